This is an optimization exercise on Yosys and OpenROAD, whose aim is small area, a short achievable clock period and few clock cycles per item, not a production implementation. Function was checked by simulation only, so behaviour that the tests miss may differ from the original. The runs stand in the order in which they began. Some may have run side by side, so a run need not build on the results above it, and the first need not be the original design. Not every run is shown, and edits may drop behaviour that the tests do not exercise. Power is estimated from default activity; no workload was simulated. The clock port is modelled as an ideal driver; clocking choices that lean on that would not hold on a real chip.

### design.v
module data_mem_responder #(
  parameter int ADDR_W = 8
) (
  input  logic              clk,
  input  logic              reset,
  input  logic              req_valid,
  output logic              req_ready,
  input  logic              req_we,
  input  logic [1:0]        req_whb,
  input  logic              req_signed,
  input  logic [ADDR_W-1:0] req_addr,
  input  logic [31:0]       req_wdata,
  output logic              rsp_valid,
  output logic [31:0]       rsp_rdata,
  output logic              rsp_err
);
  localparam int ROW_W = ADDR_W - 2;
  localparam int ROWS  = 2 ** ROW_W;
  assign req_ready = 1'b1;
  assign rsp_err   = 1'b0;
  logic             a_v;
  logic             a_load;
  logic [1:0]       a_whb;
  logic             a_sgn;
  logic [1:0]       a_off;
  logic [ROW_W-1:0] a_row [4];
  logic [3:0]       a_bwe;
  logic [7:0]       a_wb  [4];
  logic [ROW_W-1:0] row_inc;
  assign row_inc = req_addr[ADDR_W-1:2] + ROW_W'(1);
  always_ff @(posedge clk) begin
    a_v    <= req_valid & ~reset;
    a_load <= ~req_we;
    a_whb  <= req_whb;
    a_sgn  <= req_signed;
    a_off  <= req_addr[1:0];
  end
  for (genvar b = 0; b < 4; b++) begin : g_a
    logic [1:0] idx;
    logic       used;
    assign idx  = 2'(b) - req_addr[1:0];
    always_comb begin
      case (req_whb)
        2'b00:   used = (idx == 2'd0);
        2'b01:   used = ~idx[1];
        default: used = 1'b1;
      endcase
    end
    always_ff @(posedge clk) begin
      a_row[b] <= (2'(b) < req_addr[1:0]) ? row_inc : req_addr[ADDR_W-1:2];
      a_bwe[b] <= req_valid & ~reset & req_we & used;
      a_wb[b]  <= req_wdata[8*idx +: 8];
    end
  end
  logic       b_v;
  logic       b_load;
  logic [1:0] b_whb;
  logic       b_sgn;
  logic [1:0] b_off;
  logic [7:0] b_raw [4];
  always_ff @(posedge clk) begin
    b_v    <= a_v & ~reset;
    b_load <= a_load;
    b_whb  <= a_whb;
    b_sgn  <= a_sgn;
    b_off  <= a_off;
  end
  for (genvar b = 0; b < 4; b++) begin : g_bank
    logic [7:0] mem [0:ROWS-1];
    always_ff @(posedge clk) begin
      if (a_bwe[b]) mem[a_row[b]] <= a_wb[b];
      b_raw[b] <= mem[a_row[b]];
    end
  end
  logic [31:0] al;
  logic [31:0] ld;
  for (genvar j = 0; j < 4; j++) begin : g_c
    assign al[8*j +: 8] = b_raw[2'(j) + b_off];
  end
  always_comb begin
    case (b_whb)
      2'b00:   ld = {{24{b_sgn & al[7]}},  al[7:0]};
      2'b01:   ld = {{16{b_sgn & al[15]}}, al[15:0]};
      default: ld = al;
    endcase
  end
  always_ff @(posedge clk) begin
    rsp_valid <= b_v & ~reset;
    rsp_rdata <= b_load ? ld : 32'd0;
  end
endmodule
### constraint.sdc
create_clock -name core_clock -period 8.0 [get_ports {clk}]
set_input_delay 1.6000 -clock core_clock [delete_from_list [all_inputs] [get_ports {clk}]]
set_output_delay 1.6000 -clock core_clock [all_outputs]
set_load 0.01 [all_outputs]
### config.mk
export PLATFORM = sky130hd
export DESIGN_NAME = data_mem_responder
export DESIGN_NICKNAME = data_mem_responder
export VERILOG_FILES = /design/flow/design.v
export SDC_FILE = /design/flow/constraint.sdc
export NUM_CORES = 4
export LEC_CHECK = 0
export CAP_MARGIN = 20
export CORE_MARGIN = 2
export CORE_UTILIZATION = 45
export PLACE_DENSITY = 0.6
export SLEW_MARGIN = 20
### run.sh
#!/bin/bash
# synth_recipe.tcl (not shown) runs the flow's synth.tcl, then flattens the netlist and writes it again
# the make line also repeats each setting of config.mk as NAME=value (left out here)
make -C /OpenROAD-flow-scripts/flow DESIGN_CONFIG=/design/flow/config.mk WORK_HOME=/design/flow/orfs CLKGATE_MAP_FILE= SYNTH_SCRIPT=/design/flow/synth_recipe.tcl finish
==> out/metrics.cfg, run 1 <==
[run_status]
outcome = timing/DRC/antenna clean

[route]
wire_per_inst_um = 30.16
firstDrtPassIters = 6
wl_um = 235300
wl_met3_um = 17780
route.detailed.drc = 0
met2_length_um = 113700
top_layer = met4
vias = 48910
viasPerCell = 6.270
met1_length_um = 94130
drt_iter0_drc = 6054
postRouteAntennaNets = 0

[grt]
grt_max_degree = 65
antenna_found_initial = 7
grt_pass1_wl_um = 341600
overflow = 0
grt_util_all_layers = 0.2430
first_global_vias = 47640

[hold_path]
holdPathStages = 0
hold_class = reg2reg

[sta]
tns_ps = 0
skew_ps = 37.59
setup_viol = 0
grt_setup_unrepaired = no
max_freq_ghz = 0.2396
slew_viol_final = 0
report.final.hold_viol_count = 0
maxSlewHeadroom = 0.2702
worst_pin_slew_ps = 1092
fin_crit_sh = 0.5217
fin_crit_ps = 4173

[setup_path]
crit_arrival_ps = 4640
required_ps = 8470
path_max_fanout = 43
reg2regPathDepth = 5
cp-end-kind = register
crit_type = reg2reg
start_kind = register

[logic_synthesis]
yosysSeqAreaShare = 0.7602
synth-edff-count = 2048
avgSynthCellArea_um2 = 16.55
synth_flop_cell = edfxtp_1
syn_inst = 5110
yosysUniqueCellTypes = 80
syn_nets = 5163
ys_ff_latch = 2187
async_reset_ff_frac = 0
syn-cell-area_um2 = 84560
ys_warn_count = 4

[power_and_ir_drop]
p_leak_nw = 29.31
peakVddDrop_v = 0.0001963
power_mw = 25.34
powerDensity_nw_per_um2 = 267.5

[die]
std_cell_rows = 159
coreArea_um2 = 187200
die_x_um = 437.5
initial_core_util = 0.4517
dieArea_um2 = 191400
ios = 82
fp.dieH_um = 437.5

[clock_network]
cts-root-buf = clkbuf_16
numCtsBuffers = 218
insertion_delay_ps = 850
htree_levels = 4
clock-sinks = 2187
cts_tree = built
hold_buffers = 0
clk_path_buf_depth = 3
cts-resized-gates = 0
post_cts_buffers = 0
path_clk_slew_ps = 60

[finish]
layout.nets = 5167
final_common_cell = edfxtp_1
final_core_util = 0.5059
final_cell_area_um2 = 94700
fill_cells = 15180
drive_gt1_frac = 0.1293
syn_to_final_growth_pct = 11.99
instances_no_fill = 7801
final_cell_mix = 2048 x edfxtp_1, 429 x nor2_1, 356 x a22oi_1

[flow_run]
max-cap-violations = 0

[place]
place_inst = 7388
gp_congestion = 0.8785
io_buffers = 79
place_area_um2 = 87610
hpwl_um = 141900

-- worst paths after layout --
path,slack [ps],start,endpoint
min,320,a_off[0],b_off[0]
min reg2reg,320,a_off[0],b_off[0]
max,3830,a_row[1][1],g_bank[1].mem[23][7]
max reg2reg,3830,a_row[1][1],g_bank[1].mem[23][7]
-- where the power goes --
group	total, mW	switching, mW	internal, mW
Combinational	2.20	1.55	0.654
Sequential	13.0	0.195	12.9
Clock	10.1	4.29	5.79
-- worst max-delay path: stages, from the launching register on --
cell	delay, ps
dfxtp_4	760
buf_4	560
and2_2	510
buf_4	440
nand3_1	650
nor2_1	810
-- sequential cells by signal (all words and copies together), names as in the netlist --
name        count
a_wb           32
a_row          24
a_whb           2
a_load          1
b_load          1
b_whb           2
b_raw          32
b_v             1
g_bank.mem   2048
a_bwe           4
b_sgn           1
a_v             1
rsp_rdata      32
a_off           2
rsp_valid       1
b_off           2
a_sgn           1
-- per-stage QoR --
stage               hold slack, ps  setup slack [ps]
detailed placement           312.1              3672
CTS                          318.1              3936
global placement             311.5              3724
finish                       316.8              3827
global route                 323.0              3701
floorplan                    309.6              4075
-- cell usage after synthesis, drive strengths merged (19+ instances only) --
cell type     n  area, um2
a211oi       30      225.2
a21boi       26      195.2
a21oi       133      665.6
a221oi      338       2979
a22o         59      516.8
a22oi       356       2673
and2         19      121.4
buf         228       1234
clkbuf      173      650.6
dfxtp       139       2783
edfxtp     2048      61500
mux2         61      686.9
mux2i       142       1421
mux4        102       2297
nand2       124      465.5
nand3        42      210.2
nor2        437       1645
nor2b        35      219.0
nor3         42      215.2
o21ai       160      800.8
o221ai       41      359.1
o22ai       110      688.2
-- final cells by class --
class | instances | area, um2 | area share
sequential | 2187 | 64360 | 0.6796
multi-input combinational | 2507 | 18510 | 0.1955
clock buffer | 279 | 5888 | 0.06218
tap | 2495 | 3122 | 0.03296
timing repair buffer | 185 | 1594 | 0.01683
clock inverter | 125 | 1151 | 0.01216
inverter | 15 | 56.30 | 0.0005945
antenna | 8 | 20.02 | 0.0002114
-- cell families after synthesis --
| family | share of synthesized area |
|---|---|
| AO/OA/AOI/OAI | 0.1191 |
| XOR/XNOR | 0.001554 |
| adder cells (fa/ha/maj) | 0.0008878 |
| buffers and inverters | 0.02295 |
| flip-flops | 0.7602 |
| multiplexers | 0.05210 |
| other | 0.00008881 |
| AND/OR/NAND/NOR | 0.04313 |
-- metal layers --
metal / track usage / vias to the layer above
li1: - / 20900
met1: 0.3337 / 25250
met2: 0.3903 / 2350
met3: 0.03713 / 405
met4: 0.09672 / 0
met5: 0 / -
Testbench counts, summed over its fixed seeds: cycles 12,024, requests 12,000.
==> run 2: changes to the inputs <==
--- a/design.v
+++ b/design.v
@@ -16,3 +16,3 @@
 );
-  localparam int ROW_W = ADDR_W - 2;
+  localparam int ROW_W = ADDR_W - 2;    
   localparam int ROWS  = 2 ** ROW_W;
@@ -20,10 +20,11 @@
   assign rsp_err   = 1'b0;
-  logic             a_v;
-  logic             a_load;
-  logic [1:0]       a_whb;
-  logic             a_sgn;
-  logic [1:0]       a_off;
-  logic [ROW_W-1:0] a_row [4];
-  logic [3:0]       a_bwe;
-  logic [7:0]       a_wb  [4];
+  logic       a_v;
+  logic       a_load;
+  logic [1:0] a_whb;
+  logic       a_sgn;
+  logic [1:0] a_off;
+  logic [7:0] a_hi [4];      
+  logic [7:0] a_lo [4];      
+  logic [7:0] a_low [4];     
+  logic [7:0] a_wb [4];
   logic [ROW_W-1:0] row_inc;
@@ -38,15 +39,19 @@
   for (genvar b = 0; b < 4; b++) begin : g_a
-    logic [1:0] idx;
-    logic       used;
-    assign idx  = 2'(b) - req_addr[1:0];
+    logic [1:0]       idx;
+    logic             wr;
+    logic [ROW_W-1:0] row;
+    assign idx = 2'(b) - req_addr[1:0];
+    assign row = (2'(b) < req_addr[1:0]) ? row_inc : req_addr[ADDR_W-1:2];
     always_comb begin
       case (req_whb)
-        2'b00:   used = (idx == 2'd0);
-        2'b01:   used = ~idx[1];
-        default: used = 1'b1;
+        2'b00:   wr = (idx == 2'd0);
+        2'b01:   wr = ~idx[1];
+        default: wr = 1'b1;
       endcase
+      wr = wr & req_valid & ~reset & req_we;
     end
     always_ff @(posedge clk) begin
-      a_row[b] <= (2'(b) < req_addr[1:0]) ? row_inc : req_addr[ADDR_W-1:2];
-      a_bwe[b] <= req_valid & ~reset & req_we & used;
+      a_hi[b]  <= 8'd1 << row[5:3];
+      a_lo[b]  <= 8'd1 << row[2:0];
+      a_low[b] <= {8{wr}} & (8'd1 << row[2:0]);
       a_wb[b]  <= req_wdata[8*idx +: 8];
@@ -68,7 +73,21 @@
   for (genvar b = 0; b < 4; b++) begin : g_bank
-    logic [7:0] mem [0:ROWS-1];
-    always_ff @(posedge clk) begin
-      if (a_bwe[b]) mem[a_row[b]] <= a_wb[b];
-      b_raw[b] <= mem[a_row[b]];
+    logic [8*ROWS-1:0] mem;
+    logic [7:0]        rd;
+    for (genvar r = 0; r < ROWS; r++) begin : g_row
+      always_ff @(posedge clk) begin
+        if (a_hi[b][r / 8] & a_low[b][r % 8]) mem[8*r +: 8] <= a_wb[b];
+      end
     end
+    for (genvar k = 0; k < 8; k++) begin : g_bit
+      logic [7:0] grp;
+      for (genvar g = 0; g < 8; g++) begin : g_grp
+        logic [7:0] col;
+        for (genvar i = 0; i < 8; i++) begin : g_i
+          assign col[i] = mem[8*(8*g + i) + k];
+        end
+        dmr_sel8 u_lo (.d(col), .s(a_lo[b]), .y(grp[g]));
+      end
+      dmr_sel8 u_hi (.d(grp), .s(a_hi[b]), .y(rd[k]));
+    end
+    always_ff @(posedge clk) b_raw[b] <= rd;
   end
@@ -91 +110,8 @@
 endmodule
+module dmr_sel8 (
+  input  logic [7:0] d,
+  input  logic [7:0] s,
+  output logic       y
+);
+  assign y = |(d & s);
+endmodule
--- a/config.mk
+++ b/config.mk
@@ -11,2 +11,5 @@
 export PLACE_DENSITY = 0.6
+export SETUP_SLACK_MARGIN = 4.5
 export SLEW_MARGIN = 20
+export SYNTH_HIERARCHICAL = 1
+export SYNTH_MINIMUM_KEEP_SIZE = 0
==> run 2 against run 1 <==
Against the previous run: cell count down 7.6%; synthesized cell count down 15%; hold slack better by 11 ps; fmax up 23%; largest power group unchanged; largest cell class unchanged; sequential share of layout area up 3.3 points; still clean on timing, DRC and antenna; sequential power up 3%; register-to-register slack better by 1600 ps.
==> out/metrics.cfg, run 2 <==
[hold_path]
hp-start = a_load
hold_class = reg2reg
min_to = b_load
holdPathStages = 0

[route]
wire_per_inst_um = 29.16
firstDrtPassIters = 6
drt_iter0_drc = 5642
vias = 44380
postRouteAntennaNets = 0
route.detailed.drc = 0
viasPerCell = 6.154
wl_um = 210300

[setup_path]
cp-end-kind = output pin
crit_family = buffers and inverters
max_stage_delay_ps = 560
crit_slowest_cell = clkdlybuf4s50_1
reg2regPathDepth = 5
crit_type = reg2out
reg2reg_slack_ps = 5420
r2r-end = b_raw[2][4]
path_max_fanout = 1
r2r_start = a_lo[2][6]
start_kind = register
crit_arrival_ps = 1790
path_cells = clkdlybuf4s50_1
required_ps = 6400
critical_path_buf_inv_count = 1

[grt]
grt_use_met3 = 0.03683
grt_max_degree = 65
grtUsageMet2 = 0.3603
first_global_vias = 42670
grt_pass1_wl_um = 303000
busiest_layer = met2
overflow = 0
use_met1 = 0.3203
grt_util_all_layers = 0.2246
antenna_found_initial = 19

[die]
initial_core_util = 0.4536
ios = 82
std_cell_rows = 155
fp.dieH_um = 428.5
coreArea_um2 = 178800
dieArea_um2 = 183600
die_x_um = 428.5

[logic_synthesis]
synthMostInstantiatedCell = edfxtp_1
avgSynthCellArea_um2 = 18.75
async_reset_ff_frac = 0
synth_top_area_share = 0.7583
synth_flop_cell = edfxtp_1
ys_top_cells_by_count = 2048 x edfxtp_1, 1152 x a22oi_1, 292 x nand4_1
syn_inst = 4325
ys_warn_count = 17
synth-edff-count = 2048
syn_nets = 4384
syn-cell-area_um2 = 81100
yosysSeqAreaShare = 0.8094
synth_top_cell_by_area = edfxtp_1
yosysUniqueCellTypes = 49
ys_ff_latch = 2255
synth.area.top_cells = edfxtp_1 76%, a22oi_1 11%, dfxtp_1 5.1%

[power_and_ir_drop]
internal-power_mw = 19.29
switchingPower_mw = 5.732
sw_frac_of_total = 0.2290
peakVddDrop_v = 0.0002207
combPwrFrac = 0.063
p_leak_nw = 28.39
power_frac_clock = 0.402
p_seq_frac = 0.535
powerDensity_nw_per_um2 = 271.3

[finish]
syn_to_final_growth_pct = 13.75
drive_gt1_frac = 0.1090
instances_no_fill = 7211
fill_cells = 14320
final_cell_mix = 2048 x edfxtp_1, 1152 x a22oi_1, 292 x nand4_1
largest_reg_flops = 2048
layout.nets = 4714
final_common_cell = edfxtp_1

[place]
gp_congestion = 0.8034
io_buffers = 79
hpwl_um = 121000
place_inst = 6787

[sta]
skew_ps = 37.85
tns_ps = 0
whs_ps = 327.4
setup_viol = 0
max_freq_ghz = 0.2950
grt_setup_unrepaired = no
fin_crit_ps = 3390
maxSlewHeadroom = 0.3542
worst_pin_slew_ps = 965.7
report.final.hold_viol_count = 0
fin_crit_sh = 0.4237
slew_viol_final = 0

[clock_network]
clock-sinks = 2255
cts-root-buf = clkbuf_16
numCtsBuffers = 221
cts_tree = built
hold_buffers = 0
clk_path_buf_depth = 3
path_clk_slew_ps = 60
insertion_delay_ps = 870
htree_levels = 4

[run_status]
outcome = timing/DRC/antenna clean

[flow_run]
max-cap-violations = 0

[run 2: changes by cell type after synthesis, moves of 59 or more]
cell / delta
mux2i_1: -135
a22oi_1: +796
and2_1: +255
nand2_1: -89
a221oi_1: -335
a22o_1: -59
dfxtp_1: +68
o22ai_1: -110
clkbuf_1: -168
buf_2: -127
o21ai_0: -145
a21oi_1: -110
nor2_1: -395
nand4_1: +274
[run 2: metal layers]
metal	vias to the layer above	part of all wire
met5	-	0.00016
met4	4	0.023
met3	296	0.072
met2	1788	0.49
met1	23040	0.42
li1	19250	-
[run 2: cells by family after synthesis]
kind of cell    share of synthesized area
buf+inv                          0.003980
fa+ha+maj                        0.001851
compound gates                     0.1108
mux                               0.01928
other cells                    0.00009260
flops                              0.8094
xor+xnor                         0.001188
simple gates                      0.05347
[run 2: how the worst max path moves through the flow]
stage	start	end	slack [ps]	cells after the start
after floorplan	req_addr[0]	a_low[2][4]	4710	8
after global placement	req_addr[0]	a_low[0][3]	3690	8
after detailed placement	req_addr[0]	a_low[0][7]	3630	8
after CTS	rsp_rdata[16]	rsp_rdata[16]	4510	1
after global routing	req_addr[2]	a_low[1][1]	4500	5
final	rsp_rdata[16]	rsp_rdata[16]	4610	1
[run 2: power by group through the flow]
stage	clock, mW	sequential, mW	combinational (mW)
2_1_floorplan	0	13.8	0.548
3_3_place_gp	0	13.6	1.56
3_5_place_dp	0	13.6	1.58
4_1_cts	10.2	13.4	1.58
5_1_grt	10.6	13.4	1.67
6_report	10.1	13.4	1.58
[run 2: per-stage QoR]
step           total power [mW]  cell area (um2)  utilization  setup slack, ps
6_report                  25.03            92260       0.5160             4610
5_1_grt                   25.69            92250       0.5159             4504
4_1_cts                   25.14            92230       0.5158             4513
3_5_place_dp              15.22            85150       0.4762             3630
3_3_place_gp              15.19            85150       0.4762             3686
2_1_floorplan             14.35            81100            -             4713
[run 2: final cells by class]
type                            count  area, um2  share of cell area
Tap cell                         2355       2947             0.03194
Sequential cell                  2255      65750              0.7127
Multi-Input combinational cell   2022      15150              0.1642
Antenna cell                        4      10.01           0.0001085
Timing Repair Buffer              146       1287             0.01396
Clock buffer                      305       6055             0.06563
Clock inverter                    115       1030             0.01116
Inverter                            9      33.78           0.0003662
[run 2: modules after synthesis, one instance, submodules excluded]
module	cell area [um2]	times used
data_mem_responder	70650	1
dmr_sel8	36.28	288
[run 2: timing repair]
action	CTS	global route
hold endpoints to repair	0	0
endpoints found under the setup margin	1	8
setup buffers	0	0
gates resized for setup	1	2
Testbench counts for the RTL of run 2, summed over its fixed seeds: cycles 12,024, requests 12,000.
==> run 3: changes to the inputs <==
--- a/config.mk
+++ b/config.mk
@@ -9,5 +9,7 @@
 export CORE_MARGIN = 2
-export CORE_UTILIZATION = 45
-export PLACE_DENSITY = 0.6
-export SETUP_SLACK_MARGIN = 4.5
+export CORE_UTILIZATION = 50
+export CTS_CLUSTER_DIAMETER = 100
+export CTS_CLUSTER_SIZE = 24
+export PLACE_DENSITY = 0.65
+export SETUP_SLACK_MARGIN = 4.8
 export SLEW_MARGIN = 20
==> run 3 against run 2 <==
Against the previous run: core utilization up 3.1 points; final area down 4.8%; clock skew down 6.7 ps; largest cell class unchanged.
==> out/metrics.cfg, run 3 <==
[sta]
slew_viol_final = 0
setup_viol = 0
maxSlewHeadroom = 0.3371
fin_crit_sh = 0.3790
tns_ps = 0
worst_slack_ps = 4968
report.final.hold_viol_count = 0
worst_pin_slew_ps = 994.4
skew_ps = 31.11
max_freq_ghz = 0.3299
fin_crit_ps = 3032
grt_setup_unrepaired = no

[clock_network]
numCtsBuffers = 103
cts_tree = built
hold_buffers = 0
htree_levels = 3
path_clk_slew_ps = 90
clock-sinks = 2255
insertion_delay_ps = 750
clk_path_buf_depth = 3
cts-root-buf = clkbuf_16

[place]
place_inst = 6590
hpwl_um = 116600
pre_cts_ws_ps = 3824
io_buffers = 79
gp_congestion = 0.8127

[finish]
final_core_util = 0.5466
syn_to_final_growth_pct = 8.349
largest_reg_flops = 2048
final_cell_mix = 2048 x edfxtp_1, 1152 x a22oi_1, 292 x nand4_1
drive_gt1_frac = 0.07030
regArea_um2 = 65740
multi_input_area_um2 = 15160
instances_no_fill = 6791
final_common_cell = edfxtp_1
fill_cells = 12480
layout.nets = 4594

[power_and_ir_drop]
p_leak_nw = 26.49
peakVddDrop_v = 0.0001542
powerDensity_nw_per_um2 = 237.9

[die]
die_x_um = 406.7
dieArea_um2 = 165400
ios = 82
fp.dieH_um = 406.7
std_cell_rows = 147
initial_core_util = 0.5045
coreArea_um2 = 160800

[setup_path]
crit_arrival_ps = 3660
critPathMostFrequentCell = buf_4
start_kind = primary input
r2r-end = b_raw[2][6]
crit_type = in2reg
reg2reg_slack_ps = 5350
required_ps = 8620
crit_slowest_cell = buf_4
reg2regPathDepth = 5
max_stage_delay_ps = 400
cp-end-kind = register
path_max_fanout = 31
path_cells = buf_2, buf_4, inv_1, ha_1, buf_4, mux2_2, o221ai_2, nor2_1
r2r_start = a_lo[2][0]

[logic_synthesis]
avgSynthCellArea_um2 = 18.75
synthMostInstantiatedCell = edfxtp_1
async_reset_ff_frac = 0
syn_nets = 4384
synth-edff-count = 2048
ys_top_cells_by_count = 2048 x edfxtp_1, 1152 x a22oi_1, 292 x nand4_1
synth_top_cell_by_area = edfxtp_1
syn_inst = 4325
ys_warn_count = 17
yosysSeqAreaShare = 0.8094
yosysUniqueCellTypes = 49
synth.area.top_cells = edfxtp_1 76%, a22oi_1 11%, dfxtp_1 5.1%
synth_flop_cell = edfxtp_1
syn-cell-area_um2 = 81100
synth_top_area_share = 0.7583
ys_ff_latch = 2255

[grt]
antenna_found_initial = 21
grt_max_degree = 65
grt_util_all_layers = 0.2408
grt_pass1_wl_um = 291100
overflow = 0
first_global_vias = 41740

[route]
firstDrtPassIters = 6
wire_per_inst_um = 29.49
postRouteAntennaNets = 0
route.detailed.drc = 0
vias = 43780
drt_iter0_drc = 5847
wl_um = 200300
viasPerCell = 6.446

[hold_path]
min_to = b_off[0]
hp-start = a_off[0]
holdPathStages = 0
hold_class = reg2reg

[flow_run]
max-cap-violations = 0

[run_status]
outcome = timing/DRC/antenna clean

## run 3: metal layers
metal | wire length (um) | track usage | up-vias
met5 | 103 | 0 | -
met4 | 4780 | 0.05660 | 16
met3 | 17120 | 0.04011 | 254
met2 | 92450 | 0.3672 | 1943
met1 | 85820 | 0.3654 | 22700
li1 | - | - | 18870
## run 3: logic make-up after synthesis
family                   share of synthesized area
AO/OA/AOI/OAI                               0.1108
XOR/XNOR                                  0.001188
adder cells (fa/ha/maj)                   0.001851
buffers and inverters                     0.003980
flip-flops                                  0.8094
multiplexers                               0.01928
other                                   0.00009260
AND/OR/NAND/NOR                            0.05347
## run 3: worst max-delay path by stage
stage | start | endpoint | slack, ps | depth (start not counted)
6_report | req_addr[1] | a_low[2][2] | 4970 | 8
3_3_place_gp | req_addr[4] | a_low[1][1] | 3880 | 5
3_5_place_dp | req_addr[2] | a_low[1][3] | 3820 | 6
5_1_grt | req_addr[1] | a_low[2][3] | 4810 | 8
2_1_floorplan | req_addr[0] | a_low[0][0] | 4810 | 8
4_1_cts | req_addr[3] | a_low[0][2] | 4810 | 5
## run 3: critical path, delay by kind of cell
kind | cells | cell delay, ps
AND/OR/NAND/NOR | 1 | 70
AO/OA/AOI/OAI | 1 | 290
buffers and inverters | 4 | 970
adder cells (fa/ha/maj) | 1 | 350
multiplexers | 1 | 330
## run 3: power breakdown
group          switching (mW)  internal (mW)  leakage [nW]
Sequential              0.170           13.2          20.1
Combinational            1.13          0.425          4.94
Clock                    3.48           2.53          1.43
Total                    4.78           16.1          26.5
## run 3: what timing repair did
item	4_1_cts	5_1_grt
setup buffers	0	0
gates resized for setup	36	7
endpoints found under the setup margin	59	29
## run 3: final cells by class
| class | instances | area share |
|---|---|---|
| Antenna cell | 8 | 0.0002278 |
| Clock buffer | 189 | 0.03373 |
| Clock inverter | 4 | 0.0004272 |
| Inverter | 9 | 0.0003844 |
| Multi-Input combinational cell | 2022 | 0.1725 |
| Sequential cell | 2255 | 0.7481 |
| Tap cell | 2160 | 0.03076 |
| Timing Repair Buffer | 144 | 0.01393 |
## run 3: Yosys stat by module (local to each module, per instance)
module,copies in the design,area [um2]
dmr_sel8,288,36.28
data_mem_responder,1,70650
## run 3: per-stage QoR
stage	hold WS (ps)	instance area, um2	total power, mW
after floorplan	309.6	81120	14.35
after global placement	310.1	84890	15.14
after detailed placement	316.4	84890	15.17
after CTS	330.5	87850	20.95
after global routing	334.3	87850	21.45
final	321.1	87870	20.90
==> run 4: changes to the inputs <==
--- a/design.v
+++ b/design.v
@@ -29,4 +29,7 @@
   logic [7:0] a_wb [4];
-  logic [ROW_W-1:0] row_inc;
-  assign row_inc = req_addr[ADDR_W-1:2] + ROW_W'(1);
+  logic [7:0] hi0, lo0, hi1, lo1;
+  assign hi0 = 8'd1 << req_addr[7:5];
+  assign lo0 = 8'd1 << req_addr[4:2];
+  assign lo1 = {lo0[6:0], lo0[7]};
+  assign hi1 = lo0[7] ? {hi0[6:0], hi0[7]} : hi0;
   always_ff @(posedge clk) begin
@@ -39,7 +42,9 @@
   for (genvar b = 0; b < 4; b++) begin : g_a
-    logic [1:0]       idx;
-    logic             wr;
-    logic [ROW_W-1:0] row;
+    logic [1:0] idx;     
+    logic       nxt;     
+    logic       wr;
+    logic [7:0] lo;
     assign idx = 2'(b) - req_addr[1:0];
-    assign row = (2'(b) < req_addr[1:0]) ? row_inc : req_addr[ADDR_W-1:2];
+    assign nxt = 2'(b) < req_addr[1:0];
+    assign lo  = nxt ? lo1 : lo0;
     always_comb begin
@@ -53,5 +58,5 @@
     always_ff @(posedge clk) begin
-      a_hi[b]  <= 8'd1 << row[5:3];
-      a_lo[b]  <= 8'd1 << row[2:0];
-      a_low[b] <= {8{wr}} & (8'd1 << row[2:0]);
+      a_hi[b]  <= nxt ? hi1 : hi0;
+      a_lo[b]  <= lo;
+      a_low[b] <= {8{wr}} & lo;
       a_wb[b]  <= req_wdata[8*idx +: 8];
@@ -115,3 +120,14 @@
 );
-  assign y = |(d & s);
+  logic n0, n1, n2;
+  dmr_aoi222 u0 (.a(d[2:0]), .b(s[2:0]), .y(n0));
+  dmr_aoi222 u1 (.a(d[5:3]), .b(s[5:3]), .y(n1));
+  assign n2 = ~((d[6] & s[6]) | (d[7] & s[7]));
+  assign y  = ~(n0 & n1 & n2);
 endmodule
+module dmr_aoi222 (
+  input  logic [2:0] a,
+  input  logic [2:0] b,
+  output logic       y
+);
+  assign y = ~|(a & b);
+endmodule
--- a/config.mk
+++ b/config.mk
@@ -9,7 +9,7 @@
 export CORE_MARGIN = 2
-export CORE_UTILIZATION = 50
+export CORE_UTILIZATION = 65
 export CTS_CLUSTER_DIAMETER = 100
 export CTS_CLUSTER_SIZE = 24
-export PLACE_DENSITY = 0.65
-export SETUP_SLACK_MARGIN = 4.8
+export PLACE_DENSITY = 0.75
+export SETUP_SLACK_MARGIN = 5
 export SLEW_MARGIN = 20
==> run 4 against run 3 <==
Against the previous run: still clean; non-clock buffer count up 8; synthesized area down 1.5%; hold slack better by 11 ps; via count down 0.79%; cell count down 12%; final area down 1.9%; total power down 1.1%; register-to-register slack worse by 200 ps; largest cell class unchanged.
==> out/metrics.cfg, run 4 <==
[run_status]
outcome = timing/DRC/antenna clean

[grt]
overflow = 0
antenna_found_initial = 18
grt_max_degree = 65
first_global_vias = 41300
grt_util_all_layers = 0.2966
grt_pass1_wl_um = 275300

[power_and_ir_drop]
internal-power_mw = 16.15
p_seq_frac = 0.644
switchingPower_mw = 4.525
powerDensity_nw_per_um2 = 239.8
power_mw = 20.67
peakVddDrop_v = 0.0001941
power_frac_clock = 0.291
p_leak_nw = 26.85
combPwrFrac = 0.065
sw_frac_of_total = 0.2189

[sta]
fin_crit_ps = 2946
grt_setup_unrepaired = no
skew_ps = 29.23
maxSlewHeadroom = 0.3542
report.final.hold_viol_count = 0
slew_viol_final = 0
worst_pin_slew_ps = 968.8
max_freq_ghz = 0.3395
tns_ps = 0
fin_crit_sh = 0.3682
setup_viol = 0

[route]
wire_per_inst_um = 31.35
route.detailed.drc = 0
viasPerCell = 7.267
postRouteAntennaNets = 0
vias = 43430
firstDrtPassIters = 14
drt_iter0_drc = 9630
wl_um = 187400

[logic_synthesis]
synth-edff-count = 2048
yosysUniqueCellTypes = 49
avgSynthCellArea_um2 = 19.79
synth_top_area_share = 0.7699
async_reset_ff_frac = 0
synthMostInstantiatedCell = edfxtp_1
syn_inst = 4036
synth_flop_cell = edfxtp_1
ys_warn_count = 17
yosysSeqAreaShare = 0.8217
ys_ff_latch = 2255
syn-cell-area_um2 = 79880
synth_top_cell_by_area = edfxtp_1
syn_nets = 4089
synth.area.top_cells = edfxtp_1 77%, a222oi_1 7.2%, dfxtp_1 5.2%
ys_top_cells_by_count = 2048 x edfxtp_1, 576 x a222oi_1, 290 x nand3_1

[setup_path]
crit_start = rsp_rdata[17]
max_stage_delay_ps = 350
r2r_start = a_lo[2][3]
crit_family = flip-flops
path_max_fanout = 1
crit_type = reg2out
reg2regPathDepth = 5
required_ps = 6400
critical_path_buf_inv_count = 1
crit_slowest_cell = dfxtp_1
path_cells = dlygate4sd2_1
path_depth = 1
start_kind = register
crit_arrival_ps = 1350
cp-end-kind = output pin

[clock_network]
path_clk_slew_ps = 90
clk_path_buf_depth = 3
insertion_delay_ps = 730
cts_tree = built
numCtsBuffers = 104
cts-root-buf = clkbuf_16
htree_levels = 3
clock-sinks = 2255

[die]
ios = 82
coreArea_um2 = 121900
dieArea_um2 = 125700
std_cell_rows = 128
die_x_um = 354.6
initial_core_util = 0.6554
fp.dieH_um = 354.6

[finish]
final_common_cell = edfxtp_1
largest_reg_flops = 2048
drive_gt1_frac = 0.07938
final_cell_mix = 2048 x edfxtp_1, 576 x a222oi_1, 290 x nand3_1
syn_to_final_growth_pct = 7.905
layout.nets = 4308

[place]
io_buffers = 79
gp_congestion = 0.8485
hpwl_um = 107400

[hold_path]
holdPathStages = 0
hp-start = a_off[0]
hold_class = reg2reg

[flow_run]
max-cap-violations = 0

-- run 4: cell types whose count changed in the layout (fill, tap and decap cells not counted), sizes merged, moves of 36 or more --
| cell | previous run | this run |
|---|---|---|
| a22oi | 1152 | 288 |
| nor2 | 40 | 4 |
| a222oi | 0 | 576 |
| nand4 | 292 | 2 |
| nand2 | 35 | 99 |
| nand3 | 8 | 291 |
-- run 4: modules after synthesis (local to each module, per instance) --
module,area (um2),times used
data_mem_responder,70510,1
dmr_sel8,12.51,288
dmr_aoi222,10.01,576
-- run 4: final cells by class --
| type | count | area, um2 |
|---|---|---|
| multi-input combinational | 1729 | 13930 |
| inverter | 13 | 58.81 |
| antenna | 6 | 15.01 |
| tap | 1625 | 2033 |
| clock buffer | 192 | 3039 |
| sequential | 2255 | 65730 |
| timing repair buffer | 152 | 1328 |
| clock inverter | 5 | 63.81 |
| fill | 7345 | 35680 |
-- run 4: what timing repair did --
action                                  in CTS  in global routing
endpoints found under the setup margin      64                 26
pin swaps                                    0                  1
gates resized for setup                     36                  7
hold buffers                                 0                  0
setup buffers                                3                  4
-- run 4: path summary, 6_finish.rpt --
check,slack (ps),endpoint
hold / removal,330,b_off[0]
hold reg to reg,330,b_off[0]
setup reg to reg,5150,b_raw[2][3]
setup / recovery,5050,rsp_rdata[17]
-- run 4: kinds of logic after synthesis --
| kind of cell | share of synthesized area |
|---|---|
| other | 0.00009401 |
| AND/OR/NAND/NOR | 0.04885 |
| adder cells (fa/ha/maj) | 0.0009398 |
| buffers and inverters | 0.004150 |
| flip-flops | 0.8217 |
| multiplexers | 0.01920 |
| AO/OA/AOI/OAI | 0.1050 |
-- run 4: power by group through the flow --
stage	registers (mW)	clock network, mW	logic [mW]
finish	13.3	6.02	1.35
global placement	13.6	0	1.30
detailed placement	13.6	0	1.34
global route	13.3	6.46	1.42
CTS	13.3	6.07	1.33
floorplan	13.8	0	0.463
-- run 4: metrics by stage --
stage / instance area [um2] / setup slack [ps] / utilization / instances / hold WS, ps
2_1_floorplan: 79950 / 5000 / - / 4036 / 309.6
3_3_place_gp: 83020 / 3960 / 0.6812 / 5767 / 310.1
3_5_place_dp: 83020 / 3911 / 0.6812 / 5767 / 312.0
4_1_cts: 86120 / 5017 / 0.7066 / 5967 / 330.1
5_1_grt: 86180 / 5001 / 0.7071 / 5971 / 345.0
6_report: 86200 / 5054 / 0.7073 / 5977 / 331.6
-- run 4: worst register-to-register path: stages, from the launching register on --
cell      delay (ps)
dfxtp_2          320
buf_4            340
a222oi_1         530
nand3_1          230
a222oi_1         760
nand3_1          430
-- run 4: routing by layer --
metal / share of wire / routed length [um] / global-route usage / vias up
met5: 0.00031 / 59 / 0 / -
met4: 0.025 / 4756 / 0.07178 / 10
met3: 0.12 / 22910 / 0.05306 / 275
met2: 0.47 / 88150 / 0.4572 / 2889
met1: 0.38 / 71490 / 0.4506 / 22000
li1: - / - / - / 18260
Testbench counts for the RTL of run 4, summed over its fixed seeds: cycles 12,024, requests 12,000.
==> run 5: changes to the inputs <==
--- a/design.v
+++ b/design.v
@@ -81,5 +81,11 @@
     for (genvar r = 0; r < ROWS; r++) begin : g_row
-      always_ff @(posedge clk) begin
-        if (a_hi[b][r / 8] & a_low[b][r % 8]) mem[8*r +: 8] <= a_wb[b];
+      logic       we, hold;
+      logic [7:0] nxt;
+      assign we   = a_hi[b][r / 8] & a_low[b][r % 8];
+      assign hold = ~a_hi[b][r / 8] | ~a_low[b][r % 8];
+      for (genvar k = 0; k < 8; k++) begin : g_k
+        dmr_hold u_h (.we(we), .hold(hold), .d(a_wb[b][k]), .q(mem[8*r + k]),
+                      .y(nxt[k]));
       end
+      always_ff @(posedge clk) mem[8*r +: 8] <= nxt;
     end
@@ -133 +139,10 @@
 endmodule
+module dmr_hold (
+  input  logic we,
+  input  logic hold,
+  input  logic d,
+  input  logic q,
+  output logic y
+);
+  assign y = (we & d) | (hold & q);
+endmodule
==> run 5 against run 4 <==
Against the previous run: hold slack got worse by 1.5 ps; sequential share of layout area fell by 22 points; synthesized area fell by 2.5%; register-to-register slack got worse by 50 ps; clock power fell by 3%; combinational power rose by 9%; sequential cell count did not move; die area fell by 2.5%; final area fell by 3.2%; sequential power fell by 9%; worst setup slack got worse by 17 ps; core utilization fell by 0.77 points; critical endpoint is now rsp_rdata[20]; largest cell class unchanged.
==> out/metrics.cfg, run 5 <==
[logic_synthesis]
synth-xor-area-share = 0
async_reset_ff_frac = 0
synth_flop_cell = dfxtp_1
syn-cell-area_um2 = 77890
synthMuxAreaShare = 0.01969
syn_nets = 6457
yosysSeqAreaShare = 0.5796
syn_inst = 6404
synth-compound-area-share = 0.3380
synthMostInstantiatedCell = dfxtp_1
synth-edff-count = 0
ys_warn_count = 17
ys_ff_latch = 2255
synthAdderAreaFrac = 0.0009638
ys_top_cells_by_count = 2255 x dfxtp_1, 2048 x a22o_1, 576 x a222oi_1
synthSimpleGateAreaFrac = 0.04188
synth.area.top_cells = dfxtp_1 58%, a22o_1 23%, a222oi_1 7.4%
avgSynthCellArea_um2 = 12.16
synth_top_area_share = 0.5796
synth_top_cell_by_area = dfxtp_1
synth_comb_area_leader = compound AO/OA/AOI/OAI gates
yosysUniqueCellTypes = 49

[grt]
grt_util_all_layers = 0.3682
grt_use_met3 = 0.06574
grt_max_degree = 65
grtUsageMet2 = 0.5379
overflow = 0
antenna_found_initial = 12
use_met1 = 0.5459
grt_pass1_wl_um = 355600
busiest_layer = met1
first_global_vias = 57980

[route]
route.detailed.drc = 0
viasPerCell = 7.545
drt_iter0_drc = 11270
wire_per_inst_um = 28.75
postRouteAntennaNets = 0
firstDrtPassIters = 15
wl_um = 235100
vias = 61700

[place]
gp_congestion = 0.8686
hpwl_um = 138900
io_buffers = 79

[setup_path]
crit_family = flip-flops
crit_arrival_ps = 1360
crit_slowest_cell = dfxtp_1
required_ps = 6400
cp-end-kind = output pin
max_stage_delay_ps = 350
start_kind = register
critical_path_buf_inv_count = 1
path_cells = dlygate4sd2_1
path_max_fanout = 1
crit_type = reg2out

[clock_network]
clk_path_buf_depth = 3
clock-sinks = 2255
cts_tree = built
cts-root-buf = clkbuf_16
numCtsBuffers = 103
path_clk_slew_ps = 90
htree_levels = 3
insertion_delay_ps = 750
hold_buffers = 0

[sta]
grt_setup_unrepaired = no
maxSlewHeadroom = 0.2486
skew_ps = 26.34
report.final.hold_viol_count = 0
slew_viol_final = 0
fin_crit_ps = 2963
max_freq_ghz = 0.3375
setup_viol = 0
tns_ps = 0
whs_ps = 330.1
fin_crit_sh = 0.3703
worst_pin_slew_ps = 1126

[die]
ios = 82
dieArea_um2 = 122600
initial_core_util = 0.6527
fp.dieH_um = 350.2
std_cell_rows = 127
die_x_um = 350.2
coreArea_um2 = 119300

[power_and_ir_drop]
p_leak_nw = 33.73
internal-power_mw = 14.63
switchingPower_mw = 4.776
p_seq_frac = 0.624
power_frac_clock = 0.300
combPwrFrac = 0.076
power_mw = 19.41
powerDensity_nw_per_um2 = 232.5
peakVddDrop_v = 0.0001868
sw_frac_of_total = 0.2461

[finish]
regArea_um2 = 45230
final_cell_mix = 2189 x dfxtp_1, 2048 x a22o_1, 576 x a222oi_1
syn_to_final_growth_pct = 7.169
final_core_util = 0.6995
largest_reg_flops = 2048
final_common_cell = dfxtp_1
fill_cells = 8776
layout.nets = 6604
drive_gt1_frac = 0.05078
multi_input_area_um2 = 31230

[hold_path]
hold_class = reg2reg

[run_status]
outcome = timing/DRC/antenna clean

[flow_run]
max-cap-violations = 0

-- run 5: cell count changes in the layout (fill, tap and decap cells not counted), moves of 2 or more --
cell             change
a22o_1            +2048
dfxtp_1           +2048
edfxtp_1          -2048
and2_1             -256
inv_1              +256
nand2_1            +256
clkbuf_1            -81
clkdlybuf4s15_1      -6
dlygate4sd2_1        +6
buf_4                -5
clkbuf_16            -2
diode_2              +2
-- run 5: metrics by stage --
| step | cell area, um2 | setup WS [ps] | std cells |
|---|---|---|---|
| global route | 83460 | 5001 | 8170 |
| global placement | 80740 | 3986 | 8056 |
| CTS | 83450 | 5015 | 8170 |
| finish | 83480 | 5037 | 8178 |
| detailed placement | 80740 | 3970 | 8056 |
| floorplan | 77960 | 5003 | 6404 |
-- run 5: area by class of cell --
type / instances / share of cell area
diodes: 8 / 0.0002398
clock buffers: 109 / 0.03217
well taps: 1612 / 0.02416
flip-flops and latches: 2255 / 0.5418
repair buffers: 145 / 0.01502
inverters: 269 / 0.01219
clock inverters: 3 / 0.0003148
multi-input cells: 3777 / 0.3741
-- run 5: final timing paths --
kind / from / to / slack (ps) / cells after the start
setup / recovery: rsp_rdata[20] / rsp_rdata[20] / 5040 / 1
hold / removal: a_off[0] / b_off[0] / 330 / 0
setup reg to reg: a_lo[2][3] / b_raw[2][6] / 5100 / 5
hold reg to reg: a_off[0] / b_off[0] / 330 / 0
-- run 5: what timing repair did --
item                       4_1_cts  5_1_grt
setup buffers                    2        0
setup endpoints to repair       51        8
gates resized for setup         35        1
-- run 5: kinds of logic (layout without fill, tap and decap cells) --
logic type               Yosys count  after routing
buffers and inverters            372            526
multiplexers                      71             71
AND/OR/NAND/NOR                  709            709
AO/OA/AOI/OAI                   2989           2989
flip-flops                      2255           2255
other                              2             10
adder cells (fa/ha/maj)            6              6
-- run 5: power groups by stage --
stage	Clock, mW	Combinational, mW	Sequential, mW
after floorplan	0	0.617	12.5
after global placement	0	1.39	12.3
after detailed placement	0	1.42	12.3
after CTS	5.86	1.42	12.1
after global routing	6.26	1.54	12.2
final	5.83	1.47	12.1
-- run 5: per-module statistics from Yosys, one instance, submodules excluded --
module              flops+latches  times used  cells inside
data_mem_responder           2255           1          3204
dmr_hold                        0        2048             1
dmr_sel8                        0         288             2
dmr_aoi222                      0         576             1
-- run 5: per-layer routing --
metal  vias to the layer above  wire, um  share of wire
li1                      26950         -              -
met1                     30400     98730           0.42
met2                      3870    100600           0.43
met3                       467     27460           0.12
met4                        12      8221          0.035
met5                         -        70        0.00030
Testbench counts for the RTL of run 5, summed over its fixed seeds: cycles 12,024, requests 12,000.
==> run 6: changes to the inputs <==
==> flow/run.sh (new file) <==
#!/bin/bash
# Layout flow: the standard ORFS flow (standard.sh, unchanged synthesis),
# with three settings changed through the environment:
#   - port buffers are buf_2 cells (the default pick is a delay cell),
#   - CTS clusters up to 27 sinks within 110 um and adds no dummy loads,
#   - setup repair aims for 5.3 ns of slack at the 8 ns clock.
# The whole output goes to standard_flow.log here; ORFS's per-step logs are
# under orfs/logs.
set -euo pipefail
export BUFFER_PORTS_ARGS="-buffer_cell sky130_fd_sc_hd__buf_2"
export CTS_ARGS="-sink_clustering_enable -repair_clock_nets -dont_use_dummy_load -sink_clustering_size 27 -sink_clustering_max_diameter 110"
export SETUP_SLACK_MARGIN=5.3
bash standard.sh > standard_flow.log 2>&1
==> standard.sh (new file) <==
#!/bin/bash
# synth_recipe.tcl (not shown) runs the flow's synth.tcl, then flattens the netlist and writes it again
# the make line also repeats each setting of config.mk as NAME=value (left out here)
make -C /OpenROAD-flow-scripts/flow DESIGN_CONFIG=/design/flow/config.mk WORK_HOME=/design/flow/orfs CLKGATE_MAP_FILE= SYNTH_SCRIPT=/design/flow/synth_recipe.tcl "${@:-finish}"
--- a/config.mk
+++ b/config.mk
@@ -9,7 +9,4 @@
 export CORE_MARGIN = 2
-export CORE_UTILIZATION = 65
-export CTS_CLUSTER_DIAMETER = 100
-export CTS_CLUSTER_SIZE = 24
-export PLACE_DENSITY = 0.75
-export SETUP_SLACK_MARGIN = 5
+export CORE_UTILIZATION = 55
+export PLACE_DENSITY = 0.68
 export SLEW_MARGIN = 20
removed: run.sh
==> run 6 against run 5 <==
Against the previous run: synthesized cell count is the same; combinational power is essentially flat; final area shrank 0.16%; total power shrank 1.7%; hold slack gained 4.3 ps; global-route usage shrank 5.5 points; clock power shrank 6.0%; via count shrank 1.3%; sequential power is essentially flat; still clean on timing, DRC and antenna; sequential share of layout area grew 0.12 points.
==> out/metrics.cfg, run 6 <==
[run_status]
outcome = timing/DRC/antenna clean

[die]
std_cell_rows = 138
initial_core_util = 0.5522
coreArea_um2 = 141100
ios = 82
die_x_um = 380.3
dieArea_um2 = 144700
fp.dieH_um = 380.3

[hold_path]
hold_class = reg2reg
hp-start = a_off[0]
min_to = b_off[0]
holdPathStages = 0

[logic_synthesis]
async_reset_ff_frac = 0
ys_ff_latch = 2255
synth_top_cell_by_area = dfxtp_1
ys_warn_count = 17
syn-cell-area_um2 = 77890
syn_nets = 6457
synth_flop_cell = dfxtp_1
yosysSeqAreaShare = 0.5796
avgSynthCellArea_um2 = 12.16
syn_inst = 6404
synth.area.top_cells = dfxtp_1 58%, a22o_1 23%, a222oi_1 7.4%
synth_top_area_share = 0.5796
yosysUniqueCellTypes = 49
synthMostInstantiatedCell = dfxtp_1
ys_top_cells_by_count = 2255 x dfxtp_1, 2048 x a22o_1, 576 x a222oi_1
synth-edff-count = 0

[place]
gp_congestion = 0.8585
hpwl_um = 141600
pre_cts_ws_ps = 4039
io_buffers = 79

[clock_network]
insertion_delay_ps = 730
htree_levels = 3
clk_path_buf_depth = 3
hold_buffers = 0
cts-root-buf = clkbuf_16
clock-sinks = 2255
path_clk_slew_ps = 110
numCtsBuffers = 93
cts_tree = built

[route]
vias = 60880
wire_per_inst_um = 28.12
drt_iter0_drc = 9191
firstDrtPassIters = 11
viasPerCell = 7.214
wl_um = 237300
route.detailed.drc = 0
postRouteAntennaNets = 0

[sta]
max_freq_ghz = 0.3521
worst_slack_ps = 5160
setup_viol = 0
maxSlewHeadroom = 0.2657
tns_ps = 0
fin_crit_ps = 2840
worst_pin_slew_ps = 1101
fin_crit_sh = 0.3550
slew_viol_final = 0
grt_setup_unrepaired = yes
report.final.hold_viol_count = 0
skew_ps = 57.59

[setup_path]
max_stage_delay_ps = 370
r2r_start = a_lo[0][0]
cp-end-kind = output pin
reg2reg_slack_ps = 5340
crit_arrival_ps = 1240
critical_path_buf_inv_count = 1
r2r-end = b_raw[0][1]
path_cells = buf_6
path_max_fanout = 1
start_kind = register
crit_type = reg2out
required_ps = 6400
crit_family = flip-flops
reg2regPathDepth = 5
crit_slowest_cell = dfxtp_4

[power_and_ir_drop]
switchingPower_mw = 4.739
powerDensity_nw_per_um2 = 228.9
sw_frac_of_total = 0.2485
combPwrFrac = 0.078
p_seq_frac = 0.635
p_leak_nw = 33.52
peakVddDrop_v = 0.0002185
internal-power_mw = 14.33
power_frac_clock = 0.287

[flow_run]
max-cap-violations = 0

[finish]
final_common_cell = dfxtp_1
final_cell_mix = 2169 x dfxtp_1, 2048 x a22o_1, 576 x a222oi_1
largest_reg_flops = 2048
syn_to_final_growth_pct = 6.992
drive_gt1_frac = 0.06431
layout.nets = 6601

[grt]
grt_pass1_wl_um = 360800
overflow = 0
grt_util_all_layers = 0.3131
antenna_found_initial = 8
first_global_vias = 57500
grt_max_degree = 65

[run 6: cell count changes in the layout (fill, tap and decap cells not counted), sizes merged]
cell	before	now
clkdlybuf4s50	44	0
inv	271	268
dlygate4sd2	33	0
clkbuf	109	93
buf	68	152
diode	8	4
[run 6: how the worst max path moves through the flow]
stage                      start      endpoint  slack, ps  cells after the start
global placement     req_addr[0]    a_hi[2][3]       4040                      5
global route        rsp_rdata[6]  rsp_rdata[6]       5140                      1
detailed placement   req_addr[0]    a_hi[2][3]       4040                      5
CTS                 rsp_rdata[6]  rsp_rdata[6]       5120                      1
finish              rsp_rdata[6]  rsp_rdata[6]       5160                      1
floorplan            req_addr[0]    a_wb[2][5]       5000                      7
[run 6: cell families after synthesis]
family / Yosys count / synth area share
AOI/OAI and AO/OA: 2989 / 0.3380
adders and majority gates: 6 / 0.0009638
buffers and inverters: 372 / 0.01984
DFF: 2255 / 0.5796
muxes: 71 / 0.01969
other: 2 / 0.00009641
and+or+nand+nor: 709 / 0.04188
[run 6: cell type report]
class	count	area [um2]
Antenna cell	4	10.01
Tap cell	1890	2365
Timing Repair Buffer	152	1114
Inverter	269	1020
Fill cell	11490	57730
Clock buffer	93	2327
Multi-Input combinational cell	3777	31250
Sequential cell	2255	45260
[run 6: repair_timing]
| action | in CTS | in global routing |
|---|---|---|
| setup buffers | 5 | 1 |
| pin swaps | 2 | 4 |
| endpoints found under the setup margin | 73 | 64 |
| endpoints found under the hold margin | 0 | 0 |
| gates resized for setup | 22 | 28 |
[run 6: through the flow]
stage	utilization	power, mW	area (um2)	hold WS [ps]	cells
detailed placement	0.5725	13.78	80760	313.2	8337
finish	0.5908	19.07	83340	334.4	8440
CTS	0.5898	19.08	83200	334.9	8435
floorplan	-	13.11	77990	309.6	6404
global placement	0.5725	13.74	80760	311.6	8337
global route	0.5907	19.64	83330	337.3	8436
[run 6: modules after synthesis, one instance, submodules excluded]
module,cells,times used
dmr_aoi222,1,576
data_mem_responder,3204,1
dmr_sel8,2,288
dmr_hold,1,2048
[run 6: power by group through the flow]
stage / registers (mW) / clock network [mW] / logic [mW]
floorplan: 12.5 / 0 / 0.618
global placement: 12.3 / 0 / 1.40
detailed placement: 12.3 / 0 / 1.44
CTS: 12.1 / 5.55 / 1.44
global route: 12.2 / 5.92 / 1.56
finish: 12.1 / 5.48 / 1.49
[run 6: metal layers]
layer | global-route usage | routed length (um) | vias up
met5 | 0 | 77 | -
met4 | 0.09105 | 6306 | 10
met3 | 0.05178 | 24760 | 323
met2 | 0.4579 | 101800 | 3312
met1 | 0.4733 | 104400 | 30290
li1 | - | - | 26950
==> run 7: changes to the inputs <==
--- a/design.v
+++ b/design.v
@@ -27,3 +27,3 @@
   logic [7:0] a_lo [4];      
-  logic [7:0] a_low [4];     
+  logic [3:0] a_wr;          
   logic [7:0] a_wb [4];
@@ -60,3 +60,3 @@
       a_lo[b]  <= lo;
-      a_low[b] <= {8{wr}} & lo;
+      a_wr[b]  <= wr;
       a_wb[b]  <= req_wdata[8*idx +: 8];
@@ -79,2 +79,4 @@
     logic [8*ROWS-1:0] mem;
+    logic [7:0]        low;      
+    assign low = a_lo[b] & {8{a_wr[b]}};
     logic [7:0]        rd;
@@ -83,4 +85,4 @@
       logic [7:0] nxt;
-      assign we   = a_hi[b][r / 8] & a_low[b][r % 8];
-      assign hold = ~a_hi[b][r / 8] | ~a_low[b][r % 8];
+      assign we   = a_hi[b][r / 8] & low[r % 8];
+      assign hold = ~a_hi[b][r / 8] | ~low[r % 8];
       for (genvar k = 0; k < 8; k++) begin : g_k
==> run 7 against run 6 <==
Against the previous run: non-clock buffer count decreased by 12; sequential power about the same; hold slack improved by 3.4 ps; fmax increased by 1.4%; global-route usage about the same; critical path depth unchanged; clock skew decreased by 8.3 ps; largest cell class unchanged; largest power group unchanged; routed wire length decreased by 1.4%.
==> out/metrics.cfg, run 7 <==
[run_status]
outcome = timing/DRC/antenna clean

[hold_path]
hp-start = a_load
holdPathStages = 0
min_to = b_load
hold_class = reg2reg

[grt]
grt_util_all_layers = 0.3127
antenna_found_initial = 10
overflow = 0
grt_pass1_wl_um = 353000
first_global_vias = 56660
grt_max_degree = 66

[logic_synthesis]
ys_warn_count = 15
yosysUniqueCellTypes = 39
synth_flop_cell = dfxtp_1
syn_nets = 6407
syn_inst = 6355
ys_ff_latch = 2227
syn-cell-area_um2 = 77230
synth-edff-count = 0
async_reset_ff_frac = 0
synth.area.top_cells = dfxtp_1 58%, a22o_1 23%, a222oi_1 7.5%
yosysSeqAreaShare = 0.5773
avgSynthCellArea_um2 = 12.15
synth_top_area_share = 0.5773
ys_top_cells_by_count = 2227 x dfxtp_1, 2048 x a22o_1, 576 x a222oi_1
synth_top_cell_by_area = dfxtp_1
synthMostInstantiatedCell = dfxtp_1

[sta]
report.final.hold_viol_count = 0
worst_slack_ps = 5199
grt_setup_unrepaired = yes
skew_ps = 49.29
setup_viol = 0
tns_ps = 0
worst_pin_slew_ps = 1127
fin_crit_ps = 2801
max_freq_ghz = 0.3570
fin_crit_sh = 0.3501
whs_ps = 337.8
maxSlewHeadroom = 0.2484
slew_viol_final = 0

[place]
gp_congestion = 0.8755
io_buffers = 79
pre_cts_ws_ps = 4115
hpwl_um = 137700

[setup_path]
r2r-end = b_raw[1][3]
reg2regPathDepth = 5
crit_slowest_cell = dfxtp_1
path_cells = buf_2
cp-end-kind = output pin
required_ps = 6400
crit_family = flip-flops
start_kind = register
crit_arrival_ps = 1200
r2r_start = a_lo[1][4]
crit_type = reg2out
critical_path_buf_inv_count = 1
path_max_fanout = 1
max_stage_delay_ps = 330
reg2reg_slack_ps = 5220

[power_and_ir_drop]
peakVddDrop_v = 0.0001608
powerDensity_nw_per_um2 = 229.0
p_leak_nw = 33.20

[die]
coreArea_um2 = 139400
dieArea_um2 = 143400
fp.dieH_um = 378.7
std_cell_rows = 137
ios = 82
die_x_um = 378.7
initial_core_util = 0.5542

[route]
firstDrtPassIters = 13
met1_length_um = 102900
wire_per_inst_um = 27.98
postRouteAntennaNets = 0
route.detailed.drc = 0
viasPerCell = 7.228
top_layer = met5
wl_um = 234100
vias = 60460
met2_length_um = 99640
wl_met3_um = 24280
drt_iter0_drc = 9656

[finish]
layout.nets = 6539
final_common_cell = dfxtp_1
drive_gt1_frac = 0.06492
final_cell_mix = 2148 x dfxtp_1, 2048 x a22o_1, 576 x a222oi_1
syn_to_final_growth_pct = 6.798
largest_reg_flops = 2048

[clock_network]
numCtsBuffers = 92
path_clk_slew_ps = 100
clk_path_buf_depth = 3
htree_levels = 3
insertion_delay_ps = 750
clock-sinks = 2227
cts_tree = built
cts-root-buf = clkbuf_16
hold_buffers = 0

[flow_run]
max-cap-violations = 0

[run 7: cell count changes after synthesis, sizes merged, moves of 8 or more]
cell,change
and2,+32
nand2,-29
dfxtp,-28
a21oi,-20
o21ai,+16
nand2b,-12
nor2b,-11
buf,-10
clkbuf,+9
inv,+8
[run 7: area by class of cell]
class / count / area (um2)
Inverter: 276 / 1039
Sequential cell: 2227 / 44710
Antenna cell: 4 / 10.01
Timing Repair Buffer: 140 / 964.7
Fill cell: 11420 / 56880
Tap cell: 1876 / 2347
Clock buffer: 92 / 2302
Multi-Input combinational cell: 3750 / 31110
[run 7: logic make-up after synthesis]
family / synth area share
compound gates: 0.3402
other cells: 0.00009724
buf+inv: 0.02059
simple gates: 0.04089
fa+ha+maj: 0.0008100
mux: 0.02019
flops: 0.5773
[run 7: routing by layer]
metal,track usage,vias up
li1,-,26730
met3,0.05374,392
met4,0.1043,6
met1,0.4710,30020
met5,0,-
met2,0.4508,3316
[run 7: per-stage QoR]
step                      instances  power, mW  utilization  instance area, um2
after detailed placement       8265      13.66       0.5739               79970
final                          8365      18.89       0.5919               82480
after CTS                      8360      18.91       0.5909               82350
after global routing           8362      19.46       0.5918               82480
after global placement         8265      13.62       0.5739               79970
after floorplan                6355      13.00            -               77300
[run 7: modules after synthesis, one instance, submodules excluded]
module | cell area (um2) | copies in the design
dmr_aoi222 | 10.01 | 576
data_mem_responder | 49930 | 1
dmr_sel8 | 12.51 | 288
dmr_hold | 8.758 | 2048
[run 7: worst max path at each step]
| stage | from | to | slack [ps] | depth (start not counted) |
|---|---|---|---|---|
| final | rsp_rdata[20] | rsp_rdata[20] | 5200 | 1 |
| after CTS | rsp_rdata[17] | rsp_rdata[17] | 5160 | 1 |
| after floorplan | req_addr[0] | a_wb[2][6] | 4990 | 7 |
| after global routing | rsp_valid | rsp_valid | 5160 | 1 |
| after detailed placement | req_addr[0] | a_hi[2][3] | 4110 | 5 |
| after global placement | req_addr[0] | a_hi[0][3] | 4170 | 6 |
[run 7: power by group]
part           internal, mW  switching, mW  total (mW)
combinational         0.505          0.834        1.34
sequential             11.6          0.524        12.1
clock                  2.07           3.35        5.42
total                  14.2           4.70        18.9
[run 7: repair_timing]
action                     in CTS  in global routing
hold endpoints to repair        0                  0
cloned                          0                  0
setup buffers                   3                  1
pin swaps                       3                  9
resized for setup              25                 40
setup endpoints to repair     492                706
Testbench counts for the RTL of run 7, summed over its fixed seeds: cycles 12,024, requests 12,000.
==> run 8: changes to the inputs <==
==> flow/run.sh (replaced) <==
#!/bin/bash
# Layout flow: the standard ORFS flow (standard.sh, unchanged synthesis),
# with three settings changed through the environment:
#   - port buffers are buf_2 cells (the default pick is a delay cell),
#   - CTS clusters up to 30 sinks within 110 um and adds no dummy loads,
#   - setup repair aims for 5.25 ns of slack at the 8 ns clock.
# The whole output goes to standard_flow.log here; ORFS's per-step logs are
# under orfs/logs.
set -euo pipefail
export BUFFER_PORTS_ARGS="-buffer_cell sky130_fd_sc_hd__buf_2"
export CTS_ARGS="-sink_clustering_enable -repair_clock_nets -dont_use_dummy_load -sink_clustering_size 30 -sink_clustering_max_diameter 110"
export SETUP_SLACK_MARGIN=5.25
bash standard.sh > standard_flow.log 2>&1
==> run 8 against run 7 <==
Against the previous run: via count is 0.29% lower; routed wire length fell by 0.42%; critical path depth increased by 4; register-to-register slack worse by 60 ps; global-route usage decreased by 0.13 points; fmax down 1.5%; sequential share of layout area increased by 0.061 points.
==> out/metrics.cfg, run 8 <==
[sta]
max_freq_ghz = 0.3518
fin_crit_sh = 0.3554
grt_setup_unrepaired = yes
setup_viol = 0
maxSlewHeadroom = 0.2721
report.final.hold_viol_count = 0
skew_ps = 66.08
worst_slack_ps = 5157
slew_viol_final = 0
worst_pin_slew_ps = 1092
fin_crit_ps = 2843
tns_ps = 0

[logic_synthesis]
synth_top_area_share = 0.5773
synthMuxAreaShare = 0.02019
ys_ff_latch = 2227
ys_warn_count = 15
synthSimpleGateAreaFrac = 0.04089
syn_inst = 6355
synthAdderAreaFrac = 0.0008100
yosysSeqAreaShare = 0.5773
synth.area.top_cells = dfxtp_1 58%, a22o_1 23%, a222oi_1 7.5%
synth-edff-count = 0
syn-cell-area_um2 = 77230
avgSynthCellArea_um2 = 12.15
async_reset_ff_frac = 0
synthMostInstantiatedCell = dfxtp_1
synth_flop_cell = dfxtp_1
synth_top_cell_by_area = dfxtp_1
synth-compound-area-share = 0.3402
synth-xor-area-share = 0
synth_comb_area_leader = compound AO/OA/AOI/OAI gates
yosysUniqueCellTypes = 39
syn_nets = 6407
ys_top_cells_by_count = 2227 x dfxtp_1, 2048 x a22o_1, 576 x a222oi_1

[place]
place_inst = 8275
io_buffers = 79
gp_congestion = 0.8457
pre_cts_ws_ps = 4063
hpwl_um = 141900

[clock_network]
hold_buffers = 0
path_clk_slew_ps = 110
htree_levels = 3
cts_tree = built
insertion_delay_ps = 750
clk_path_buf_depth = 3
numCtsBuffers = 84
cts-root-buf = clkbuf_16
clock-sinks = 2227

[setup_path]
crit_arrival_ps = 3390
path_max_fanout = 65
reg2reg_slack_ps = 5160
required_ps = 8550
r2r_start = a_lo[2][5]
start_kind = register
crit_type = reg2reg
cp-end-kind = register
r2r-end = b_raw[2][6]
reg2regPathDepth = 5

[hold_path]
hold_class = reg2reg
hp-start = a_off[0]
holdPathStages = 0
min_to = b_off[0]

[route]
drt_iter0_drc = 9321
route.detailed.drc = 0
vias = 60290
viasPerCell = 7.204
wl_um = 233100
wire_per_inst_um = 27.85
postRouteAntennaNets = 0
firstDrtPassIters = 11

[finish]
syn_to_final_growth_pct = 6.642
drive_gt1_frac = 0.06459
final_core_util = 0.5910
largest_reg_flops = 2048
final_common_cell = dfxtp_1
instances_no_fill = 8369
fill_cells = 11440
layout.nets = 6541
final_cell_mix = 2146 x dfxtp_1, 2048 x a22o_1, 576 x a222oi_1

[die]
dieArea_um2 = 143400
ios = 82
fp.dieH_um = 378.7
std_cell_rows = 137
die_x_um = 378.7
initial_core_util = 0.5542
coreArea_um2 = 139400

[power_and_ir_drop]
internal-power_mw = 14.03
sw_frac_of_total = 0.2493
power_frac_clock = 0.279
peakVddDrop_v = 0.0001917
p_leak_nw = 33.15
power_mw = 18.68
p_seq_frac = 0.643
switchingPower_mw = 4.657
combPwrFrac = 0.077
powerDensity_nw_per_um2 = 226.9

[grt]
grt_max_degree = 66
first_global_vias = 56450
grt_pass1_wl_um = 353500
antenna_found_initial = 15
grt_util_all_layers = 0.3113
overflow = 0

[run_status]
outcome = timing/DRC/antenna clean

[flow_run]
max-cap-violations = 0

-- run 8: routing by layer --
layer	up-vias	GRT usage	routed length, um
li1	26750	-	-
met2	3073	0.4567	99580
met3	424	0.05550	22110
met4	20	0.09037	7145
met5	-	0	127
met1	30020	0.4663	104100
-- run 8: per-stage QoR --
| step | hold WS [ps] | cell area, um2 |
|---|---|---|
| 6_report | 333.2 | 82360 |
| 3_3_place_gp | 309.9 | 80020 |
| 5_1_grt | 337.4 | 82360 |
| 3_5_place_dp | 312.0 | 80020 |
| 2_1_floorplan | 309.6 | 77300 |
| 4_1_cts | 333.7 | 82210 |
-- run 8: how the worst max path moves through the flow --
| stage | start | to | slack, ps | cells after the start |
|---|---|---|---|---|
| floorplan | req_addr[0] | a_wb[2][6] | 4990 | 7 |
| global placement | req_addr[0] | a_hi[2][3] | 4080 | 5 |
| detailed placement | req_addr[0] | a_hi[2][3] | 4060 | 5 |
| CTS | rsp_rdata[26] | rsp_rdata[26] | 5170 | 1 |
| global route | rsp_rdata[26] | rsp_rdata[26] | 5180 | 1 |
| finish | a_lo[2][5] | b_raw[2][6] | 5160 | 5 |
-- run 8: what timing repair did --
action                                  4_1_cts  5_1_grt
resized for setup                            21       49
setup buffers                                 4        0
pin swaps                                     2        5
cloned                                        0        0
endpoints found under the setup margin      497      935
hold endpoints to repair                      0        0
-- run 8: cell type report --
| cell class | count | area [um2] | area share |
|---|---|---|---|
| multi-input combinational | 3750 | 31100 | 0.3776 |
| timing repair buffer | 150 | 1062 | 0.01290 |
| antenna | 6 | 15.01 | 0.0001823 |
| clock buffer | 84 | 2102 | 0.02552 |
| tap | 1876 | 2347 | 0.02850 |
| inverter | 276 | 1039 | 0.01261 |
| sequential | 2227 | 44690 | 0.5426 |
-- run 8: cells by family (layout without fill, tap and decap cells) --
kind of cell / after synthesis / in the layout
AO/OA/AOI/OAI: 2984 / 2984
adder cells (fa/ha/maj): 5 / 5
buffers and inverters: 378 / 510
flip-flops: 2227 / 2227
multiplexers: 74 / 74
other: 2 / 8
AND/OR/NAND/NOR: 685 / 685
-- run 8: critical path: stages (launching register included) --
cell and delay [ps]:
dfxtp_2 330, buf_4 340, a222oi_1 600, nand3_1 250, a222oi_1 770, nand3_1 260
-- run 8: power groups by stage --
| stage | logic, mW | clock network, mW | registers (mW) |
|---|---|---|---|
| final | 1.45 | 5.22 | 12.0 |
| after global routing | 1.52 | 5.64 | 12.1 |
| after detailed placement | 1.40 | 0 | 12.2 |
| after global placement | 1.37 | 0 | 12.2 |
| after floorplan | 0.626 | 0 | 12.4 |
| after CTS | 1.41 | 5.28 | 12.0 |
-- run 8: per-module statistics from Yosys (local to each module, per instance) --
module              cells  area (um2)  flip-flops and latches  copies in the design
data_mem_responder   3155       49930                    2227                     1
dmr_aoi222              1       10.01                       0                   576
dmr_hold                1       8.758                       0                  2048
dmr_sel8                2       12.51                       0                   288
==> run 9: changes to the inputs <==
--- a/config.mk
+++ b/config.mk
@@ -9,4 +9,4 @@
 export CORE_MARGIN = 2
-export CORE_UTILIZATION = 55
-export PLACE_DENSITY = 0.68
+export CORE_UTILIZATION = 62
+export PLACE_DENSITY = 0.72
 export SLEW_MARGIN = 20
==> run 9 against run 8 <==
Against the previous run: cell count is 2.6% lower; die area is 11% lower; routed wire length is 0.85% higher; combinational power hardly changed; worst setup slack better by 23 ps; critical path depth stayed put; non-clock buffer count is 3 higher; fmax is 0.83% higher; sequential power hardly changed; global-route usage is 4.1 points higher; hold slack better by 7.3 ps.
==> out/metrics.cfg, run 9 <==
[logic_synthesis]
synth_top_cell_by_area = dfxtp_1
syn_inst = 6355
ys_warn_count = 15
synthSimpleGateAreaFrac = 0.04089
syn_nets = 6407
synth_top_area_share = 0.5773
ys_ff_latch = 2227
syn-cell-area_um2 = 77230
yosysSeqAreaShare = 0.5773
synthAdderAreaFrac = 0.0008100
synth_comb_area_leader = compound AO/OA/AOI/OAI gates
synth-compound-area-share = 0.3402
synthMuxAreaShare = 0.02019
synthMostInstantiatedCell = dfxtp_1
avgSynthCellArea_um2 = 12.15
yosysUniqueCellTypes = 39
synth-edff-count = 0
synth-xor-area-share = 0
synth.area.top_cells = dfxtp_1 58%, a22o_1 23%, a222oi_1 7.5%
async_reset_ff_frac = 0
synth_flop_cell = dfxtp_1
ys_top_cells_by_count = 2227 x dfxtp_1, 2048 x a22o_1, 576 x a222oi_1

[clock_network]
cts-root-buf = clkbuf_16
htree_levels = 3
numCtsBuffers = 84
hold_buffers = 0
insertion_delay_ps = 720
cts_tree = built
clock-sinks = 2227
path_clk_slew_ps = 110
clk_path_buf_depth = 3

[grt]
grt_pass1_wl_um = 353800
grt_max_degree = 66
overflow = 0
first_global_vias = 56400
grtUsageMet2 = 0.5144
busiest_layer = met1
grt_use_met3 = 0.06913
use_met1 = 0.5212
antenna_found_initial = 33
grt_util_all_layers = 0.3519

[sta]
fin_crit_ps = 2819
grt_setup_unrepaired = yes
worst_slack_ps = 5181
fin_crit_sh = 0.3524
worst_pin_slew_ps = 1071
maxSlewHeadroom = 0.2862
report.final.hold_viol_count = 0
setup_viol = 0
max_freq_ghz = 0.3547
skew_ps = 73.31
slew_viol_final = 0
tns_ps = 0

[hold_path]
min_to = b_sgn
hold_class = reg2reg
holdPathStages = 0
hp-start = a_sgn

[finish]
final_cell_mix = 2140 x dfxtp_1, 2048 x a22o_1, 576 x a222oi_1
drive_gt1_frac = 0.06672
syn_to_final_growth_pct = 6.584
layout.nets = 6544
largest_reg_flops = 2048
final_common_cell = dfxtp_1

[power_and_ir_drop]
switchingPower_mw = 4.617
internal-power_mw = 14.04
p_seq_frac = 0.642
power_frac_clock = 0.278
powerDensity_nw_per_um2 = 226.6
combPwrFrac = 0.079
sw_frac_of_total = 0.2475
peakVddDrop_v = 0.0002374
p_leak_nw = 33.26

[route]
drt_iter0_drc = 10980
firstDrtPassIters = 14
viasPerCell = 7.489
wl_um = 235100
postRouteAntennaNets = 0
wire_per_inst_um = 28.85
route.detailed.drc = 0
vias = 61020

[die]
dieArea_um2 = 127400
coreArea_um2 = 123600
die_x_um = 356.9
std_cell_rows = 129
initial_core_util = 0.6247
fp.dieH_um = 356.9
ios = 82

[setup_path]
cp-end-kind = register
crit_arrival_ps = 3340
crit_start = a_lo[1][0]
path_max_fanout = 36
required_ps = 8520
r2r_start = a_lo[1][0]
reg2regPathDepth = 5
start_kind = register
reg2reg_slack_ps = 5180
r2r-end = b_raw[1][0]
crit_type = reg2reg

[flow_run]
max-cap-violations = 0

[run_status]
outcome = timing/DRC/antenna clean

[place]
hpwl_um = 140100
pre_cts_ws_ps = 3993
gp_congestion = 0.8665
io_buffers = 79

run 9: cell counts after synthesis:
No cell type changed its count.
run 9: routing by layer:
metal | vias to the layer above | part of all wire
li1 | 26790 | -
met1 | 30270 | 0.43
met2 | 3476 | 0.43
met3 | 457 | 0.11
met4 | 26 | 0.035
met5 | - | 0.00068
run 9: stage by stage:
| stage | instances | hold slack, ps | instance area, um2 | total power, mW | utilization |
|---|---|---|---|---|---|
| floorplan | 6355 | 309.6 | 77300 | 13.00 | - |
| global placement | 8036 | 310.6 | 79720 | 13.58 | 0.6448 |
| detailed placement | 8036 | 312.1 | 79730 | 13.63 | 0.6448 |
| CTS | 8122 | 340.6 | 82050 | 18.65 | 0.6637 |
| global route | 8134 | 350.1 | 82280 | 19.22 | 0.6655 |
| finish | 8148 | 340.6 | 82320 | 18.65 | 0.6658 |
run 9: cells by family after synthesis:
group / after synthesis
AOI/OAI and AO/OA: 2984
adders and majority gates: 5
DFF: 2227
buffers and inverters: 378
muxes: 74
other: 2
and+or+nand+nor: 685
run 9: power groups by stage:
stage | Sequential, mW | Combinational (mW) | Clock (mW)
finish | 12.0 | 1.48 | 5.19
CTS | 12.0 | 1.42 | 5.26
global placement | 12.2 | 1.38 | 0
floorplan | 12.4 | 0.626 | 0
detailed placement | 12.2 | 1.42 | 0
global route | 12.0 | 1.55 | 5.64
run 9: layout make-up:
type,count,area [um2]
diodes,21,52.55
clock buffers,84,2102
fillers,9399,41320
inverters,276,1039
multi-input cells,3750,31140
flip-flops and latches,2227,44700
well taps,1637,2048
repair buffers,153,1239
run 9: Yosys stat by module, one instance, submodules excluded:
module	cell area, um2	cells inside	times used
dmr_hold	8.758	1	2048
dmr_aoi222	10.01	1	576
dmr_sel8	12.51	2	288
data_mem_responder	49930	3155	1
run 9: how the worst max path moves through the flow:
stage	end	slack, ps	depth (start not counted)
2_1_floorplan	a_wb[2][6]	4990	7
3_5_place_dp	a_hi[2][3]	3990	4
3_3_place_gp	a_hi[2][3]	3770	4
4_1_cts	rsp_rdata[0]	5190	1
5_1_grt	rsp_rdata[1]	5170	1
6_report	b_raw[1][0]	5180	5
run 9: what timing repair did:
action | in CTS | in global routing
pin swaps | 7 | 6
hold endpoints to repair | 0 | 0
gates resized for setup | 62 | 38
setup endpoints to repair | 562 | 468
cloned | 0 | 3
setup buffers | 2 | 2
run 9: worst max-delay path: stages, from the launching register on:
cell and delay (ps):
dfxtp_4 490, buf_4 350, a222oi_1 570, nand3_1 300, a222oi_1 600, nand3_1 270
==> run 10: changes to the inputs <==
==> flow/run.sh (replaced) <==
#!/bin/bash
# Layout flow: the standard ORFS flow (standard.sh, unchanged synthesis),
# with three settings changed through the environment:
#   - port buffers are buf_2 cells (the default pick is a delay cell),
#   - CTS clusters up to 27 sinks within 110 um and adds no dummy loads,
#   - setup repair aims for 5.3 ns of slack at the 8 ns clock.
# The whole output goes to standard_flow.log here; ORFS's per-step logs are
# under orfs/logs.
set -euo pipefail
export BUFFER_PORTS_ARGS="-buffer_cell sky130_fd_sc_hd__buf_2"
export CTS_ARGS="-sink_clustering_enable -repair_clock_nets -dont_use_dummy_load -sink_clustering_size 27 -sink_clustering_max_diameter 110"
export SETUP_SLACK_MARGIN=5.3
bash standard.sh > standard_flow.log 2>&1
==> run 10 against run 9 <==
Against the previous run: still clean; sequential share of layout area is 0.075 points lower; clock skew is 15 ps lower; core utilization is 0.13 points higher; combinational power hardly changed; synthesized cell count stayed put; synthesized area stayed put; fmax is 0.90% lower; critical endpoint is now rsp_rdata[0]; highest routed layer unchanged.
==> out/metrics.cfg, run 10 <==
[logic_synthesis]
synth.area.top_cells = dfxtp_1 58%, a22o_1 23%, a222oi_1 7.5%
synth_top_cell_by_area = dfxtp_1
avgSynthCellArea_um2 = 12.15
synth_top_area_share = 0.5773
syn-cell-area_um2 = 77230
syn_inst = 6355
ys_ff_latch = 2227
synthMostInstantiatedCell = dfxtp_1
synth_flop_cell = dfxtp_1
yosysUniqueCellTypes = 39
syn_nets = 6407
synth-edff-count = 0
ys_top_cells_by_count = 2227 x dfxtp_1, 2048 x a22o_1, 576 x a222oi_1
async_reset_ff_frac = 0
ys_warn_count = 15
yosysSeqAreaShare = 0.5773

[clock_network]
cts-root-buf = clkbuf_16
insertion_delay_ps = 730
numCtsBuffers = 92
hold_buffers = 0
clk_path_buf_depth = 3
cts_tree = built
path_clk_slew_ps = 100
htree_levels = 3
clock-sinks = 2227

[grt]
grt_util_all_layers = 0.3486
first_global_vias = 56310
antenna_found_initial = 10
grt_pass1_wl_um = 352000
grt_max_degree = 66
overflow = 0

[die]
ios = 82
initial_core_util = 0.6247
die_x_um = 356.9
coreArea_um2 = 123600
fp.dieH_um = 356.9
std_cell_rows = 129
dieArea_um2 = 127400

[setup_path]
crit_slowest_cell = dfxtp_4
path_max_fanout = 1
cp-end-kind = output pin
reg2reg_slack_ps = 5200
path_cells = buf_6
start_kind = register
critical_path_buf_inv_count = 1
crit_arrival_ps = 1240
max_stage_delay_ps = 410
crit_type = reg2out
crit_family = flip-flops
required_ps = 6400

[finish]
final_cell_mix = 2133 x dfxtp_1, 2048 x a22o_1, 576 x a222oi_1
syn_to_final_growth_pct = 6.799
regArea_um2 = 44730
final_common_cell = dfxtp_1
instances_no_fill = 8140
multi_input_area_um2 = 31130
final_core_util = 0.6672
drive_gt1_frac = 0.06926
layout.nets = 6551
fill_cells = 9435
largest_reg_flops = 2048

[sta]
worst_slack_ps = 5155
report.final.hold_viol_count = 0
maxSlewHeadroom = 0.2621
tns_ps = 0
slew_viol_final = 0
fin_crit_ps = 2845
skew_ps = 58.24
grt_setup_unrepaired = yes
max_freq_ghz = 0.3515
setup_viol = 0
worst_pin_slew_ps = 1107
fin_crit_sh = 0.3556

[route]
postRouteAntennaNets = 0
viasPerCell = 7.454
wl_um = 232800
drt_iter0_drc = 10710
firstDrtPassIters = 13
wire_per_inst_um = 28.60
vias = 60670
route.detailed.drc = 0

[flow_run]
max-cap-violations = 0

[place]
hpwl_um = 137400
gp_congestion = 0.8656
place_inst = 8036
io_buffers = 79
pre_cts_ws_ps = 4057

[power_and_ir_drop]
power_mw = 18.88
powerDensity_nw_per_um2 = 228.9
peakVddDrop_v = 0.0002180
p_leak_nw = 33.32

[run_status]
outcome = timing/DRC/antenna clean

[hold_path]
hold_class = reg2reg

## run 10: area by class of cell
class | instances | share of cell area
flip-flops and latches | 2227 | 0.5423
multi-input cells | 3750 | 0.3774
clock buffers | 92 | 0.02791
well taps | 1637 | 0.02483
repair buffers | 152 | 0.01480
inverters | 276 | 0.01259
diodes | 6 | 0.0001820
## run 10: metrics by stage
stage / area, um2 / hold slack [ps]
6_report: 82480 / 334.3
5_1_grt: 82470 / 340.3
4_1_cts: 82300 / 335.4
3_5_place_dp: 79720 / 316.3
3_3_place_gp: 79720 / 313.6
2_1_floorplan: 77300 / 309.6
## run 10: path summary, 6_finish.rpt
check                               endpoint  depth (start not counted)         start
worst max-delay path            rsp_rdata[0]                          1  rsp_rdata[0]
worst min-delay path                b_off[1]                          0      a_off[1]
worst max register to register   b_raw[3][2]                          5    a_lo[3][2]
worst min register to register      b_off[1]                          0      a_off[1]
## run 10: metal layers
metal	track usage	up-vias	routed length, um
met5	0	-	57
met4	0.1001	8	6959
met3	0.05811	403	25360
met2	0.5053	3467	99570
met1	0.5330	30000	100900
li1	-	26790	-
## run 10: logic make-up after synthesis
logic type | Yosys count | share of synthesized area
compound gates | 2984 | 0.3402
fa+ha+maj | 5 | 0.0008100
buf+inv | 378 | 0.02059
flops | 2227 | 0.5773
mux | 74 | 0.02019
other cells | 2 | 0.00009724
simple gates | 685 | 0.04089
## run 10: report_power, final
| group | switching [mW] | internal [mW] |
|---|---|---|
| sequential | 0.368 | 11.6 |
| combinational | 0.985 | 0.517 |
| clock | 3.33 | 2.07 |
| total | 4.68 | 14.2 |
## run 10: modules after synthesis (local to each module, per instance)
module	flip-flops and latches	copies in the design	cells inside
dmr_aoi222	0	576	1
data_mem_responder	2227	1	3155
dmr_hold	0	2048	1
dmr_sel8	0	288	2
## run 10: repair_timing
action	CTS	global route
setup buffers	4	1
cloned	0	1
resized for setup	79	44
setup endpoints to repair	622	611
pin swaps	12	19
## run 10: worst register-to-register path, delay by kind of cell (launching register included)
family | cells | cell delay (ps)
DFF | 1 | 320
and+or+nand+nor | 2 | 630
AOI/OAI and AO/OA | 2 | 1300
buffers and inverters | 1 | 360
==> run 11: changes to the inputs <==
--- a/design.v
+++ b/design.v
@@ -102,3 +102,3 @@
       end
-      dmr_sel8 u_hi (.d(grp), .s(a_hi[b]), .y(rd[k]));
+      dmr_sel8_2l u_hi (.d(grp), .s(a_hi[b]), .y(rd[k]));
     end
@@ -122,2 +122,9 @@
   end
+endmodule
+module dmr_sel8_2l (
+  input  logic [7:0] d,
+  input  logic [7:0] s,
+  output logic       y
+);
+  assign y = |(d & s);
 endmodule
--- a/config.mk
+++ b/config.mk
@@ -9,4 +9,4 @@
 export CORE_MARGIN = 2
-export CORE_UTILIZATION = 62
-export PLACE_DENSITY = 0.72
+export CORE_UTILIZATION = 55
+export PLACE_DENSITY = 0.68
 export SLEW_MARGIN = 20
==> run 11 against run 10 <==
Against the previous run: die area increased by 13%; still clean; largest cell class unchanged; cell count is 3.3% higher; sequential cell count unchanged; combinational power barely moved.
==> out/metrics.cfg, run 11 <==
[sta]
fin_crit_sh = 0.3514
fin_crit_ps = 2811
max_freq_ghz = 0.3557
report.final.hold_viol_count = 0
setup_viol = 0
slew_viol_final = 0
skew_ps = 51.12
worst_pin_slew_ps = 1082
tns_ps = 0
grt_setup_unrepaired = yes
maxSlewHeadroom = 0.2784

[route]
wl_um = 231600
route.detailed.drc = 0
viasPerCell = 7.144
vias = 60050
wire_per_inst_um = 27.55
firstDrtPassIters = 13
postRouteAntennaNets = 0
drt_iter0_drc = 9483

[logic_synthesis]
async_reset_ff_frac = 0
yosysSeqAreaShare = 0.5764
ys_top_cells_by_count = 2227 x dfxtp_1, 2048 x a22o_1, 512 x a222oi_1
syn_nets = 6439
synth-edff-count = 0
synth_flop_cell = dfxtp_1
avgSynthCellArea_um2 = 12.11
synth_top_cell_by_area = dfxtp_1
synth_top_area_share = 0.5764
synthMostInstantiatedCell = dfxtp_1
ys_warn_count = 15
yosysUniqueCellTypes = 39
synth.area.top_cells = dfxtp_1 58%, a22o_1 23%, a222oi_1 6.6%
syn-cell-area_um2 = 77350
syn_inst = 6387
ys_ff_latch = 2227

[setup_path]
crit_type = reg2reg
r2r-end = b_raw[3][3]
crit_arrival_ps = 3220
r2r_start = a_lo[3][2]
required_ps = 8410
path_max_fanout = 65
reg2regPathDepth = 5
start_kind = register
cp-end-kind = register
reg2reg_slack_ps = 5190

[die]
coreArea_um2 = 139500
initial_core_util = 0.5544
ios = 82
die_x_um = 379.0
dieArea_um2 = 143700
std_cell_rows = 137
fp.dieH_um = 379.0

[flow_run]
max-cap-violations = 0

[clock_network]
clk_path_buf_depth = 3
numCtsBuffers = 92
cts-root-buf = clkbuf_16
path_clk_slew_ps = 100
cts_tree = built
clock-sinks = 2227
hold_buffers = 0
htree_levels = 3
insertion_delay_ps = 730

[grt]
grt_util_all_layers = 0.3087
first_global_vias = 56090
overflow = 0
grt_max_degree = 66
antenna_found_initial = 10
grt_pass1_wl_um = 350200

[finish]
largest_reg_flops = 2048
drive_gt1_frac = 0.06878
instances_no_fill = 8406
syn_to_final_growth_pct = 7.025
final_cell_mix = 2138 x dfxtp_1, 2048 x a22o_1, 512 x a222oi_1
final_common_cell = dfxtp_1
layout.nets = 6582

[place]
hpwl_um = 138000
gp_congestion = 0.8478
io_buffers = 79
place_inst = 8306

[power_and_ir_drop]
peakVddDrop_v = 0.0001736
power_mw = 18.87
p_leak_nw = 33.23
powerDensity_nw_per_um2 = 227.9

[hold_path]
holdPathStages = 0
hp-start = a_whb[0]
min_to = b_whb[0]
hold_class = reg2reg

[run_status]
outcome = timing/DRC/antenna clean

[run 11: cell types whose count changed after synthesis]
cell      change
a222oi_1     -64
a22oi_1      +96
nand4_1      +32
nand3_1      -32
[run 11: metrics by stage]
step	util	setup slack (ps)	instance area, um2	hold slack (ps)
2_1_floorplan	-	4995	77420	309.6
3_3_place_gp	0.5743	4139	80130	311.8
3_5_place_dp	0.5743	4087	80130	314.7
4_1_cts	0.5921	5169	82620	325.8
5_1_grt	0.5933	5185	82790	340.8
6_report	0.5933	5189	82790	334.3
[run 11: logic make-up after synthesis]
kind of cell,after synthesis,synth area share
AOI/OAI and AO/OA,3016,0.3407
DFF,2227,0.5764
and+or+nand+nor,685,0.04134
buffers and inverters,378,0.02056
muxes,74,0.02015
adders and majority gates,5,0.0008088
other,2,0.00009709
[run 11: final cells by class]
| class | instances | area (um2) |
|---|---|---|
| Antenna cell | 2 | 5.005 |
| Inverter | 276 | 1039 |
| Fill cell | 11410 | 56740 |
| Tap cell | 1876 | 2347 |
| Clock buffer | 92 | 2302 |
| Sequential cell | 2227 | 44690 |
| Timing Repair Buffer | 151 | 1119 |
| Multi-Input combinational cell | 3782 | 31280 |
[run 11: how the worst max path moves through the flow]
| stage | cells past startpoint | startpoint | to | slack [ps] |
|---|---|---|---|---|
| global route | 1 | rsp_rdata[11] | rsp_rdata[11] | 5190 |
| finish | 5 | a_lo[3][2] | b_raw[3][3] | 5190 |
| CTS | 1 | rsp_rdata[27] | rsp_rdata[27] | 5170 |
| detailed placement | 5 | req_addr[0] | a_hi[2][3] | 4090 |
| floorplan | 7 | req_addr[0] | a_wb[2][6] | 4990 |
| global placement | 5 | req_addr[0] | a_hi[2][3] | 4140 |
[run 11: what timing repair did]
item                                   in CTS  in global routing
setup buffers                               6                  0
gates resized for setup                    48                 46
endpoints found under the hold margin       0                  0
pin swaps                                   9                 17
setup endpoints to repair                 752                346
[run 11: modules after synthesis, one instance, submodules excluded]
module	area, um2	copies in the design	flip-flops and latches
dmr_aoi222	10.01	512	0
dmr_hold	8.758	2048	0
data_mem_responder	49930	1	2227
dmr_sel8_2l	36.28	32	0
dmr_sel8	12.51	256	0
[run 11: report_power, final]
part	leakage, nW	switching [mW]	internal (mW)
logic	14.0	0.989	0.513
registers	18.1	0.353	11.6
clock network	1.13	3.33	2.07
[run 11: critical path: stages, from the launching register on]
cell and delay [ps]:
dfxtp_2 320, buf_4 310, a222oi_1 610, nand3_1 240
a22oi_2 360, nand4_1 530
[run 11: routing by layer]
| layer | GRT usage | routed length, um | vias up |
|---|---|---|---|
| li1 | - | - | 26830 |
| met1 | 0.4666 | 103900 | 29620 |
| met2 | 0.4504 | 98370 | 3229 |
| met3 | 0.04957 | 23000 | 367 |
| met4 | 0.09202 | 6312 | 12 |
| met5 | 0 | 75 | - |
Testbench counts for the RTL of run 11, summed over its fixed seeds: cycles 12,024, requests 12,000.

==> port drivers added, routing unchanged <==
How much do the figures lean on ideal ports? The routed layouts below were timed once more, with nothing changed but the port constraints. Step 1 assumes that a clkbuf_16 drives the clock port and a buf_2 every other input. Step 2 also shifts input and output timing later by t, the mid clock arrival at the registers, as if the neighbouring blocks saw the same clock. a / b / c = ideal / step 1 / step 2; a / b = the first two.
run	t (ns)	slack for setup (ns)	worst setup path after step 2	cell pins on the clock port's net
run 1	0.918	3.827 / 3.827 / 3.827	register to register	1
run 2	0.934	4.610 / 4.519 / 3.714	input to register	1
run 3	0.827	4.968 / 4.936 / 4.109	input to register	1
run 4	0.796	5.054 / 4.978 / 4.206	input to register	1
run 5	0.808	5.037 / 4.960 / 4.254	input to register	1
run 6	0.794	5.160 / 5.076 / 4.624	input to register	1
run 7	0.813	5.199 / 5.113 / 4.632	input to register	1
run 8	0.800	5.157 / 5.137 / 4.576	input to register	1
run 9	0.762	5.181 / 5.142 / 4.610	input to register	1
run 10	0.784	5.155 / 5.072 / 4.535	input to register	1
run 11	0.787	5.189 / 5.132 / 4.720	input to register	1
After both steps every run listed still meets setup and hold. The setup slack of run 2, which loses most, moves by -0.091 ns with the drivers and by -0.896 ns with both steps.
